Context: an optimization exercise on an open-source flow, tuned for small area. The choices shown serve that exercise and are no tape-out recipe. The RTL was checked by simulation tests, not by an equivalence proof against the original design. Order is by start time. A run may have started before the one above it ended, and the first run may already hold edits. Some runs may be left out. An edit can pass the tests and still lose a function that they never use. Power figures rest on the tool's default switching activity, not on a simulated workload.

### flow/config.mk
export PLATFORM = sky130hd
export DESIGN_NAME = timer_subsys
export DESIGN_NICKNAME = timer_subsys
export VERILOG_FILES = /design/flow/design.v
export SDC_FILE = /design/flow/constraint.sdc
export NUM_CORES = 4
export LEC_CHECK = 0
export CAP_MARGIN = 20
export CORE_MARGIN = 2
export CORE_UTILIZATION = 40
export SLEW_MARGIN = 20
### flow/constraint.sdc
create_clock -name core_clock -period 3.5 [get_ports {clk}]
set_input_delay 0.7000 -clock core_clock [delete_from_list [all_inputs] [get_ports {clk}]]
set_output_delay 0.7000 -clock core_clock [all_outputs]
set_load 0.01 [all_outputs]
### flow/design.v
`timescale 1ns/1ns
`timescale 1ns/1ns
`timescale 1ns/1ns
`timescale 1ns/1ns
`default_nettype none
module timer_gp32 (
	input  wire [31:0]	a,
	input  wire [31:0]	b,
	output wire		g,
	output wire		p
);
	wire [31:0] g0 = a & b, p0 = a | b;
	wire [15:0] g1, p1;
	wire [7:0]  g2, p2;
	wire [3:0]  g3, p3;
	wire [1:0]  g4, p4;
	for (genvar i = 0; i < 16; i++) begin : g_l1
		assign g1[i] = g0[2*i+1] | (p0[2*i+1] & g0[2*i]);
		assign p1[i] = p0[2*i+1] & p0[2*i];
	end
	for (genvar i = 0; i < 8; i++) begin : g_l2
		assign g2[i] = g1[2*i+1] | (p1[2*i+1] & g1[2*i]);
		assign p2[i] = p1[2*i+1] & p1[2*i];
	end
	for (genvar i = 0; i < 4; i++) begin : g_l3
		assign g3[i] = g2[2*i+1] | (p2[2*i+1] & g2[2*i]);
		assign p3[i] = p2[2*i+1] & p2[2*i];
	end
	for (genvar i = 0; i < 2; i++) begin : g_l4
		assign g4[i] = g3[2*i+1] | (p3[2*i+1] & g3[2*i]);
		assign p4[i] = p3[2*i+1] & p3[2*i];
	end
	assign g = g4[1] | (p4[1] & g4[0]);
	assign p = p4[1] & p4[0];
endmodule
`default_nettype wire
`timescale 1ns/1ns
`timescale 1ns/1ns
`default_nettype none
module timer_subsys (
	input  wire		clk,
	input  wire		rst_n,
	input  wire		psel,
	input  wire		penable,
	input  wire		pwrite,
	input  wire [15:0]	paddr,
	input  wire [31:0]	pwdata,
	input  wire		dbg_halt,
	output logic [31:0]	prdata,
	output logic		pready,
	output logic		pslverr,
	output logic [3:0]	irq
);
	assign pready = 1'b1;
	wire		access = psel & penable;
	wire		aligned = (paddr[15:6] == 10'd0) & (paddr[1:0] == 2'd0);
	wire [3:0]	idx = paddr[5:2];
	wire		mapped = aligned & ~(idx[3] & idx[2]);
	assign pslverr = access & (~mapped | (pwrite & (idx == 4'd1)));
	wire		wr = access & pwrite & aligned;
	wire		ctrl_we = wr & (idx == 4'd0);
	wire		mt_lo_we = wr & (idx == 4'd2);
	wire		mt_hi_we = wr & (idx == 4'd3);
	wire [3:0]	cmp_lo_we, cmp_hi_we;
	for (genvar k = 0; k < 4; k++) begin : g_we
		assign cmp_lo_we[k] = wr & (idx == 4'(4 + 2 * k));
		assign cmp_hi_we[k] = wr & (idx == 4'(5 + 2 * k));
	end
	logic		ctrl_en;
	logic [3:0]	prescale;
	logic [63:0]	mtime;
	always_ff @(posedge clk or negedge rst_n)
		if (!rst_n)
			ctrl_en <= 1'b0;
		else if (ctrl_we)
			ctrl_en <= pwdata[0];
	wire run  = ctrl_en & ~dbg_halt;
	wire tick = run & (prescale[3] & prescale[1] & prescale[0]);
	always_ff @(posedge clk or negedge rst_n)
		if (!rst_n)
			prescale <= 4'd0;
		else if (run)
			prescale <= tick ? 4'd0 : prescale + 4'd1;
	logic [63:0] carry;
	assign carry[0] = 1'b1;
	for (genvar i = 1; i < 64; i++) begin : g_inc
		assign carry[i] = &mtime[i-1:0];
	end
	wire lo_ones = &mtime[31:0];
	wire hi_ones = &mtime[63:32];
	always_ff @(posedge clk or negedge rst_n)
		if (!rst_n)
			mtime <= 64'd0;
		else if (mt_lo_we)
			mtime[31:0] <= pwdata;
		else if (mt_hi_we)
			mtime[63:32] <= pwdata;
		else if (tick)
			mtime <= mtime ^ carry;
	logic [31:0]	cmpn_lo [4];
	logic [31:0]	cmpn_hi [4];
	logic [3:0]	lo_set, hi_set;
	for (genvar k = 0; k < 4; k++) begin : g_chan
		always_ff @(posedge clk) begin
			if (cmp_lo_we[k])
				cmpn_lo[k] <= ~pwdata;
			if (cmp_hi_we[k])
				cmpn_hi[k] <= ~pwdata;
		end
		always_ff @(posedge clk or negedge rst_n)
			if (!rst_n) begin
				lo_set[k] <= 1'b0;
				hi_set[k] <= 1'b0;
			end else begin
				if (cmp_lo_we[k])
					lo_set[k] <= 1'b1;
				if (cmp_hi_we[k])
					hi_set[k] <= 1'b1;
			end
		wire gl, pl, gh, ph;
		timer_gp32 u_lo (.a(mtime[31:0]),  .b(cmpn_lo[k]), .g(gl), .p(pl));
		timer_gp32 u_hi (.a(mtime[63:32]), .b(cmpn_hi[k]), .g(gh), .p(ph));
		wire ge_lo = lo_set[k] ? (gl | pl) : lo_ones;
		wire g_hi  = hi_set[k] & gh;
		wire p_hi  = hi_set[k] ? ph : hi_ones;
		always_ff @(posedge clk or negedge rst_n)
			if (!rst_n)
				irq[k] <= 1'b0;
			else
				irq[k] <= g_hi | (p_hi & ge_lo);
	end
	wire		s_ctrl = (idx == 4'd0);
	wire		s_irq  = (idx == 4'd1);
	wire		s_mlo  = (idx == 4'd2);
	wire		s_mhi  = (idx == 4'd3);
	wire [3:0]	s_clo, s_chi;
	for (genvar k = 0; k < 4; k++) begin : g_rsel
		assign s_clo[k] = (idx == 4'(4 + 2 * k));
		assign s_chi[k] = (idx == 4'(5 + 2 * k));
	end
	wire [3:0]	t_clo = s_clo & lo_set, t_chi = s_chi & hi_set;
	wire		ones_rd = |(s_clo & ~lo_set) | |(s_chi & ~hi_set);
	wire		cmp_rd = |t_clo | |t_chi;
	logic [31:0] cmpn_or;
	always_comb begin
		cmpn_or = '0;
		for (int k = 0; k < 4; k++)
			cmpn_or = cmpn_or | (cmpn_lo[k] & {32{t_clo[k]}}) | (cmpn_hi[k] & {32{t_chi[k]}});
	end
	assign prdata = {32{ones_rd}}
		| ({32{cmp_rd}} & ~cmpn_or)
		| (mtime[31:0] & {32{s_mlo}})
		| (mtime[63:32] & {32{s_mhi}})
		| {28'd0, irq & {4{s_irq}}}
		| {31'd0, ctrl_en & s_ctrl};
endmodule
`default_nettype wire
### flow/run.sh
#!/bin/bash
# synth_recipe.tcl (not shown) runs the flow's synth.tcl, then flattens the netlist and writes it again
# the make line also repeats each setting of config.mk as NAME=value (left out here)
make -C /OpenROAD-flow-scripts/flow DESIGN_CONFIG=/design/flow/config.mk WORK_HOME=/design/flow/orfs CLKGATE_MAP_FILE= SYNTH_SCRIPT=/design/flow/synth_recipe.tcl finish
==> flow_summary.toml, run 1 <==
[status]
status = "timing/DRC/antenna clean"

[floorplan]
die-width_um = 218
ioPinCount = 92
num_rows = 78
die_area_um2 = 47400
core_um2 = 45300
start_util = 0.404
die_y_um = 218

[cts]
post_cts.repair.setup_buffers = 0
cts_tree = "done"
htree_levels = 2
cts_max_path_buffers = 3
cts.clk_slew.worst_paths_ns = 0.06
cts.sinks = 337
postCtsHoldBufs = 0
cts-root-buf = "clkbuf_16"
cts_buffers = 39
clock_latency_ns = 0.57

[power]
power.leakage_nw = 7.83
finalPower_w = 0.00899
peakVddDrop_uv = 283
p_per_area_nw_per_um2 = 402

[synthesis]
synthCells = 1810
yosysWarnings = 5
synth_seq_cells = 337
synth_cell_type_count = 76
async_reset_ff_frac = 0.240
synth_edf_count = 256
synth_nets = 1871
synth_seq_area_share = 0.532
synth.cell_area_um2 = 18300
synth_area_per_cell_um2 = 10.1
ys.flop_type = "edfxtp_1"

[final_layout]
diodes = 0
syn2layout_area_growth_pct = 22.4
final_common_cell = "edfxtp_1"
regArea_um2 = 9710
fillers = 4155
most-common-layout-cells = "edfxtp_1, nor2_1, a22oi_1"
nets = 1991
drive_gt1_frac = 0.145
multi_input_area_um2 = 8050
fin_util = 0.494

[sta]
drv_slew = 0
tightest_slew_ns = 0.754
clock_skew_ns = 0.0163
max_slew_margin = 0.485
final.period_utilization = 0.977
max_freq_mhz = 292
final_hold_viol_count = 0
fin_crit_ns = 3.42
fin_tns_setup_ns = 0
setup-violations-final = 0

[grt]
overflow = 0
antenna_found_initial = 1
grt_max_degree = 48
grt_pass1_vias = 16500
grtUsageTotal = 0.311
grt_pass1_wl_um = 109000

[drt]
drcViolationCount = 0
ant_nets = 0
wl_per_cell_um = 28.8
drt_iter0_drc = 2225
dr.max_layer_used = "met5"
vias = 17000
first_pass_iters = 8
wl_met3_um = 8050
routed_wirelength_um = 73800
route.met2.wl_um = 32200
met1Wirelength_um = 30100
vias_per_cell = 6.65

[critical_path]
critical_path_required_ns = 2.80
endpoint_kind = "primary output"
crit_buf_inv = 3
start_kind = "primary input"
cp_cell_sequence = "dlygate4sd2_1 -> nor2b_1 -> and3_2 -> buf_12 -> a22o_1 -> a221oi_1 -> nand4_1 -> nand3_1 -> clkdlybuf4s15_1"
crit_family = "simple AND/OR/NAND/NOR gates"
slowest_stage = "dlygate4sd2_1"
crit_fanout = 13
worst_ep_arrival_time_ns = 2.72
critPathKind = "primary input to primary output"
cp_slowest_stage_delay_ns = 0.28

[min_path]
hold_path.class = "primary input to asynchronous set/reset pin"

[place]
io_buffers = 90
dpl.hpwl_um = 52000
gp_congestion = 0.956

[flow_run]
drv_cap = 0
[what timing repair did]
| action | in CTS | in global routing |
|---|---|---|
| cloned | 0 | 0 |
| gates resized for setup | 62 | 10 |
| setup endpoints to repair | 32 | 10 |
| pin swaps | 1 | 0 |
[metal layers]
| metal | up-vias | global-route usage |
|---|---|---|
| li1 | 7362 | - |
| met1 | 8313 | 0.429 |
| met2 | 1119 | 0.465 |
| met3 | 213 | 0.0695 |
| met4 | 2 | 0.146 |
| met5 | - | 0 |
[metrics by stage]
step | cell area, um^2 | cells | hold WS, ns | setup WS [ns]
after detailed placement | 20900 | 2489 | 0.525 | -0.412
after CTS | 22300 | 2559 | 0.202 | 0.0145
after global routing | 22400 | 2559 | 0.239 | -0.00344
after floorplan | 18300 | 1810 | 0.404 | 0.0738
final | 22400 | 2559 | 0.179 | 0.0788
after global placement | 20900 | 2489 | 0.503 | -0.412
[synthesized netlist by cell type (8+ instances only)]
library cell	instances	area, um^2
edfxtp_1	256	7690
nor2_1	182	683
a22oi_1	149	1120
a21oi_1	139	696
clkbuf_1	111	417
nand2_1	109	409
o22ai_1	94	588
o21ai_0	90	450
nand3_1	84	420
dfrtp_1	81	2030
inv_1	48	180
a22o_1	41	359
nand4_1	41	257
a221oi_1	34	298
a31oi_1	29	181
nor3_1	26	130
maj3_1	25	250
buf_2	21	105
or2_2	19	119
and3_1	16	100
and2_1	14	87.6
nor4_1	13	81.3
o211ai_1	13	97.6
o221ai_1	11	96.3
o32ai_1	11	96.3
nor2b_1	9	56.3
o22a_1	9	78.8
buf_1	8	30.0
[cell type report]
type,instances,share of cell area
clock buffers,48,0.0493
clock inverters,22,0.0108
inverters,48,0.00805
multi-input cells,1280,0.360
flip-flops and latches,337,0.434
well taps,600,0.0336
repair buffers,224,0.104
[registers in the layout, indices dropped and copies added (netlist names)]
| name | count |
|---|---|
| cmpn_lo | 128 |
| ctrl_en | 1 |
| cmpn_hi | 128 |
| prescale | 4 |
| lo_set | 4 |
| hi_set | 4 |
| mtime | 64 |
| irq | 4 |
[report_power, final]
group | internal (W) | switching (W)
clock | 0.00260 | 0.00177
combinational | 0.000118 | 0.000188
sequential | 0.00431 | 0.000000158
total | 0.00703 | 0.00196
[kinds of logic (layout without fill, tap and decap cells)]
| group | after synthesis | after routing | synth area share |
|---|---|---|---|
| muxes | 12 | 12 | 0.00890 |
| and+or+nand+nor | 545 | 545 | 0.144 |
| other | 1 | 1 | 0.000205 |
| xor gates and xnor gates | 2 | 2 | 0.000959 |
| AOI/OAI and AO/OA | 685 | 685 | 0.252 |
| adders and majority gates | 35 | 35 | 0.0203 |
| buffers and inverters | 193 | 342 | 0.0420 |
| DFF | 337 | 337 | 0.532 |
[path summary, 6_finish.rpt]
check / to / startpoint / cells past startpoint / slack [ns]
max: prdata[14] / paddr[3] / 9 / 0.08
min: irq[0]$_DFF_PN0_ / rst_n / 1 / 0.18
max reg2reg: mtime[55]$_DFFE_PN0P_ / mtime[0]$_DFFE_PN0P_ / 9 / 0.34
min reg2reg: prescale[0]$_DFFE_PN0P_ / prescale[0]$_DFFE_PN0P_ / 1 / 0.54
max in group asynchronous: mtime[9]$_DFFE_PN0P_ / rst_n / 2 / 2.50
min in group core_clock: prescale[0]$_DFFE_PN0P_ / prescale[0]$_DFFE_PN0P_ / 1 / 0.54
[worst reg2reg max path, stage by stage (launching register included)]
cell and delay [ns]:
dfrtp_1 0.55, ha_1 0.25, and3_1 0.28, and4_1 0.45
and3_1 0.38, and3_1 0.30, nand2_1 0.36, o21ai_0 0.28
a21oi_1 0.10, a21oi_1 0.14
==> run 2: changes to the inputs <==
==> flow/flow/run.sh (new file) <==
#!/bin/bash
# Layout flow: the standard ORFS flow, with smaller port buffers, a clock
# tree without dummy loads and power recovery (which downsizes cells with slack).
set -uo pipefail
cd "$(dirname "${BASH_SOURCE[0]}")/.."
bash standard.sh \
	"BUFFER_PORTS_ARGS=-buffer_cell sky130_fd_sc_hd__buf_2" \
	"CTS_ARGS=-sink_clustering_enable -repair_clock_nets -buf_list sky130_fd_sc_hd__clkbuf_8 -sink_clustering_size 16 -sink_clustering_max_diameter 50 -dont_use_dummy_load" \
	finish > standard.log 2>&1
exit $?
==> flow/standard.sh (new file) <==
#!/bin/bash
# synth_recipe.tcl (not shown) runs the flow's synth.tcl, then flattens the netlist and writes it again
# the make line also repeats each setting of config.mk as NAME=value (left out here)
make -C /OpenROAD-flow-scripts/flow DESIGN_CONFIG=/design/flow/config.mk WORK_HOME=/design/flow/orfs CLKGATE_MAP_FILE= SYNTH_SCRIPT=/design/flow/synth_recipe.tcl "${@:-finish}"
--- a/flow/config.mk
+++ b/flow/config.mk
@@ -7,5 +7,7 @@
 export LEC_CHECK = 0
-export CAP_MARGIN = 20
+export CAP_MARGIN = 0
 export CORE_MARGIN = 2
-export CORE_UTILIZATION = 40
-export SLEW_MARGIN = 20
+export CORE_UTILIZATION = 55
+export PLACE_DENSITY = 0.75
+export SETUP_SLACK_MARGIN = 0.02
+export SLEW_MARGIN = 0
removed: flow/run.sh
==> flow_summary.toml, run 2 <==
[sta]
rsz0062_at_grt = "false"
fin_tns_setup_ns = 0
final.period_utilization = 0.973
max_slew_margin = 0.275
drv_slew = 0
fin_crit_ns = 3.40
setup_ws_ns = 0.0951
max_freq_mhz = 294
final_hold_viol_count = 0
setup-violations-final = 0
clock_skew_ns = 0.0455
tightest_slew_ns = 1.09

[final_layout]
diodes = 0
drive_gt1_frac = 0.147
largestRegisters = "cmpn_hi x128, cmpn_lo x128, mtime x64"
syn2layout_area_growth_pct = 10.1
most-common-layout-cells = "edfxtp_1, nor2_1, a22oi_1"
nets = 1943
final_common_cell = "edfxtp_1"

[cts]
cts_tree = "done"
cts_buffers = 37
htree_levels = 2
cts.sinks = 337
cts-root-buf = "clkbuf_8"
postCtsHoldBufs = 0
clock_latency_ns = 0.58
post_cts.repair.setup_buffers = 0
cts_max_path_buffers = 3
cts.clk_slew.worst_paths_ns = 0.10

[synthesis]
ys.flop_type = "edfxtp_1"
synth.cell_area_um2 = 18300
synthCells = 1810
synth_nets = 1871
yosysMostFrequentCell = "edfxtp_1"
synth_seq_area_share = 0.532
yosysWarnings = 5
synth_cell_type_count = 76
synth_seq_cells = 337
yosys-top-cells-count = "edfxtp_1, nor2_1, a22oi_1"
async_reset_ff_frac = 0.240
netlist.top_cell.by_area = "edfxtp_1"
synth_area_per_cell_um2 = 10.1
ys_top_cells_by_area = "edfxtp_1, dfrtp_1, a22oi_1"
synth_top_cell_area_share = 0.421
synth_edf_count = 256

[place]
io_buffers = 90
place_ws_ns = 0.122
gp_congestion = 0.963
dpl.hpwl_um = 46800

[grt]
antenna_found_initial = 0
grt_pass1_vias = 15800
grtUsageTotal = 0.390
grt_pass1_wl_um = 99500
overflow = 0
grt_max_degree = 67

[drt]
ant_nets = 0
wl_per_cell_um = 29.5
routed_wirelength_um = 68400
vias_per_cell = 7.42
first_pass_iters = 8
drcViolationCount = 0
vias = 17200
drt_iter0_drc = 2808

[critical_path]
cp_slowest_stage_delay_ns = 0.42
start_kind = "primary input"
cp_cell_sequence = "buf_2 -> nor2b_1 -> and3_1 -> buf_4 -> a22oi_1 -> nand4_1 -> nand3_1 -> buf_2"
slowest_stage = "buf_4"
critPathKind = "primary input to primary output"
critical_path_required_ns = 2.80
endpoint_kind = "primary output"
crit_start = "paddr[5]"
crit_top_cell = "buf_2"
r2r_start = "mtime[0]$_DFFE_PN0P_"
crit_buf_inv = 3
crit_family = "simple AND/OR/NAND/NOR gates"
worst_ep_arrival_time_ns = 2.70
crit_fanout = 21

[power]
peakVddDrop_uv = 214
p_per_area_nw_per_um2 = 340
finalPower_w = 0.00684
power.leakage_nw = 7.00

[floorplan]
start_util = 0.560
num_rows = 66
die_area_um2 = 34700
die-width_um = 186
ioPinCount = 92
core_um2 = 32600
die_y_um = 186

[status]
status = "timing/DRC/antenna clean"

[flow_run]
drv_cap = 0

[min_path]
hold_path.class = "primary input to asynchronous set/reset pin"
## run 2: final cells by class
cell class / instances / area [um^2]
clock buffer: 37 / 509
timing repair buffer: 177 / 1230
multi-input combinational: 1281 / 7930
fill: 2682 / 12500
inverter: 48 / 180
tap: 442 / 553
sequential: 337 / 9720
## run 2: final timing paths
| path | to | slack [ns] | cells past startpoint |
|---|---|---|---|
| max | prdata[14] | 0.1 | 8 |
| min | lo_set[1]$_DFFE_PN0P_ | 0.13 | 1 |
| max reg2reg | mtime[48]$_DFFE_PN0P_ | 0.12 | 8 |
| min reg2reg | prescale[0]$_DFFE_PN0P_ | 0.53 | 1 |
| max in group asynchronous | mtime[10]$_DFFE_PN0P_ | 2.47 | 2 |
| min in group core_clock | mtime[16]$_DFFE_PN0P_ | 0.40 | 3 |
## run 2: repair_timing
| action | in CTS | in global routing |
|---|---|---|
| gates cloned | 0 | 1 |
| pin swaps | 0 | 1 |
| resized for setup | 1 | 3 |
| hold endpoints to repair | 0 | 0 |
| setup endpoints to repair | 4 | 24 |
## run 2: cell families (layout without fill, tap and decap cells)
group / after synthesis / after routing / synth area share
other cells: 1 / 1 / 0.000205
flops: 337 / 337 / 0.532
simple gates: 545 / 545 / 0.144
buf+inv: 193 / 262 / 0.0420
fa+ha+maj: 35 / 35 / 0.0203
xor+xnor: 2 / 2 / 0.000959
mux: 12 / 12 / 0.00890
compound gates: 685 / 686 / 0.252
## run 2: through the flow
stage,utilization,cells,hold WS (ns),instance area (um^2)
global route,0.617,2322,0.155,20100
CTS,0.616,2321,0.149,20100
global placement,0.600,2284,0.502,19600
detailed placement,0.600,2284,0.518,19600
finish,0.617,2322,0.134,20100
floorplan,-,1810,0.404,18300
## run 2: routing by layer
metal	vias to the layer above	routed length [um]	track usage
li1	7216	-	-
met1	8191	25300	0.555
met2	1535	29200	0.581
met3	283	10400	0.0857
met4	0	3610	0.166
met5	-	0	0
## run 2: report_power, final
part           internal (W)  switching [W]
registers           0.00430    0.000000166
logic             0.0000658       0.000179
clock network      0.000944        0.00135
==> run 3: changes to the inputs <==
==> flow/flow/run.sh (replaced) <==
#!/bin/bash
# Layout flow: the standard ORFS flow, with smaller port buffers, a clock
# tree without dummy loads, and power recovery (which downsizes cells with
# slack) followed by a max-slew repair.
set -uo pipefail
cd "$(dirname "${BASH_SOURCE[0]}")/.."
bash standard.sh \
	"BUFFER_PORTS_ARGS=-buffer_cell sky130_fd_sc_hd__buf_2" \
	"CTS_ARGS=-sink_clustering_enable -repair_clock_nets -buf_list sky130_fd_sc_hd__clkbuf_8 -sink_clustering_size 16 -sink_clustering_max_diameter 50 -dont_use_dummy_load" \
	"RECOVER_POWER=100" \
	"POST_GLOBAL_ROUTE_TCL=$PWD/flow/post_grt.tcl" \
	finish > standard.log 2>&1
exit $?
==> flow/flow/post_grt.tcl (new file) <==
# Power recovery can leave high-fanout nets (the reset) with a driver too weak
# for its load: repair max slew and capacitance again, legalize, reroute.
global_route -start_incremental
repair_design -slew_margin 0 -cap_margin 0
detailed_placement
global_route -end_incremental
estimate_parasitics -global_routing
write_guides $::env(RESULTS_DIR)/route.guide
==> flow_summary.toml, run 3 <==
[status]
status = "complete, but fails checks"
violations = "negative setup slack"

[grt]
grt_max_degree = 67
grtUsageTotal = 0.390
grt_pass1_wl_um = 99500
overflow = 0
antenna_found_initial = 0
grt_pass1_vias = 15800

[synthesis]
synth.cell_area_um2 = 18300
async_reset_ff_frac = 0.240
synth_top_cell_area_share = 0.421
synth_edf_count = 256
yosys-top-cells-count = "edfxtp_1, nor2_1, a22oi_1"
synth_cell_type_count = 76
synth_seq_area_share = 0.532
ys.flop_type = "edfxtp_1"
netlist.top_cell.by_area = "edfxtp_1"
ys_top_cells_by_area = "edfxtp_1, dfrtp_1, a22oi_1"
synth_area_per_cell_um2 = 10.1
yosysWarnings = 5
synthCells = 1810
synth_seq_cells = 337
yosysMostFrequentCell = "edfxtp_1"
synth_nets = 1871

[drt]
routed_wirelength_um = 68500
ant_nets = 0
drcViolationCount = 0
vias = 17200
drt_iter0_drc = 2760
first_pass_iters = 6
vias_per_cell = 7.41
wl_per_cell_um = 29.5

[power]
peakVddDrop_uv = 215
p_per_area_nw_per_um2 = 343
power.leakage_nw = 6.80

[floorplan]
start_util = 0.560
num_rows = 66
die_area_um2 = 34700
die-width_um = 186
core_um2 = 32600
die_y_um = 186
ioPinCount = 92

[final_layout]
syn2layout_area_growth_pct = 8.93
fillers = 2742
most-common-layout-cells = "edfxtp_1, nor2_1, a22oi_1"
diodes = 0
final_common_cell = "edfxtp_1"
largestRegisters = "cmpn_hi x128, cmpn_lo x128, mtime x64"
fin_util = 0.610
drive_gt1_frac = 0.112
nets = 1944

[cts]
cts-root-buf = "clkbuf_8"
cts_tree = "done"
htree_levels = 2
post_cts.repair.setup_buffers = 0
cts_max_path_buffers = 3
cts.clk_slew.worst_paths_ns = 0.09
postCtsHoldBufs = 0
cts_resized = 1
cts.sinks = 337
clock_latency_ns = 0.58
cts_buffers = 37

[place]
place_ws_ns = 0.122
dpl.hpwl_um = 46800
io_buffers = 90
gp_congestion = 0.963

[critical_path]
slowest_stage = "a221oi_1"
endpoint_kind = "primary output"
start_kind = "primary input"
critPathKind = "primary input to primary output"
cp_slowest_stage_delay_ns = 0.37
crit_fanout = 21
worst_ep_arrival_time_ns = 2.82
cp_cell_sequence = "buf_2 -> nor2b_1 -> and3_1 -> clkbuf_4 -> a22o_1 -> a221oi_1 -> nand4_1 -> nand3_1 -> buf_2"
crit_top_cell = "buf_2"
crit_buf_inv = 3
critical_path_required_ns = 2.80
crit_family = "buffers and inverters"

[min_path]
hold_path.class = "primary input to asynchronous set/reset pin"

[sta]
hold_slack_ns = 0.0622
final_hold_viol_count = 0
drv_slew = 0
setup_ws_ns = -0.0207
max_slew_margin = 0.0746
setup-violations-final = 1
tightest_slew_ns = 1.39
fin_crit_ns = 3.52
max_freq_mhz = 284
final.period_utilization = 1.01
clock_skew_ns = 0.0481

[flow_run]
drv_cap = 0
run 3: cells by family (layout without fill, tap and decap cells):
logic type | after synthesis | after routing | share of synthesized area
DFF | 337 | 337 | 0.532
AOI/OAI and AO/OA | 685 | 686 | 0.252
adders and majority gates | 35 | 35 | 0.0203
other | 1 | 1 | 0.000205
muxes | 12 | 12 | 0.00890
and+or+nand+nor | 545 | 545 | 0.144
buffers and inverters | 193 | 263 | 0.0420
xor gates and xnor gates | 2 | 2 | 0.000959
run 3: path summary, 6_finish.rpt:
kind                                          from                      end  slack [ns]  depth (start not counted)
max in group asynchronous                    rst_n    mtime[10]$_DFFE_PN0P_        2.04                          3
hold reg to reg            prescale[0]$_DFFE_PN0P_  prescale[0]$_DFFE_PN0P_        0.53                          1
setup / recovery                          paddr[5]               prdata[31]       -0.02                          9
setup reg to reg              mtime[0]$_DFFE_PN0P_    mtime[57]$_DFFE_PN0P_        0.14                          9
hold / removal                               rst_n    lo_set[2]$_DFFE_PN0P_        0.06                          1
min in group core_clock                 pwdata[16]    mtime[16]$_DFFE_PN0P_        0.38                          3
run 3: power breakdown:
part	switching, W	internal (W)
registers	0.000000167	0.00430
clock network	0.00134	0.000944
logic	0.000180	0.0000567
run 3: through the flow:
stage / cell area (um^2) / instances / TNS (ns) / power (W)
CTS: 20100 / 2321 / 0 / 0.00682
global placement: 19600 / 2284 / 0 / 0.00461
floorplan: 18300 / 1810 / 0 / 0.00447
finish: 19900 / 2323 / -0.0207 / 0.00683
detailed placement: 19600 / 2284 / 0 / 0.00462
run 3: metal layers:
layer / up-vias / track usage / share of wire
li1: 7216 / - / -
met1: 8232 / 0.555 / 0.37
met2: 1499 / 0.581 / 0.43
met3: 264 / 0.0857 / 0.15
met4: 0 / 0.166 / 0.049
met5: - / 0 / 0
run 3: cell type report:
| class | count | area (um^2) | area share |
|---|---|---|---|
| Clock buffer | 37 | 509 | 0.0256 |
| Timing Repair Buffer | 178 | 1040 | 0.0523 |
| Tap cell | 442 | 553 | 0.0278 |
| Inverter | 48 | 180 | 0.00905 |
| Multi-Input combinational cell | 1281 | 7910 | 0.397 |
| Sequential cell | 337 | 9710 | 0.488 |
==> run 4: changes to the inputs <==
==> flow/flow/run.sh (replaced) <==
#!/bin/bash
# Layout flow: the standard ORFS flow, with smaller port buffers, a clock
# tree without dummy loads and power recovery (which downsizes cells with slack).
set -uo pipefail
cd "$(dirname "${BASH_SOURCE[0]}")/.."
bash standard.sh \
	"BUFFER_PORTS_ARGS=-buffer_cell sky130_fd_sc_hd__buf_1" \
	"CTS_ARGS=-sink_clustering_enable -repair_clock_nets -buf_list sky130_fd_sc_hd__clkbuf_8 -sink_clustering_size 20 -sink_clustering_max_diameter 55 -dont_use_dummy_load" \
	finish > standard.log 2>&1
exit $?
removed: flow/flow/post_grt.tcl
==> flow_summary.toml, run 4 <==
[status]
status = "timing/DRC/antenna clean"

[power]
p_per_area_nw_per_um2 = 335
power.leakage_nw = 6.81
finalPower_w = 0.00675
peakVddDrop_uv = 290

[cts]
cts_tree = "done"
cts.clk_slew.worst_paths_ns = 0.10
htree_levels = 2
cts-root-buf = "clkbuf_8"
cts_buffers = 34
clock_latency_ns = 0.58
postCtsHoldBufs = 0
cts.sinks = 337
cts_max_path_buffers = 3

[drt]
routed_wirelength_um = 68800
first_pass_iters = 9
vias = 17200
drcViolationCount = 0
drt_iter0_drc = 2900
wl_per_cell_um = 29.5
ant_nets = 0
vias_per_cell = 7.38

[sta]
tightest_slew_ns = 1.23
max_freq_mhz = 295
setup_ws_ns = 0.113
final.period_utilization = 0.968
max_slew_margin = 0.177
fin_tns_setup_ns = 0
fin_crit_ns = 3.39
clock_skew_ns = 0.0578
final_hold_viol_count = 0
hold_slack_ns = 0.265
drv_slew = 0
setup-violations-final = 0

[final_layout]
final_common_cell = "edfxtp_1"
multi_input_area_um2 = 7920
drive_gt1_frac = 0.104
most-common-layout-cells = "edfxtp_1, nor2_1, a22oi_1"
nets = 1950
regArea_um2 = 9710
fillers = 2729
largestRegisters = "cmpn_hi x128, cmpn_lo x128, mtime x64"
finalInstanceArea_um2 = 20100
syn2layout_area_growth_pct = 10.0

[grt]
antenna_found_initial = 1
grt_pass1_vias = 16200
grt_max_degree = 67
overflow = 0
grtUsageTotal = 0.398
grt_pass1_wl_um = 102000

[place]
gp_congestion = 0.964
io_buffers = 90
placed_area_um2 = 19600
place_ws_ns = 0.0497
dpl.hpwl_um = 47700

[floorplan]
num_rows = 66
core_um2 = 32600
die_area_um2 = 34700
start_util = 0.560
die_y_um = 186
ioPinCount = 92
die-width_um = 186

[critical_path]
critPathKind = "primary input to primary output"
critical_path_required_ns = 2.80
endpoint_kind = "primary output"
r2r_end = "mtime[62]$_DFFE_PN0P_"
crit_end = "prdata[3]"
worst_ep_arrival_time_ns = 2.69
reg2reg_slack_ns = 0.21
reg2reg_depth = 8
crit_fanout = 21
crit_start = "paddr[5]"
r2r_start = "mtime[2]$_DFFE_PN0P_"
start_kind = "primary input"

[synthesis]
ys_top_cells_by_area = "edfxtp_1, dfrtp_1, a22oi_1"
yosys-top-cells-count = "edfxtp_1, nor2_1, a22oi_1"
synth.cell_area_um2 = 18300
yosysMostFrequentCell = "edfxtp_1"
async_reset_ff_frac = 0.240
synth_top_cell_area_share = 0.421
ys.flop_type = "edfxtp_1"
synth_area_per_cell_um2 = 10.1
synth_nets = 1871
netlist.top_cell.by_area = "edfxtp_1"
synthCells = 1810
synth_cell_type_count = 76
synth_seq_area_share = 0.532
synth_seq_cells = 337
synth_edf_count = 256
yosysWarnings = 5

[min_path]
hold_path.class = "primary input to asynchronous set/reset pin"

[flow_run]
drv_cap = 0
==> run 4: per-layer routing <==
layer,vias up,global-route usage,part of all wire
met5,-,0,0
met3,293,0.0983,0.15
met2,1483,0.589,0.43
met1,8199,0.558,0.37
li1,7223,-,-
met4,0,0.178,0.052
==> run 4: kinds of logic after synthesis <==
logic type,synth area share
flops,0.532
simple gates,0.144
buf+inv,0.0420
mux,0.00890
xor+xnor,0.000959
compound gates,0.252
fa+ha+maj,0.0203
other cells,0.000205
==> run 4: cell type report <==
type,instances,area share
Antenna cell,2,0.000249
Clock buffer,34,0.0233
Inverter,48,0.00896
Multi-Input combinational cell,1280,0.394
Sequential cell,337,0.483
Tap cell,442,0.0275
Timing Repair Buffer,188,0.0632
==> run 4: per-stage QoR <==
step                instances   util
finish                   2331  0.616
global route             2329  0.616
global placement         2294  0.601
CTS                      2328  0.616
floorplan                1810      -
detailed placement       2294  0.601
==> run 4: power by group <==
group	internal [W]	switching, W	total, W
sequential	0.00430	0.000000154	0.00430
combinational	0.0000570	0.000185	0.000242
clock	0.000871	0.00133	0.00220
total	0.00523	0.00151	0.00675
==> run 4: what timing repair did <==
item                                    in CTS  in global routing
endpoints found under the setup margin       0                 36
resized for setup                            0                  6
setup buffers                                0                  1
==> run 4: worst min-delay path by stage <==
stage,startpoint,end,depth (start not counted)
floorplan,rst_n,ctrl_en$_DFFE_PN0P_,0
global placement,prescale[3]$_DFFE_PN0P_,prescale[3]$_DFFE_PN0P_,2
detailed placement,prescale[3]$_DFFE_PN0P_,prescale[3]$_DFFE_PN0P_,2
CTS,rst_n,mtime[60]$_DFFE_PN0P_,1
global route,rst_n,mtime[60]$_DFFE_PN0P_,1
finish,rst_n,mtime[60]$_DFFE_PN0P_,1
==> run 4: critical path, cell delays in order <==
cell      delay, ns
buf_1          0.28
nor2b_4        0.26
nand2_1        0.09
nor2_2         0.17
buf_12         0.23
nor4_1         0.06
nand2_1        0.10
buf_6          0.25
nand4_1        0.17
o211ai_1       0.16
buf_1          0.19
==> run 5: changes to the inputs <==
==> flow/flow/run.sh (replaced) <==
#!/bin/bash
# Layout flow: the standard ORFS flow, with smaller port buffers, a clock
# tree without dummy loads, and power recovery (which downsizes cells with
# slack) followed by a max-slew repair.
set -uo pipefail
cd "$(dirname "${BASH_SOURCE[0]}")/.."
bash standard.sh \
	"BUFFER_PORTS_ARGS=-buffer_cell sky130_fd_sc_hd__buf_2" \
	"CTS_ARGS=-sink_clustering_enable -repair_clock_nets -buf_list sky130_fd_sc_hd__clkbuf_8 -sink_clustering_size 16 -sink_clustering_max_diameter 50 -dont_use_dummy_load" \
	"POST_GLOBAL_ROUTE_TCL=$PWD/flow/post_grt.tcl" \
	finish > standard.log 2>&1
exit $?
==> flow/flow/post_grt.tcl (new file) <==
# Downsize cells that have timing slack to spare, keeping a setup margin,
# then repair max slew and capacitance again, legalize and reroute.
global_route -start_incremental
repair_timing -recover_power 100 -setup_margin 0.15 -verbose
repair_design -slew_margin 0 -cap_margin 0
detailed_placement
global_route -end_incremental
estimate_parasitics -global_routing
report_wns
report_tns
write_guides $::env(RESULTS_DIR)/route.guide
==> flow_summary.toml, run 5 <==
[status]
status = "timing/DRC/antenna clean"

[drt]
drt_iter0_drc = 2730
ant_nets = 0
vias = 17300
vias_per_cell = 7.43
first_pass_iters = 7
routed_wirelength_um = 68500
wl_per_cell_um = 29.5
drcViolationCount = 0

[critical_path]
critical_path_required_ns = 2.80
reg2reg_slack_ns = 0.14
r2r_end = "mtime[57]$_DFFE_PN0P_"
start_kind = "primary input"
crit_fanout = 21
reg2reg_depth = 9
critPathKind = "primary input to primary output"
worst_ep_arrival_time_ns = 2.74
crit_end = "prdata[28]"
endpoint_kind = "primary output"
crit_start = "paddr[5]"
r2r_start = "mtime[0]$_DFFE_PN0P_"

[synthesis]
synth_compound_gate_area_share = 0.252
netlist.top_cell.by_area = "edfxtp_1"
async_reset_ff_frac = 0.240
yosysWarnings = 5
synth_seq_cells = 337
synth.cell_area_um2 = 18300
synth_top_cell_area_share = 0.421
yosysMostFrequentCell = "edfxtp_1"
synth_cell_type_count = 76
synth_nets = 1871
ys.flop_type = "edfxtp_1"
synth_edf_count = 256
synth_comb_area_leader = "compound AO/OA/AOI/OAI gates"
ys_top_cells_by_area = "edfxtp_1, dfrtp_1, a22oi_1"
synthCells = 1810
muxShareOfSynthArea = 0.00890
synth_simple_gate_area_frac = 0.144
yosys-top-cells-count = "edfxtp_1, nor2_1, a22oi_1"
synth_seq_area_share = 0.532
synth-adder-area-share = 0.0203
synth_xor_area_frac = 0.000959
synth_area_per_cell_um2 = 10.1

[min_path]
hold_path.class = "primary input to asynchronous set/reset pin"

[final_layout]
most-common-layout-cells = "edfxtp_1, nor2_1, a22oi_1"
nets = 1944
instances_no_fill = 2323
syn2layout_area_growth_pct = 8.98
largestRegisters = "cmpn_hi x128, cmpn_lo x128, mtime x64"
finalInstanceArea_um2 = 19900
diodes = 0
final_common_cell = "edfxtp_1"
drive_gt1_frac = 0.115
fin_util = 0.611

[sta]
final.period_utilization = 0.982
final_hold_viol_count = 0
max_freq_mhz = 291
setup-violations-final = 0
fin_tns_setup_ns = 0
tightest_slew_ns = 1.35
max_slew_margin = 0.0967
drv_slew = 0
fin_crit_ns = 3.44
clock_skew_ns = 0.0463

[place]
placed_area_um2 = 19600
dpl.hpwl_um = 46800
io_buffers = 90
dpl.cell_count = 2284
gp_congestion = 0.963

[cts]
cts_max_path_buffers = 3
cts.clk_slew.worst_paths_ns = 0.09
clock_latency_ns = 0.58
postCtsHoldBufs = 0
cts-root-buf = "clkbuf_8"
cts_tree = "done"
cts.sinks = 337
cts_buffers = 37
post_cts.repair.setup_buffers = 0
cts_resized = 1
htree_levels = 2

[flow_run]
drv_cap = 0

[power]
power.share.combinational = 0.035
p_switching_w = 0.00152
power.leakage_nw = 6.81
p_int_w = 0.00530
sw_frac_of_total = 0.223
finalPower_w = 0.00682
p_per_area_nw_per_um2 = 343
clockPowerShare = 0.334
seqPwrFrac = 0.631
peakVddDrop_uv = 214

[floorplan]
start_util = 0.560
die_area_um2 = 34700
ioPinCount = 92
die_y_um = 186
num_rows = 66
die-width_um = 186
core_um2 = 32600

[grt]
grt_pass1_wl_um = 99500
grtUsageTotal = 0.390
antenna_found_initial = 0
overflow = 0
grt_pass1_vias = 15800
grt_max_degree = 67
-- run 5: metal layers --
layer  track usage  up-vias  part of all wire
met5             0        -                 0
met1         0.555     8172              0.37
met3        0.0857      289              0.15
met2         0.581     1588              0.43
met4         0.166        0             0.054
li1              -     7221                 -
-- run 5: cells by family after synthesis --
| kind of cell | count (synthesis) |
|---|---|
| flip-flops | 337 |
| other | 1 |
| multiplexers | 12 |
| AO/OA/AOI/OAI | 685 |
| adder cells (fa/ha/maj) | 35 |
| XOR/XNOR | 2 |
| buffers and inverters | 193 |
| AND/OR/NAND/NOR | 545 |
-- run 5: area by class of cell --
class                      count  area, um^2
multi-input combinational   1281        7910
sequential                   337        9720
tap                          442         553
clock buffer                  37         509
timing repair buffer         178        1050
inverter                      48         180
fill                        2737       12700
-- run 5: worst max-delay path, stage by stage --
cell,delay [ns]
clkbuf_2,0.26
nor2b_1,0.34
and3_1,0.26
clkbuf_4,0.47
a22o_1,0.22
a221oi_1,0.04
nand4_1,0.15
nand3_1,0.09
buf_2,0.19
-- run 5: worst min-delay path by stage --
stage / start / end / slack [ns] / depth (start not counted)
floorplan: rst_n / ctrl_en$_DFFE_PN0P_ / 0.40 / 0
global placement: prescale[3]$_DFFE_PN0P_ / prescale[3]$_DFFE_PN0P_ / 0.50 / 2
detailed placement: prescale[0]$_DFFE_PN0P_ / prescale[0]$_DFFE_PN0P_ / 0.52 / 1
CTS: rst_n / lo_set[1]$_DFFE_PN0P_ / 0.15 / 1
finish: rst_n / hi_set[2]$_DFFE_PN0P_ / 0.06 / 1
-- run 5: power by group through the flow --
stage / combinational (W) / sequential, W / clock, W
final: 0.000238 / 0.00430 / 0.00228
after CTS: 0.000232 / 0.00430 / 0.00228
after detailed placement: 0.000231 / 0.00439 / 0
after global placement: 0.000225 / 0.00439 / 0
after floorplan: 0.0000847 / 0.00439 / 0
-- run 5: metrics by stage --
step | hold WS [ns] | worst slack, ns
2_1_floorplan | 0.404 | 0.0738
3_3_place_gp | 0.502 | 0.243
3_5_place_dp | 0.518 | 0.122
4_1_cts | 0.149 | 0.0534
6_report | 0.0588 | 0.0621
==> run 6: changes to the inputs <==
--- a/flow/design.v
+++ b/flow/design.v
@@ -83,20 +83,22 @@
 			prescale <= tick ? 4'd0 : prescale + 4'd1;
-	logic [63:0] carry;
-	assign carry[0] = 1'b1;
+	logic [63:0] mtimen;
+	assign mtime = ~mtimen;
+	logic [63:0] borrow;
+	assign borrow[0] = 1'b1;
 	for (genvar i = 1; i < 64; i++) begin : g_inc
-		assign carry[i] = &mtime[i-1:0];
+		assign borrow[i] = ~|mtimen[i-1:0];
 	end
-	wire lo_ones = &mtime[31:0];
-	wire hi_ones = &mtime[63:32];
+	wire lo_ones = ~|mtimen[31:0];
+	wire hi_ones = ~|mtimen[63:32];
 	always_ff @(posedge clk or negedge rst_n)
 		if (!rst_n)
-			mtime <= 64'd0;
+			mtimen <= '1;
 		else if (mt_lo_we)
-			mtime[31:0] <= pwdata;
+			mtimen[31:0] <= ~pwdata;
 		else if (mt_hi_we)
-			mtime[63:32] <= pwdata;
+			mtimen[63:32] <= ~pwdata;
 		else if (tick)
-			mtime <= mtime ^ carry;
-	logic [31:0]	cmpn_lo [4];
-	logic [31:0]	cmpn_hi [4];
+			mtimen <= mtimen ^ borrow;
+	logic [31:0]	cmp_lo [4];
+	logic [31:0]	cmp_hi [4];
 	logic [3:0]	lo_set, hi_set;
@@ -105,5 +107,5 @@
 			if (cmp_lo_we[k])
-				cmpn_lo[k] <= ~pwdata;
+				cmp_lo[k] <= pwdata;
 			if (cmp_hi_we[k])
-				cmpn_hi[k] <= ~pwdata;
+				cmp_hi[k] <= pwdata;
 		end
@@ -120,4 +122,4 @@
 		wire gl, pl, gh, ph;
-		timer_gp32 u_lo (.a(mtime[31:0]),  .b(cmpn_lo[k]), .g(gl), .p(pl));
-		timer_gp32 u_hi (.a(mtime[63:32]), .b(cmpn_hi[k]), .g(gh), .p(ph));
+		timer_gp32 u_lo (.a(mtime[31:0]),  .b(~cmp_lo[k]), .g(gl), .p(pl));
+		timer_gp32 u_hi (.a(mtime[63:32]), .b(~cmp_hi[k]), .g(gh), .p(ph));
 		wire ge_lo = lo_set[k] ? (gl | pl) : lo_ones;
@@ -142,11 +144,10 @@
 	wire		ones_rd = |(s_clo & ~lo_set) | |(s_chi & ~hi_set);
-	wire		cmp_rd = |t_clo | |t_chi;
-	logic [31:0] cmpn_or;
+	logic [31:0] cmp_or;
 	always_comb begin
-		cmpn_or = '0;
+		cmp_or = '0;
 		for (int k = 0; k < 4; k++)
-			cmpn_or = cmpn_or | (cmpn_lo[k] & {32{t_clo[k]}}) | (cmpn_hi[k] & {32{t_chi[k]}});
+			cmp_or = cmp_or | (cmp_lo[k] & {32{t_clo[k]}}) | (cmp_hi[k] & {32{t_chi[k]}});
 	end
 	assign prdata = {32{ones_rd}}
-		| ({32{cmp_rd}} & ~cmpn_or)
+		| cmp_or
 		| (mtime[31:0] & {32{s_mlo}})
==> flow_summary.toml, run 6 <==
[final_layout]
largestRegisters = "cmp_hi x128, cmp_lo x128, mtimen x64"
nets = 1767
most-common-layout-cells = "edfxtp_1, nand2_1, o21ai_0"
final_common_cell = "edfxtp_1"
instances_no_fill = 2146
syn2layout_area_growth_pct = 8.03
drive_gt1_frac = 0.131
diodes = 0

[flow_run]
drv_cap = 0

[drt]
routed_wirelength_um = 64300
first_pass_iters = 13
ant_nets = 0
vias_per_cell = 7.62
drt_iter0_drc = 3203
wl_per_cell_um = 30.0
drcViolationCount = 0
vias = 16300

[sta]
fin_tns_setup_ns = 0
setup_ws_ns = 0.149
tightest_slew_ns = 1.36
drv_slew = 0
final.period_utilization = 0.957
final_hold_viol_count = 0
setup-violations-final = 0
hold_slack_ns = 0.226
clock_skew_ns = 0.0444
fin_crit_ns = 3.35
max_freq_mhz = 298
max_slew_margin = 0.0966

[synthesis]
synth_seq_area_share = 0.547
synth_xor_area_frac = 0.0103
synth_area_per_cell_um2 = 10.8
muxShareOfSynthArea = 0.0108
synth_simple_gate_area_frac = 0.120
synth_seq_cells = 337
netlist.top_cell.by_area = "edfxtp_1"
yosys-top-cells-count = "edfxtp_1, nand2_1, clkbuf_1"
ys_top_cells_by_area = "edfxtp_1, dfstp_2, a22oi_1"
yosysWarnings = 3
synthCells = 1652
synth_top_cell_area_share = 0.430
synth-adder-area-share = 0.0133
synth_cell_type_count = 73
synth.cell_area_um2 = 17900
synth_edf_count = 256
ys.flop_type = "edfxtp_1"
synth_compound_gate_area_share = 0.263
yosysMostFrequentCell = "edfxtp_1"
synth_comb_area_leader = "compound AO/OA/AOI/OAI gates"
async_reset_ff_frac = 0.240
synth_nets = 1713

[critical_path]
critical_path_required_ns = 3.96
worst_ep_arrival_time_ns = 3.82
crit_fanout = 6
crit_family = "simple AND/OR/NAND/NOR gates"
cp_cell_sequence = "inv_1 -> ha_1 -> or3b_4 -> or4b_4 -> clkbuf_1 -> a2111oi_2 -> buf_4 -> nand3_1 -> nor4_1 -> xnor2_1 -> mux2i_1"
crit_buf_inv = 3
reg2reg_slack_ns = 0.15
slowest_stage = "or4b_4"
start_kind = "register"
r2r_start = "mtimen[0]$_DFFE_PN1P_"
reg2reg_depth = 11
cp_slowest_stage_delay_ns = 0.57
endpoint_kind = "register"
r2r_end = "mtimen[30]$_DFFE_PN1P_"
critPathKind = "register to register"

[power]
power.leakage_nw = 6.33
p_per_area_nw_per_um2 = 353
peakVddDrop_uv = 327

[min_path]
hold_path.class = "primary input to asynchronous set/reset pin"

[grt]
grtUsageTotal = 0.377
grt_max_degree = 39
grt_pass1_wl_um = 95400
overflow = 0
antenna_found_initial = 0
grt_pass1_vias = 15000

[cts]
cts-root-buf = "clkbuf_8"
cts_tree = "done"
cts_max_path_buffers = 3
cts_buffers = 34
postCtsHoldBufs = 0
clock_latency_ns = 0.57
post_cts.repair.setup_buffers = 0
cts.sinks = 337
cts_resized = 1
cts.clk_slew.worst_paths_ns = 0.09
htree_levels = 2

[floorplan]
die-width_um = 184
num_rows = 66
ioPinCount = 92
die_y_um = 184
die_area_um2 = 34000
core_um2 = 32300
start_util = 0.554

[place]
dpl.cell_count = 2105
gp_congestion = 0.979
place_ws_ns = -0.00137
dpl.hpwl_um = 43500
io_buffers = 90

[status]
status = "timing/DRC/antenna clean"
==> run 6: cell types whose count changed in the layout (fill, tap and decap cells not counted), moves of 26 or more <==
cell / before / now
a21oi_1: 138 / 59
a222oi_1: 3 / 68
a22oi_1: 149 / 93
buf_4: 64 / 34
dfrtp_1: 80 / 17
dfstp_2: 0 / 64
nand2_1: 108 / 144
nand3_1: 84 / 38
nor2_1: 172 / 66
o21ai_0: 91 / 122
o221ai_1: 11 / 37
o22ai_1: 94 / 62
o31ai_1: 6 / 42
==> run 6: cell type report <==
cell class | count | area [um^2]
fill | 2712 | 13000
sequential | 337 | 9790
multi-input combinational | 1152 | 7560
timing repair buffer | 156 | 870
tap | 442 | 553
clock buffer | 34 | 468
inverter | 25 | 93.8
==> run 6: cells by family after synthesis <==
logic type	Yosys count
AO/OA/AOI/OAI	654
XOR/XNOR	21
adder cells (fa/ha/maj)	22
buffers and inverters	164
flip-flops	337
multiplexers	19
other	1
AND/OR/NAND/NOR	434
==> run 6: routing by layer <==
layer | global-route usage | up-vias | share of wire
met5 | 0 | - | 0
met4 | 0.147 | 0 | 0.043
met3 | 0.0757 | 195 | 0.14
met2 | 0.562 | 1438 | 0.44
met1 | 0.544 | 7876 | 0.38
li1 | - | 6836 | -
==> run 6: stage by stage <==
stage	power, W	instance area (um^2)	utilization
floorplan	0.00451	17900	-
global placement	0.00471	19000	0.589
detailed placement	0.00472	19000	0.589
CTS	0.00683	19500	0.604
finish	0.00683	19300	0.599
==> run 6: worst max path at each step <==
stage	start	slack, ns	to	cells after the start
floorplan	paddr[12]	0.06	cmp_hi[2][0]$_DFFE_PP_	5
global placement	paddr[4]	0.11	prdata[12]	9
detailed placement	paddr[4]	-0.001	prdata[14]	8
CTS	lo_set[2]$_DFFE_PN0P_	0.06	prdata[14]	6
finish	mtimen[0]$_DFFE_PN1P_	0.15	mtimen[30]$_DFFE_PN1P_	11
==> run 6: power breakdown <==
part | internal (W) | switching, W | total (W)
Clock | 0.000871 | 0.00131 | 0.00218
Combinational | 0.000101 | 0.000239 | 0.000340
Sequential | 0.00431 | 0.000000323 | 0.00431
==> run 7: changes to the inputs <==
--- a/flow/flow/run.sh
+++ b/flow/flow/run.sh
@@ -8,3 +8,3 @@
 	"BUFFER_PORTS_ARGS=-buffer_cell sky130_fd_sc_hd__buf_2" \
-	"CTS_ARGS=-sink_clustering_enable -repair_clock_nets -buf_list sky130_fd_sc_hd__clkbuf_8 -sink_clustering_size 16 -sink_clustering_max_diameter 50 -dont_use_dummy_load" \
+	"CTS_ARGS=-sink_clustering_enable -repair_clock_nets -buf_list sky130_fd_sc_hd__clkbuf_4 -sink_clustering_size 10 -sink_clustering_max_diameter 40 -dont_use_dummy_load" \
 	"POST_GLOBAL_ROUTE_TCL=$PWD/flow/post_grt.tcl" \
==> flow_summary.toml, run 7 <==
[status]
status = "timing/DRC/antenna clean"

[synthesis]
synthCells = 1652
yosysMostFrequentCell = "edfxtp_1"
synth_area_per_cell_um2 = 10.8
synth_top_cell_area_share = 0.430
synth_cell_type_count = 73
netlist.top_cell.by_area = "edfxtp_1"
yosys-top-cells-count = "edfxtp_1, nand2_1, clkbuf_1"
synth_seq_cells = 337
synth_seq_area_share = 0.547
synth.cell_area_um2 = 17900
async_reset_ff_frac = 0.240
synth_edf_count = 256
yosysWarnings = 3
ys.flop_type = "edfxtp_1"
synth_nets = 1713
ys_top_cells_by_area = "edfxtp_1, dfstp_2, a22oi_1"

[drt]
met1Wirelength_um = 24100
vias = 16300
wl_per_cell_um = 29.6
drt_iter0_drc = 3100
ant_nets = 0
dr.max_layer_used = "met4"
wl_met3_um = 9360
vias_per_cell = 7.53
drcViolationCount = 0
route.met2.wl_um = 28000
routed_wirelength_um = 64100
first_pass_iters = 10

[cts]
postCtsHoldBufs = 1
htree_levels = 2
cts-root-buf = "clkbuf_4"
cts_buffers = 50
cts.clk_slew.worst_paths_ns = 0.11
cts_max_path_buffers = 3
cts_resized = 1
cts_tree = "done"
post_cts.repair.setup_buffers = 5
clock_latency_ns = 0.76
cts.sinks = 337

[sta]
hold_slack_ns = 0.374
final.period_utilization = 0.972
fin_tns_setup_ns = 0
drv_slew = 0
clock_skew_ns = 0.0584
max_freq_mhz = 294
max_slew_margin = 0.0818
fin_crit_ns = 3.40
tightest_slew_ns = 1.38
final_hold_viol_count = 0
setup-violations-final = 0

[grt]
grt_pass1_vias = 15200
antenna_found_initial = 2
grtUsageTotal = 0.378
grt_pass1_wl_um = 95600
grt_max_degree = 39
overflow = 0

[final_layout]
largestRegisters = "cmp_hi x128, cmp_lo x128, mtimen x64"
fillers = 2724
drive_gt1_frac = 0.139
final_common_cell = "edfxtp_1"
fin_util = 0.597
finalInstanceArea_um2 = 19300
instances_no_fill = 2166
nets = 1785
most-common-layout-cells = "edfxtp_1, nand2_1, o21ai_0"
syn2layout_area_growth_pct = 7.78

[critical_path]
crit_buf_inv = 2
critPathKind = "register to primary output"
worst_ep_arrival_time_ns = 2.70
start_kind = "register"
crit_fanout = 5
crit_family = "compound AO/OA/AOI/OAI gates"
critical_path_required_ns = 2.80
cp_cell_sequence = "mux2_2 -> o22ai_1 -> a21oi_4 -> clkbuf_2 -> nand4_1 -> clkbuf_1"
endpoint_kind = "primary output"
slowest_stage = "o22ai_1"
cp_slowest_stage_delay_ns = 0.53

[place]
dpl.hpwl_um = 43500
gp_congestion = 0.979
io_buffers = 90
dpl.cell_count = 2105
placed_area_um2 = 19000

[floorplan]
core_um2 = 32300
num_rows = 66
ioPinCount = 92
start_util = 0.554
die-width_um = 184
die_y_um = 184
die_area_um2 = 34000

[power]
power.leakage_nw = 6.32
peakVddDrop_uv = 263
p_per_area_nw_per_um2 = 344

[min_path]
hold_path.class = "primary input to register"

[flow_run]
drv_cap = 0
==> run 7: layout make-up <==
type	count	area [um^2]	area share
inverter	25	93.8	0.00486
tap	442	553	0.0287
antenna	2	5.00	0.000259
sequential	337	9790	0.508
multi-input combinational	1152	7560	0.392
timing repair buffer	158	912	0.0473
clock buffer	50	375	0.0195
==> run 7: cell families (layout without fill, tap and decap cells) <==
| kind of cell | count (synthesis) | count (layout) | synth area share |
|---|---|---|---|
| muxes | 19 | 19 | 0.0108 |
| and+or+nand+nor | 434 | 434 | 0.120 |
| xor gates and xnor gates | 21 | 21 | 0.0103 |
| AOI/OAI and AO/OA | 654 | 655 | 0.263 |
| adders and majority gates | 22 | 22 | 0.0133 |
| other | 1 | 3 | 0.000210 |
| DFF | 337 | 337 | 0.547 |
| buffers and inverters | 164 | 233 | 0.0357 |
==> run 7: final timing paths <==
| kind | from | to | slack [ns] | depth (start not counted) |
|---|---|---|---|---|
| min in group asynchronous | rst_n | mtimen[15]$_DFFE_PN1P_ | 0.63 | 2 |
| max in group asynchronous | rst_n | mtimen[29]$_DFFE_PN1P_ | 2.11 | 4 |
| worst max-delay path | lo_set[0]$_DFFE_PN0P_ | prdata[9] | 0.1 | 6 |
| worst min register to register | ctrl_en$_DFFE_PN0P_ | ctrl_en$_DFFE_PN0P_ | 0.55 | 1 |
| worst max register to register | mtimen[0]$_DFFE_PN1P_ | mtimen[57]$_DFFE_PN1P_ | 0.15 | 9 |
| worst min-delay path | pwdata[23] | cmp_lo[3][23]$_DFFE_PP_ | 0.37 | 1 |
==> run 7: power breakdown <==
part | internal [W] | switching (W) | total [W]
combinational | 0.000100 | 0.000239 | 0.000339
sequential | 0.00431 | 0.000000318 | 0.00431
clock | 0.000651 | 0.00133 | 0.00198
total | 0.00506 | 0.00157 | 0.00663
==> run 7: routing by layer <==
metal | global-route usage | vias to the layer above
li1 | - | 6902
met1 | 0.534 | 7872
met2 | 0.558 | 1346
met3 | 0.0877 | 198
met4 | 0.166 | 0
met5 | 0 | -
==> run 7: stage by stage <==
stage | power [W] | setup WS, ns
floorplan | 0.00451 | 0.0583
global placement | 0.00471 | 0.106
detailed placement | 0.00472 | -0.00137
CTS | 0.00663 | 0.122
finish | 0.00663 | 0.0976
==> run 8: changes to the inputs <==
--- a/flow/config.mk
+++ b/flow/config.mk
@@ -10,2 +10,3 @@
 export CORE_UTILIZATION = 55
+export GPL_TIMING_DRIVEN = 0
 export PLACE_DENSITY = 0.75
==> flow_summary.toml, run 8 <==
[drt]
routed_wirelength_um = 79600
ant_nets = 0
drcViolationCount = 0
drt_iter0_drc = 3723
first_pass_iters = 12
wl_per_cell_um = 35.5
vias = 17400
vias_per_cell = 7.79

[place]
placed_area_um2 = 19300
dpl.cell_count = 2196
dpl.hpwl_um = 56100
place_ws_ns = -1.88
gp_congestion = 1.01
io_buffers = 89

[final_layout]
nets = 1855
most-common-layout-cells = "edfxtp_1, nand2_1, o21ai_0"
largestRegisters = "cmp_hi x128, cmp_lo x128, mtimen x64"
drive_gt1_frac = 0.159
final_common_cell = "edfxtp_1"
fin_util = 0.610
syn2layout_area_growth_pct = 10.1
fillers = 2774
finalInstanceArea_um2 = 19700
instances_no_fill = 2239

[power]
sw_frac_of_total = 0.245
p_switching_w = 0.00165
power.leakage_nw = 6.52
power.share.combinational = 0.052
p_per_area_nw_per_um2 = 341
seqPwrFrac = 0.640
peakVddDrop_uv = 287
p_int_w = 0.00508
clockPowerShare = 0.308

[sta]
clock_skew_ns = 0.0912
fin_tns_setup_ns = -0.185
setup-violations-final = 8
max_freq_mhz = 282
max_slew_margin = 0.0906
fin_crit_ns = 3.55
setup_ws_ns = -0.0489
final.period_utilization = 1.01
final_hold_viol_count = 0
drv_slew = 0
tightest_slew_ns = 1.36

[synthesis]
synthCells = 1652
synth.cell_area_um2 = 17900
synth_edf_count = 256
synth_seq_cells = 337
synth_top_cell_area_share = 0.430
synth_nets = 1713
yosysWarnings = 3
synth_cell_type_count = 73
yosysMostFrequentCell = "edfxtp_1"
ys.flop_type = "edfxtp_1"
synth_seq_area_share = 0.547
async_reset_ff_frac = 0.240
ys_top_cells_by_area = "edfxtp_1, dfstp_2, a22oi_1"
synth_area_per_cell_um2 = 10.8
netlist.top_cell.by_area = "edfxtp_1"
yosys-top-cells-count = "edfxtp_1, nand2_1, clkbuf_1"

[grt]
overflow = 0
antenna_found_initial = 2
grt_pass1_wl_um = 113000
grtUsageTotal = 0.472
grt_pass1_vias = 16300
grt_max_degree = 65

[status]
status = "complete, but fails checks"
violations = "negative setup slack"

[cts]
clock_latency_ns = 0.88
cts_max_path_buffers = 3
cts_buffers = 52
cts_tree = "done"
post_cts.repair.setup_buffers = 7
cts-root-buf = "clkbuf_4"
htree_levels = 2
cts.sinks = 337
cts_resized = 99
postCtsHoldBufs = 0
cts.clk_slew.worst_paths_ns = 0.11

[critical_path]
crit_fanout = 10
critPathKind = "register to primary output"
start_kind = "register"
cp_cell_sequence = "inv_1 -> nor3_4 -> clkbuf_4 -> a221oi_1 -> nand4_1 -> clkbuf_1"
reg2reg_depth = 8
r2r_end = "irq[3]$_DFF_PN0_"
crit_buf_inv = 3
r2r_start = "mtimen[27]$_DFFE_PN1P_"
reg2reg_slack_ns = 0.07
critical_path_required_ns = 2.80
slowest_stage = "dfrtp_1"
endpoint_kind = "primary output"
crit_family = "buffers and inverters"
cp_slowest_stage_delay_ns = 0.56
worst_ep_arrival_time_ns = 2.85

[flow_run]
drv_cap = 0

[min_path]
hold_path.class = "primary input to asynchronous set/reset pin"

[floorplan]
die_y_um = 184
die_area_um2 = 34000
die-width_um = 184
ioPinCount = 92
num_rows = 66
core_um2 = 32300
start_util = 0.554
[run 8: cell counts after synthesis]
Identical to the previous run, type by type.
[run 8: final cells by class]
class                   count  area [um^2]  share of cell area
diodes                      5         12.5            0.000635
clock buffers              52          390              0.0198
multi-input cells        1151         7620               0.387
flip-flops and latches    337         9800               0.497
repair buffers            112          588              0.0298
well taps                 442          553              0.0281
plain buffers             115          649              0.0330
inverters                  25         97.6             0.00495
[run 8: how the worst max path moves through the flow]
stage	startpoint	end	slack (ns)	cells after the start
floorplan	paddr[12]	cmp_hi[2][0]$_DFFE_PP_	0.06	5
global placement	paddr[12]	cmp_lo[3][9]$_DFFE_PP_	-2.04	6
detailed placement	paddr[3]	prdata[0]	-1.88	8
CTS	hi_set[0]$_DFFE_PN0P_	prdata[14]	0.02	8
finish	hi_set[3]$_DFFE_PN0P_	prdata[21]	-0.05	6
[run 8: per-layer routing]
layer | track usage | share of wire
met2 | 0.638 | 0.39
met4 | 0.276 | 0.073
met5 | 0 | 0
met1 | 0.649 | 0.37
met3 | 0.171 | 0.17
[run 8: power by group through the flow]
stage                     registers [W]  logic (W)  clock network, W
after floorplan                 0.00439   0.000117                 0
final                           0.00431   0.000347           0.00207
after CTS                       0.00431   0.000345           0.00205
after global placement          0.00439   0.000321                 0
after detailed placement        0.00439   0.000333                 0
[run 8: cells by family (layout without fill, tap and decap cells)]
logic type | after synthesis | in the layout | share of synthesized area
fa+ha+maj | 22 | 22 | 0.0133
flops | 337 | 337 | 0.547
buf+inv | 164 | 304 | 0.0357
compound gates | 654 | 654 | 0.263
simple gates | 434 | 434 | 0.120
mux | 19 | 19 | 0.0108
xor+xnor | 21 | 21 | 0.0103
other cells | 1 | 6 | 0.000210
[run 8: through the flow]
stage / power, W / hold WS (ns)
final: 0.00673 / 0.201
after detailed placement: 0.00472 / 0.516
after global placement: 0.00471 / 0.499
after floorplan: 0.00451 / 0.404
after CTS: 0.00670 / 0.0152
==> run 9: changes to the inputs <==
--- a/flow/config.mk
+++ b/flow/config.mk
@@ -9,5 +9,4 @@
 export CORE_MARGIN = 2
-export CORE_UTILIZATION = 55
-export GPL_TIMING_DRIVEN = 0
-export PLACE_DENSITY = 0.75
+export CORE_UTILIZATION = 65
+export PLACE_DENSITY = 0.85
 export SETUP_SLACK_MARGIN = 0.02
==> flow_summary.toml, run 9 <==
[status]
status = "timing/DRC/antenna clean"

[place]
placed_area_um2 = 18900
gp_congestion = 1.03
dpl.hpwl_um = 41900
io_buffers = 90
dpl.cell_count = 1994
place_ws_ns = -0.0369

[cts]
post_cts.repair.setup_buffers = 5
cts_max_path_buffers = 3
clock_latency_ns = 0.75
cts_resized = 1
cts_tree = "done"
cts.clk_slew.worst_paths_ns = 0.11
cts.sinks = 337
htree_levels = 2
postCtsHoldBufs = 0
cts-root-buf = "clkbuf_4"
cts_buffers = 50

[grt]
grt_max_degree = 57
overflow = 0
grt_pass1_wl_um = 94100
antenna_found_initial = 1
grt_pass1_vias = 15700
grtUsageTotal = 0.435

[final_layout]
syn2layout_area_growth_pct = 6.54
drive_gt1_frac = 0.139
final_common_cell = "edfxtp_1"
instances_no_fill = 2051
most-common-layout-cells = "edfxtp_1, nand2_1, o21ai_0"
nets = 1772
largestRegisters = "cmp_hi x128, cmp_lo x128, mtimen x64"
finalInstanceArea_um2 = 19100

[sta]
max_slew_margin = 0.0419
final.period_utilization = 0.988
final_hold_viol_count = 0
clock_skew_ns = 0.0883
max_freq_mhz = 289
setup_ws_ns = 0.0418
setup-violations-final = 0
tightest_slew_ns = 1.44
drv_slew = 0
fin_crit_ns = 3.46

[synthesis]
synth-adder-area-share = 0.0133
muxShareOfSynthArea = 0.0108
synth_seq_area_share = 0.547
synth_area_per_cell_um2 = 10.8
ys.flop_type = "edfxtp_1"
yosysWarnings = 3
netlist.top_cell.by_area = "edfxtp_1"
synth_cell_type_count = 73
synth.cell_area_um2 = 17900
synth_seq_cells = 337
ys_top_cells_by_area = "edfxtp_1, dfstp_2, a22oi_1"
synthCells = 1652
synth_nets = 1713
synth_compound_gate_area_share = 0.263
yosys-top-cells-count = "edfxtp_1, nand2_1, clkbuf_1"
synth_simple_gate_area_frac = 0.120
synth_top_cell_area_share = 0.430
yosysMostFrequentCell = "edfxtp_1"
async_reset_ff_frac = 0.240
synth_xor_area_frac = 0.0103
synth_edf_count = 256
synth_comb_area_leader = "compound AO/OA/AOI/OAI gates"

[floorplan]
core_um2 = 27000
die-width_um = 170
num_rows = 60
die_area_um2 = 28900
die_y_um = 170
start_util = 0.662
ioPinCount = 92

[drt]
vias = 16800
vias_per_cell = 8.20
wl_per_cell_um = 30.5
first_pass_iters = 14
ant_nets = 0
routed_wirelength_um = 62600
drt_iter0_drc = 3787
drcViolationCount = 0

[critical_path]
slowest_stage = "o22ai_1"
cp_slowest_stage_delay_ns = 0.55
cp.depth = 6
cp_cell_sequence = "mux2_2 -> o22ai_1 -> a21oi_4 -> clkbuf_4 -> nand4_1 -> clkbuf_2"
endpoint_kind = "primary output"
worst_ep_arrival_time_ns = 2.76
crit_family = "compound AO/OA/AOI/OAI gates"
critPathKind = "register to primary output"
critical_path_required_ns = 2.80
crit_start = "lo_set[1]$_DFFE_PN0P_"
r2r_start = "mtimen[1]$_DFFE_PN1P_"
crit_fanout = 11
start_kind = "register"
crit_buf_inv = 2
reg2reg_depth = 9

[power]
p_per_area_nw_per_um2 = 346
peakVddDrop_uv = 361
power.leakage_nw = 6.28
finalPower_w = 0.00660

[min_path]
hold_path.class = "primary input to asynchronous set/reset pin"

[flow_run]
drv_cap = 0
[run 9: metal layers]
layer | GRT usage | up-vias | wire (um)
li1 | - | 6870 | -
met1 | 0.606 | 7902 | 21500
met2 | 0.622 | 1742 | 26400
met3 | 0.133 | 310 | 11100
met4 | 0.218 | 0 | 3560
met5 | 0 | - | 0
[run 9: area by class of cell]
class,count,area [um^2]
inverters,25,93.8
flip-flops and latches,337,9790
multi-input cells,1152,7550
repair buffers,145,825
well taps,341,427
fillers,1975,7960
clock buffers,50,375
diodes,1,2.50
[run 9: kinds of logic after synthesis]
logic type                 count (synthesis)
AOI/OAI and AO/OA                        654
xor gates and xnor gates                  21
adders and majority gates                 22
buffers and inverters                    164
DFF                                      337
muxes                                     19
other                                      1
and+or+nand+nor                          434
[run 9: where the power goes]
group          total, W  internal (W)  switching (W)
combinational  0.000338      0.000101       0.000237
sequential      0.00431       0.00431    0.000000328
clock           0.00196      0.000650        0.00131
total           0.00660       0.00506        0.00154
[run 9: worst paths after layout]
kind,end,slack (ns)
worst max-delay path,prdata[15],0.04
worst min-delay path,irq[0]$_DFF_PN0_,0.07
worst max register to register,mtimen[51]$_DFFE_PN1P_,0.18
worst min register to register,ctrl_en$_DFFE_PN0P_,0.56
max in group asynchronous,mtimen[23]$_DFFE_PN1P_,2.15
min in group core_clock,mtimen[20]$_DFFE_PN1P_,0.35
[run 9: stage by stage]
step / hold WS, ns / TNS [ns] / util
2_1_floorplan: 0.404 / 0 / -
3_5_place_dp: 0.526 / -0.153 / 0.698
6_report: 0.0715 / 0 / 0.706
3_3_place_gp: 0.499 / 0 / 0.698
4_1_cts: 0.0888 / 0 / 0.715
==> run 10: changes to the inputs <==
==> flow/run.sh (new file) <==
#!/bin/bash
# synth_recipe.tcl (not shown) runs the flow's synth.tcl, then flattens the netlist and writes it again
# the make line also repeats each setting of config.mk as NAME=value (left out here)
make -C /OpenROAD-flow-scripts/flow DESIGN_CONFIG=/design/flow/config.mk WORK_HOME=/design/flow/orfs CLKGATE_MAP_FILE= SYNTH_SCRIPT=/design/flow/synth_recipe.tcl finish
--- a/flow/config.mk
+++ b/flow/config.mk
@@ -9,4 +9,7 @@
 export CORE_MARGIN = 2
-export CORE_UTILIZATION = 65
-export PLACE_DENSITY = 0.85
+export CORE_UTILIZATION = 55
+export CTS_BUF_LIST = sky130_fd_sc_hd__clkbuf_8
+export CTS_CLUSTER_DIAMETER = 50
+export CTS_CLUSTER_SIZE = 16
+export PLACE_DENSITY = 0.75
 export SETUP_SLACK_MARGIN = 0.02
removed: flow/flow/run.sh
removed: flow/flow/post_grt.tcl
removed: flow/standard.sh
==> flow_summary.toml, run 10 <==
[place]
dpl.cell_count = 2144
gp_congestion = 0.991
dpl.hpwl_um = 44700
io_buffers = 90

[power]
finalPower_w = 0.00765
clockPowerShare = 0.380
p_switching_w = 0.00185
peakVddDrop_uv = 364
p_int_w = 0.00581
power.share.combinational = 0.057
p_per_area_nw_per_um2 = 365
seqPwrFrac = 0.563
power.leakage_nw = 7.06
sw_frac_of_total = 0.241

[floorplan]
num_rows = 66
ioPinCount = 92
die-width_um = 184
start_util = 0.554
die_y_um = 184
die_area_um2 = 34000
core_um2 = 32300

[grt]
overflow = 0
grt_pass1_vias = 15400
grt_max_degree = 57
grt_busiest_layer = "met2"
grt_pass1_wl_um = 95900
grtUsageMet3 = 0.0865
antenna_found_initial = 2
met2_usage = 0.552
grtUsageTotal = 0.379
grt_use_met1 = 0.544

[synthesis]
synth_compound_gate_area_share = 0.263
synth_nets = 1713
yosys-top-cells-count = "edfxtp_1, nand2_1, clkbuf_1"
yosysWarnings = 3
ys.flop_type = "edfxtp_1"
synthCells = 1652
synth_comb_area_leader = "compound AO/OA/AOI/OAI gates"
synth_seq_cells = 337
yosysMostFrequentCell = "edfxtp_1"
synth.cell_area_um2 = 17900
synth_seq_area_share = 0.547
muxShareOfSynthArea = 0.0108
synth_xor_area_frac = 0.0103
synth_edf_count = 256
ys_top_cells_by_area = "edfxtp_1, dfstp_2, a22oi_1"
synth_area_per_cell_um2 = 10.8
synth-adder-area-share = 0.0133
synth_cell_type_count = 73
synth_top_cell_area_share = 0.430
async_reset_ff_frac = 0.240
synth_simple_gate_area_frac = 0.120
netlist.top_cell.by_area = "edfxtp_1"

[cts]
cts.clk_slew.worst_paths_ns = 0.09
clock_latency_ns = 0.58
htree_levels = 2
cts.sinks = 337
cts_buffers = 35
cts-root-buf = "clkbuf_8"
cts_tree = "done"
cts_max_path_buffers = 3

[sta]
tightest_slew_ns = 0.879
setup-violations-final = 0
fin_tns_setup_ns = 0
clock_skew_ns = 0.0229
fin_crit_ns = 3.44
drv_slew = 0
final_hold_viol_count = 0
max_freq_mhz = 291
final.period_utilization = 0.982
max_slew_margin = 0.414

[critical_path]
start_kind = "primary input"
reg2reg_depth = 9
critPathKind = "primary input to primary output"
crit_fanout = 7
r2r_start = "mtimen[0]$_DFFE_PN1P_"
r2r_end = "mtimen[46]$_DFFE_PN1P_"
critical_path_required_ns = 2.80
worst_ep_arrival_time_ns = 2.74
reg2reg_slack_ns = 0.11
endpoint_kind = "primary output"

[drt]
drt_iter0_drc = 2901
vias_per_cell = 7.49
ant_nets = 0
first_pass_iters = 9
vias = 16600
routed_wirelength_um = 65400
drcViolationCount = 0
wl_per_cell_um = 29.5

[final_layout]
final_common_cell = "edfxtp_1"
instances_no_fill = 2216
syn2layout_area_growth_pct = 17.0
most-common-layout-cells = "edfxtp_1, nand2_1, o21ai_0"
drive_gt1_frac = 0.179
nets = 1808
diodes = 0
largestRegisters = "cmp_hi x128, cmp_lo x128, mtimen x64"
fin_util = 0.648

[status]
status = "timing/DRC/antenna clean"

[flow_run]
drv_cap = 0

[min_path]
hold_path.class = "primary input to asynchronous set/reset pin"
run 10: power by group through the flow:
stage	Clock (W)	Sequential [W]	Combinational, W
floorplan	0	0.00439	0.000117
global placement	0	0.00439	0.000421
detailed placement	0	0.00439	0.000424
CTS	0.00292	0.00431	0.000403
global route	0.00307	0.00431	0.000459
finish	0.00291	0.00431	0.000436
run 10: stage by stage:
step,setup slack [ns],cell area [um^2],hold WS [ns]
after global placement,-0.328,20000,0.501
after CTS,-0.160,20800,0.261
after detailed placement,-0.273,20000,0.524
after global routing,-0.0156,20900,0.304
final,0.0619,20900,0.258
after floorplan,0.0583,17900,0.404
run 10: worst max-delay path by stage:
stage                   start                     end  slack, ns  cells past startpoint
floorplan           paddr[12]  cmp_hi[2][0]$_DFFE_PP_       0.06                      5
global placement     paddr[2]               prdata[0]      -0.33                      8
detailed placement   paddr[3]              prdata[15]      -0.27                      9
CTS                  paddr[4]              prdata[20]      -0.16                     10
global route         paddr[4]              prdata[29]      -0.02                     12
finish               paddr[4]              prdata[31]       0.06                     12
run 10: worst max-delay path, cell delays in order:
cell and delay (ns):
clkdlybuf4s50_1 0.42, nor2b_1 0.14, buf_4 0.17, inv_1 0.07, o22ai_2 0.07, a211oi_2 0.23
a21oi_2 0.08, a21oi_4 0.15, buf_12 0.16, clkbuf_16 0.17, nand4_1 0.11, clkdlybuf4s15_1 0.27
run 10: logic make-up after synthesis:
logic type,Yosys count
adder cells (fa/ha/maj),22
XOR/XNOR,21
AND/OR/NAND/NOR,434
AO/OA/AOI/OAI,654
multiplexers,19
flip-flops,337
other,1
buffers and inverters,164
run 10: cell type report:
type | count | area (um^2)
fillers | 2494 | 11300
flip-flops and latches | 337 | 9790
multi-input cells | 1152 | 7730
repair buffers | 196 | 1970
well taps | 442 | 553
clock buffers | 35 | 482
clock inverters | 29 | 313
inverters | 25 | 93.8
run 10: layer usage:
| metal | up-vias | share of wire |
|---|---|---|
| met1 | 7959 | 0.38 |
| met5 | - | 0.00017 |
| met4 | 2 | 0.048 |
| met2 | 1431 | 0.43 |
| li1 | 6961 | - |
| met3 | 239 | 0.14 |
run 10: what timing repair did:
| item | 4_1_cts | 5_1_grt |
|---|---|---|
| hold buffers | 0 | 0 |
| cloned | 1 | 3 |
| resized for setup | 56 | 63 |
| setup buffers | 2 | 2 |
| pin swaps | 1 | 7 |
| endpoints found under the setup margin | 32 | 36 |
==> run 11: changes to the inputs <==
==> flow/flow/run.sh (new file) <==
#!/bin/bash
# Layout flow: the standard ORFS flow, with smaller port buffers, a clock
# tree without dummy loads, and power recovery (which downsizes cells with
# slack) followed by a max-slew repair.
set -uo pipefail
cd "$(dirname "${BASH_SOURCE[0]}")/.."
bash standard.sh \
	"BUFFER_PORTS_ARGS=-buffer_cell sky130_fd_sc_hd__buf_2" \
	"CTS_ARGS=-sink_clustering_enable -repair_clock_nets -buf_list sky130_fd_sc_hd__clkbuf_4 -sink_clustering_size 10 -sink_clustering_max_diameter 40 -dont_use_dummy_load" \
	"POST_GLOBAL_ROUTE_TCL=$PWD/flow/post_grt.tcl" \
	finish > standard.log 2>&1
exit $?
==> flow/flow/post_grt.tcl (new file) <==
# Downsize cells that have timing slack to spare, keeping a setup margin,
# then repair max slew and capacitance again, legalize and reroute.
global_route -start_incremental
repair_timing -recover_power 100 -setup_margin 0.15 -verbose
repair_design -slew_margin 0 -cap_margin 0
detailed_placement
global_route -end_incremental
estimate_parasitics -global_routing
report_wns
report_tns
write_guides $::env(RESULTS_DIR)/route.guide
==> flow/standard.sh (new file) <==
#!/bin/bash
# synth_recipe.tcl (not shown) runs the flow's synth.tcl, then flattens the netlist and writes it again
# the make line also repeats each setting of config.mk as NAME=value (left out here)
make -C /OpenROAD-flow-scripts/flow DESIGN_CONFIG=/design/flow/config.mk WORK_HOME=/design/flow/orfs CLKGATE_MAP_FILE= SYNTH_SCRIPT=/design/flow/synth_recipe.tcl "${@:-finish}"
--- a/flow/config.mk
+++ b/flow/config.mk
@@ -9,7 +9,4 @@
 export CORE_MARGIN = 2
-export CORE_UTILIZATION = 55
-export CTS_BUF_LIST = sky130_fd_sc_hd__clkbuf_8
-export CTS_CLUSTER_DIAMETER = 50
-export CTS_CLUSTER_SIZE = 16
-export PLACE_DENSITY = 0.75
+export CORE_UTILIZATION = 60
+export PLACE_DENSITY = 0.8
 export SETUP_SLACK_MARGIN = 0.02
removed: flow/run.sh
==> flow_summary.toml, run 11 <==
[place]
place_ws_ns = -0.0625
io_buffers = 90
gp_congestion = 0.978
placed_area_um2 = 19000
dpl.hpwl_um = 43300

[floorplan]
core_um2 = 29500
start_util = 0.607
ioPinCount = 92
num_rows = 63
die_y_um = 177
die_area_um2 = 31200
die-width_um = 177

[synthesis]
synth.cell_area_um2 = 17900
ys_top_cells_by_area = "edfxtp_1, dfstp_2, a22oi_1"
synth_edf_count = 256
netlist.top_cell.by_area = "edfxtp_1"
yosysMostFrequentCell = "edfxtp_1"
yosysWarnings = 3
synth_seq_cells = 337
synth_area_per_cell_um2 = 10.8
synthCells = 1652
yosys-top-cells-count = "edfxtp_1, nand2_1, clkbuf_1"
synth_top_cell_area_share = 0.430
async_reset_ff_frac = 0.240
synth_seq_area_share = 0.547
synth_cell_type_count = 73
ys.flop_type = "edfxtp_1"
synth_nets = 1713

[cts]
cts.sinks = 337
cts_resized = 1
htree_levels = 2
cts_tree = "done"
post_cts.repair.setup_buffers = 6
postCtsHoldBufs = 0
cts-root-buf = "clkbuf_4"
cts_buffers = 47
cts_max_path_buffers = 3
clock_latency_ns = 0.74
cts.clk_slew.worst_paths_ns = 0.12

[drt]
vias = 16600
vias_per_cell = 7.90
wl_per_cell_um = 30.7
first_pass_iters = 10
ant_nets = 0
drcViolationCount = 0
routed_wirelength_um = 64600
drt_iter0_drc = 3318

[sta]
setup_ws_ns = 0.0288
fin_tns_setup_ns = 0
max_freq_mhz = 288
fin_crit_ns = 3.47
final_hold_viol_count = 0
clock_skew_ns = 0.0682
max_slew_margin = 0.115
tightest_slew_ns = 1.33
final.period_utilization = 0.992
drv_slew = 0
hold_slack_ns = 0.118
setup-violations-final = 0

[final_layout]
most-common-layout-cells = "edfxtp_1, nand2_1, o21ai_0"
finalInstanceArea_um2 = 19200
largestRegisters = "cmp_hi x128, cmp_lo x128, mtimen x64"
syn2layout_area_growth_pct = 7.10
final_common_cell = "edfxtp_1"
nets = 1777
fin_util = 0.650
drive_gt1_frac = 0.135

[status]
status = "timing/DRC/antenna clean"

[critical_path]
endpoint_kind = "primary output"
worst_ep_arrival_time_ns = 2.77
start_kind = "register"
crit_fanout = 9
critical_path_required_ns = 2.80
critPathKind = "register to primary output"

[grt]
grt_max_degree = 56
grt_pass1_wl_um = 95400
overflow = 0
grtUsageTotal = 0.409
grt_pass1_vias = 15600
antenna_found_initial = 3

[flow_run]
drv_cap = 0

[power]
power.leakage_nw = 6.28
p_per_area_nw_per_um2 = 342
peakVddDrop_uv = 271

[min_path]
hold_path.class = "primary input to asynchronous set/reset pin"
## run 11: logic make-up after synthesis
logic type / count (synthesis) / synth area share
AO/OA/AOI/OAI: 654 / 0.263
adder cells (fa/ha/maj): 22 / 0.0133
XOR/XNOR: 21 / 0.0103
AND/OR/NAND/NOR: 434 / 0.120
buffers and inverters: 164 / 0.0357
multiplexers: 19 / 0.0108
flip-flops: 337 / 0.547
other: 1 / 0.000210
## run 11: path summary, 6_finish.rpt
kind                       slack [ns]                   from  cells past startpoint                 endpoint
setup / recovery                 0.03  lo_set[0]$_DFFE_PN0P_                      6               prdata[16]
hold / removal                   0.12                  rst_n                      1  prescale[1]$_DFFE_PN0P_
setup reg to reg                 0.12  mtimen[0]$_DFFE_PN1P_                      9   mtimen[42]$_DFFE_PN1P_
hold reg to reg                  0.54    ctrl_en$_DFFE_PN0P_                      1      ctrl_en$_DFFE_PN0P_
max in group asynchronous        1.97                  rst_n                      2   mtimen[47]$_DFFE_PN1P_
min in group core_clock          0.39              pwdata[6]                      1   cmp_lo[3][6]$_DFFE_PP_
## run 11: cell type report
type / count / area [um^2]
Antenna cell: 2 / 5.00
Clock buffer: 47 / 353
Fill cell: 2351 / 10300
Inverter: 25 / 93.8
Multi-Input combinational cell: 1152 / 7560
Sequential cell: 337 / 9790
Tap cell: 390 / 488
Timing Repair Buffer: 153 / 878
## run 11: layer usage
metal / wire length (um) / GRT usage / vias up
met2: 27200 / 0.594 / 1656
met3: 10700 / 0.105 / 298
met1: 23300 / 0.585 / 7816
met5: 13 / 0 / -
li1: - / - / 6875
met4: 3310 / 0.177 / 2
## run 11: per-stage QoR
stage | total power [W] | std cells
floorplan | 0.00451 | 1652
global placement | 0.00471 | 2050
detailed placement | 0.00471 | 2050
CTS | 0.00657 | 2104
finish | 0.00656 | 2106
## run 11: where the power goes
| part | leakage (nW) | internal (W) | switching [W] | total, W |
|---|---|---|---|---|
| clock network | 0.216 | 0.000615 | 0.00131 | 0.00192 |
| logic | 2.89 | 0.0000949 | 0.000237 | 0.000332 |
| registers | 3.18 | 0.00431 | 0.000000313 | 0.00431 |
## run 11: worst max-delay path: stages (launching register included)
cell and delay [ns]:
dfrtp_1 0.48, mux2_2 0.30, o22ai_1 0.59, a21oi_4 0.13, buf_2 0.27, nand4_1 0.14, clkbuf_1 0.16

what the ideal ports hide:
How much do the figures lean on ideal ports? The routed layouts below were timed once more, with nothing changed but the port constraints. Step 1 assumes that a clkbuf_16 drives the clock port and a buf_2 every other input. Step 2 adds t to the input delays and takes it off the output delays; t is the mean of the earliest and latest rising clock arrival at the registers after step 1. Input paths then give back, and output paths get back, about the clock's delay inside the block. Three values: no drivers, after step 1, after step 2; two values: the first two.
run	t (ns)	slack for setup (ns)	latest minus earliest clock arrival (ns)	cell pins on the clock port's net
run 1	0.624	0.079 / 0.059 / 0.059	0.017 / 0.018	1
run 2	0.607	0.095 / 0.067 / 0.067	0.046 / 0.045	1
run 3	0.609	-0.021 / -0.049 / -0.380	0.048 / 0.048	1
run 4	0.598	0.113 / 0.090 / 0.018	0.058 / 0.058	1
run 5	0.606	0.062 / 0.033 / -0.371	0.046 / 0.046	1
run 6	0.601	0.149 / 0.130 / -0.217	0.045 / 0.044	1
run 7	0.772	0.098 / 0.052 / -0.309	0.071 / 0.071	1
run 8	0.873	-0.049 / -0.101 / -0.773	0.119 / 0.119	1
run 9	0.745	0.042 / -0.005 / -0.280	0.094 / 0.094	1
run 10	0.623	0.062 / 0.035 / 0.035	0.024 / 0.024	1
run 11	0.750	0.029 / -0.016 / -0.151	0.068 / 0.068	1
With both steps, setup timing fails in 5 of these runs, where it was met with ideal ports. The setup slack of run 8, which loses most, moves by -0.052 ns with the drivers and by -0.724 ns with both steps.
